Source: an optimization exercise on an open RTL-to-GDS flow (aim: small area, a short achievable clock period and few clock cycles). Production flows keep margins and buffers that such runs may drop. Where RTL was checked, it was by simulation tests only, not by an equivalence proof against the original. The runs stand in the order in which they began. Some may have run side by side, so a run need not build on the results above it, and the first need not be the original design. The series may have gaps, and a smaller design here may also do less where the tests do not look. Function not checked in run 2: the RTL went through the layout flow alone. No activity file was given, so power comes from the tool's default toggle rates.

==> flow/design.v <==
package tkst_pkg;
	localparam int TABLE_SIZE_DEF = 64;
	localparam int MAX_RESULTS    = 64;
	localparam int SCORE_W        = 32;
	localparam int RANK_W         = 6;
	localparam int COUNT_W        = 7;
	localparam int OP_W           = 2;
	typedef enum logic [OP_W-1:0] {
		OP_INSERT = 2'd0,
		OP_CLEAR  = 2'd1,
		OP_READ   = 2'd2
	} op_t;
	typedef enum logic [2:0] {
		ST_IDLE,
		ST_DISPATCH,
		ST_INS_RD,
		ST_INS_CMP,
		ST_RD_REQ,
		ST_RD_OUT,
		ST_STATUS
	} state_t;
	typedef struct packed {
		logic latch;
		logic clear;
		logic ins_read;
		logic ins_shift;
		logic ins_place;
		logic rd_read;
		logic rd_emit;
		logic st_emit;
	} ctrl_cmd_t;
	typedef struct packed {
		logic [OP_W-1:0] op;
		logic            n_zero;
		logic            i_zero;
		logic            above;
		logic            last_entry;
		logic            out_free;
	} dp_stat_t;
endpackage
import tkst_pkg::*;
module tkst_ctrl (
	input  logic                 clk,
	input  logic                 arst_n,
	input  logic                 in_valid,
	output logic                 in_ready,
	input  tkst_pkg::dp_stat_t   st,
	output tkst_pkg::ctrl_cmd_t  cmd
);
	tkst_pkg::state_t state_q;
	tkst_pkg::state_t state_nxt;
	always_ff @(posedge clk or negedge arst_n) begin
		if (!arst_n) begin
			state_q <= ST_IDLE;
		end else begin
			state_q <= state_nxt;
		end
	end
	always_comb begin
		state_nxt = state_q;
		case (state_q)
			ST_IDLE: begin
				if (in_valid) state_nxt = ST_DISPATCH;
			end
			ST_DISPATCH: begin
				case (st.op)
					OP_INSERT: state_nxt = ST_INS_RD;
					OP_READ:   state_nxt = st.n_zero ? ST_STATUS : ST_RD_REQ;
					default:   state_nxt = ST_STATUS;
				endcase
			end
			ST_INS_RD: begin
				state_nxt = st.i_zero ? ST_STATUS : ST_INS_CMP;
			end
			ST_INS_CMP: begin
				state_nxt = st.above ? ST_INS_RD : ST_STATUS;
			end
			ST_RD_REQ: begin
				state_nxt = ST_RD_OUT;
			end
			ST_RD_OUT: begin
				if (st.out_free) state_nxt = st.last_entry ? ST_IDLE : ST_RD_REQ;
			end
			ST_STATUS: begin
				if (st.out_free) state_nxt = ST_IDLE;
			end
			default: state_nxt = ST_IDLE;
		endcase
	end
	always_comb begin
		cmd      = '0;
		in_ready = 1'b0;
		case (state_q)
			ST_IDLE: begin
				in_ready  = 1'b1;
				cmd.latch = in_valid;
			end
			ST_DISPATCH: begin
				cmd.clear = (st.op == OP_CLEAR);
			end
			ST_INS_RD: begin
				cmd.ins_place = st.i_zero;
				cmd.ins_read  = !st.i_zero;
			end
			ST_INS_CMP: begin
				cmd.ins_shift = st.above;
				cmd.ins_place = !st.above;
			end
			ST_RD_REQ: begin
				cmd.rd_read = 1'b1;
			end
			ST_RD_OUT: begin
				cmd.rd_emit = st.out_free;
			end
			ST_STATUS: begin
				cmd.st_emit = st.out_free;
			end
			default: begin
				cmd = '0;
			end
		endcase
	end
endmodule
import tkst_pkg::*;
module tkst_dp #(
	parameter int TABLE_SIZE = tkst_pkg::TABLE_SIZE_DEF
) (
	input  logic                         clk,
	input  logic                         arst_n,
	input  tkst_pkg::ctrl_cmd_t          cmd,
	output tkst_pkg::dp_stat_t           st,
	input  logic [tkst_pkg::OP_W-1:0]    in_op,
	input  logic [tkst_pkg::SCORE_W-1:0] in_score,
	input  logic [tkst_pkg::COUNT_W-1:0] in_read_count,
	output logic                         out_tvalid,
	input  logic                         out_tready,
	output logic [tkst_pkg::SCORE_W-1:0] out_score,
	output logic [tkst_pkg::RANK_W-1:0]  out_rank,
	output logic                         out_valid,
	output logic                         out_last,
	output logic [tkst_pkg::COUNT_W-1:0] out_count
);
	localparam int CW = $clog2(TABLE_SIZE + 1);
	localparam int AW = (TABLE_SIZE > 1) ? $clog2(TABLE_SIZE) : 1;
	localparam int XW = (CW > COUNT_W) ? CW : COUNT_W;
	logic [SCORE_W-1:0] mem [TABLE_SIZE];
	logic [SCORE_W-1:0] rd_data_q;
	logic [OP_W-1:0]    op_q;
	logic [SCORE_W-1:0] score_q;
	logic [CW-1:0]      held_q;
	logic [CW-1:0]      i_q;
	logic [COUNT_W-1:0] k_q;
	logic [COUNT_W-1:0] n_q;
	logic               tvalid_q;
	logic [CW-1:0]      i_m1;
	logic               i_in_table;
	logic               held_full;
	logic               mem_we;
	logic               mem_re;
	logic [AW-1:0]      waddr;
	logic [AW-1:0]      raddr;
	logic [SCORE_W-1:0] wdata;
	logic [XW-1:0]      held_x;
	logic [XW-1:0]      want_x;
	logic [XW-1:0]      n_x;
	logic               out_free;
	assign i_m1       = i_q - CW'(1);
	assign i_in_table = (i_q != CW'(TABLE_SIZE));
	assign held_full  = (held_q == CW'(TABLE_SIZE));
	assign held_x = XW'(held_q);
	assign want_x = XW'(in_read_count);
	always_comb begin
		n_x = want_x;
		if (n_x > held_x) n_x = held_x;
		if (n_x > XW'(MAX_RESULTS)) n_x = XW'(MAX_RESULTS);
	end
	assign mem_we = (cmd.ins_shift || cmd.ins_place) && i_in_table;
	assign waddr  = i_q[AW-1:0];
	assign wdata  = cmd.ins_shift ? rd_data_q : score_q;
	assign mem_re = cmd.ins_read || cmd.rd_read;
	assign raddr  = cmd.rd_read ? AW'(k_q) : i_m1[AW-1:0];
	always_ff @(posedge clk) begin
		if (mem_we) mem[waddr] <= wdata;
		if (mem_re) rd_data_q <= mem[raddr];
	end
	always_ff @(posedge clk) begin
		if (cmd.latch) begin
			op_q    <= in_op;
			score_q <= in_score;
			i_q     <= held_q;
			k_q     <= '0;
			n_q     <= COUNT_W'(n_x);
		end else begin
			if (cmd.ins_shift) i_q <= i_m1;
			if (cmd.rd_emit)   k_q <= k_q + COUNT_W'(1);
		end
	end
	always_ff @(posedge clk or negedge arst_n) begin
		if (!arst_n) begin
			held_q <= '0;
		end else if (cmd.clear) begin
			held_q <= '0;
		end else if (cmd.ins_place && !held_full) begin
			held_q <= held_q + CW'(1);
		end
	end
	assign out_free = !tvalid_q || out_tready;
	always_ff @(posedge clk or negedge arst_n) begin
		if (!arst_n) begin
			tvalid_q <= 1'b0;
		end else if (cmd.rd_emit || cmd.st_emit) begin
			tvalid_q <= 1'b1;
		end else if (out_tready) begin
			tvalid_q <= 1'b0;
		end
	end
	always_ff @(posedge clk) begin
		if (cmd.rd_emit) begin
			out_score <= rd_data_q;
			out_rank  <= k_q[RANK_W-1:0];
			out_valid <= 1'b1;
			out_last  <= st.last_entry;
			out_count <= COUNT_W'(held_q);
		end else if (cmd.st_emit) begin
			out_score <= '0;
			out_rank  <= '0;
			out_valid <= 1'b0;
			out_last  <= 1'b1;
			out_count <= COUNT_W'(held_q);
		end
	end
	assign out_tvalid = tvalid_q;
	assign st.op         = op_q;
	assign st.n_zero     = (n_q == '0);
	assign st.i_zero     = (i_q == '0);
	assign st.above      = $signed(score_q) > $signed(rd_data_q);
	assign st.last_entry = ((k_q + COUNT_W'(1)) == n_q);
	assign st.out_free   = out_free;
endmodule
import tkst_pkg::*;
module top_k_score_table #(
	parameter int TABLE_SIZE = tkst_pkg::TABLE_SIZE_DEF
) (
	input  logic        clk,
	input  logic        arst_n,
	input  logic        s_tvalid,
	output logic        s_tready,
	input  logic [39:0] s_tdata,    
	input  logic [1:0]  s_tuser,    
	output logic        m_tvalid,
	input  logic        m_tready,
	output logic [47:0] m_tdata,    
	output logic [0:0]  m_tuser,    
	output logic        m_tlast     
);
	tkst_pkg::ctrl_cmd_t          cmd;
	tkst_pkg::dp_stat_t           st;
	logic [SCORE_W-1:0] out_score;
	logic [RANK_W-1:0]  out_rank;
	logic               out_valid;
	logic [COUNT_W-1:0] out_count;
	tkst_ctrl u_ctrl (
		.clk      (clk),
		.arst_n   (arst_n),
		.in_valid (s_tvalid),
		.in_ready (s_tready),
		.st       (st),
		.cmd      (cmd)
	);
	tkst_dp #(
		.TABLE_SIZE (TABLE_SIZE)
	) u_dp (
		.clk           (clk),
		.arst_n        (arst_n),
		.cmd           (cmd),
		.st            (st),
		.in_op         (s_tuser),
		.in_score      (s_tdata[31:0]),
		.in_read_count (s_tdata[38:32]),
		.out_tvalid    (m_tvalid),
		.out_tready    (m_tready),
		.out_score     (out_score),
		.out_rank      (out_rank),
		.out_valid     (out_valid),
		.out_last      (m_tlast),
		.out_count     (out_count)
	);
	assign m_tdata    = {3'b000, out_count, out_rank, out_score};
	assign m_tuser[0] = out_valid;
endmodule
==> flow/run.sh <==
#!/bin/bash
# synth_recipe.tcl (not shown) runs the flow's synth.tcl, then flattens the netlist and writes it again
# the make line also repeats each setting of config.mk as NAME=value (left out here)
make -C /OpenROAD-flow-scripts/flow DESIGN_CONFIG=/design/flow/config.mk WORK_HOME=/design/flow/orfs CLKGATE_MAP_FILE= SYNTH_SCRIPT=/design/flow/synth_recipe.tcl finish
==> flow/config.mk <==
export PLATFORM = sky130hd
export DESIGN_NAME = top_k_score_table
export DESIGN_NICKNAME = top_k_score_table
export VERILOG_FILES = /design/flow/design.v
export SDC_FILE = /design/flow/constraint.sdc
export NUM_CORES = 4
export LEC_CHECK = 0
export CAP_MARGIN = 20
export CORE_MARGIN = 2
export CORE_UTILIZATION = 40
export SLEW_MARGIN = 20
==> flow/constraint.sdc <==
create_clock -name core_clock -period 6.0 [get_ports {clk}]
set_input_delay 1.2000 -clock core_clock [delete_from_list [all_inputs] [get_ports {clk}]]
set_output_delay 1.2000 -clock core_clock [all_outputs]
set_load 0.01 [all_outputs]
==> results of run 1 <==
[state kept, by name (all words and copies together) (netlist names), 6 cells and up]
name and count:
u_dp.mem 2048, u_dp.rd_data_q 32, u_dp.out_count 7, u_dp.n_q 7, u_dp.out_rank 6, u_dp.k_q 7, u_dp.score_q 32, u_dp.i_q 7
u_dp.held_q 7, u_dp.out_score 32
[tightest hold or removal path, delay by kind of cell (launching register included)]
family	cells	cell delay, ns
flip-flops	1	0.32
AND/OR/NAND/NOR	1	0.05
AO/OA/AOI/OAI	1	0.09
[logic make-up (layout without fill, tap and decap cells)]
kind of cell	Yosys count	count (layout)
muxes	699	699
xor gates and xnor gates	20	20
and+or+nand+nor	416	416
DFF	2193	2193
other	1	9
buffers and inverters	248	743
adders and majority gates	44	44
AOI/OAI and AO/OA	284	284
[cell type report]
cell class	instances	share of cell area (%)
well taps	2821	3.62
clock inverters	136	1.34
flip-flops and latches	2193	67.3
multi-input cells	1466	19.1
inverters	47	0.181
clock buffers	257	5.54
diodes	6	0.0154
repair buffers	303	2.86
[stage by stage]
step	setup slack [ns]	hold slack, ns	util [%]	area, um^2
after floorplan	2.36	0.484	-	85000
after global placement	1.16	0.466	42.9	90800
after detailed placement	1.13	0.494	42.9	90800
after CTS	1.07	0.504	46.1	97600
after global routing	0.694	0.544	46.1	97600
final	0.953	0.506	46.1	97600
[metal layers]
metal | GRT usage, % | vias to the layer above | wire, um
met1 | 28.6 | 22500 | 91100
met4 | 7.30 | 0 | 7700
met2 | 32.6 | 1923 | 107000
li1 | - | 17100 | -
met5 | 0 | - | 0
met3 | 3.94 | 349 | 19100
[worst paths after layout]
check / from / endpoint / slack (ns)
worst max register to register: u_dp.score_q[31] / u_dp.mem[23][14] / 0.95
worst min-delay path: u_dp.out_valid / u_dp.out_valid / 0.51
worst min register to register: u_dp.out_valid / u_dp.out_valid / 0.51
worst max-delay path: u_dp.score_q[31] / u_dp.mem[23][14] / 0.95
max in group asynchronous: arst_n / u_ctrl.state_q[1] / 4.89
min in group asynchronous: arst_n / u_ctrl.state_q[0] / 0.71
[report_power, final]
| group | internal [mW] | switching [mW] | total (mW) |
|---|---|---|---|
| clock | 7.18 | 5.78 | 13.0 |
| combinational | 7.68 | 13.0 | 20.7 |
| sequential | 19.2 | 0.307 | 19.5 |
[layout by cell type, fill, tap and decap left out, types with 11 or more instances in the layout]
master	instances
a21oi_1	38
a221oi_1	61
a22oi_1	28
a31oi_1	20
and3_1	24
and4_1	20
buf_12	21
buf_4	188
bufinv_16	17
clkbuf_1	48
clkbuf_16	209
clkdlybuf4s50_1	93
clkinv_1	61
clkinv_2	38
dfrtp_1	11
edfxtp_1	2174
ha_1	44
inv_1	46
mux2_2	32
mux2i_1	150
mux4_2	512
nand2_1	133
nand3_1	21
nand4_1	13
nor2_1	67
nor2_4	70
nor3_1	13
o21ai_0	69
o22ai_1	17
xor2_1	12
==> impl_metrics.env, run 1 <==
export IMPL_status="timing/DRC/antenna clean"
export IMPL_path_buf_inv=1
export IMPL_yosysMostFrequentCell="edfxtp_1"
export IMPL_synth_compound_area_share_pct=2.24
export IMPL_synth_main_ff_cell="edfxtp_1"
export IMPL_tightest_slew_ns=1.15
export IMPL_critical_path_top_delay_family="simple AND/OR/NAND/NOR gates"
export IMPL_path_depth=10
export IMPL_p_leak_nw=30.9
export IMPL_rows=169
export IMPL_setup_viol=0
export IMPL_clk_path_buf_depth=3
export IMPL_vias_per_cell=5.78
export IMPL_cts_buffers=209
export IMPL_drt_wl_total_mm=225
export IMPL_register_area_um2=65700
export IMPL_grt_pass1_wl_mm=314
export IMPL_final_setup_tns_ns=0
export IMPL_drive_gt1_share_pct=25.6
export IMPL_dpl_hpwl_mm=133
export IMPL_die_y_um=465
export IMPL_root_buffer="clkbuf_16"
export IMPL_nets=4310
export IMPL_synthTopCellsByArea="edfxtp_1 (77%), mux4_2 (14%), mux2i_1 (1.8%)"
export IMPL_ys_seq_elements=2193
export IMPL_clkTransAtPathRegs_ns=0.07
export IMPL_cpPeakStageDelay_ns=1.10
export IMPL_power_density_nw_per_um2=544
export IMPL_syn2layout_area_growth_pct=14.8
export IMPL_critical_path_slowest_cell="mux2_2"
export IMPL_track_usage_pct=20.6
export IMPL_syn_inst=3905
export IMPL_gp_congestion=0.855
export IMPL_cp_max_fo=33
export IMPL_drtAntennaViolNets=0
export IMPL_cp_cell_sequence="ha_1 -> nand4_1 -> nor2_1 -> a221oi_1 -> nand3_1 -> a21oi_1 -> xor2_1 -> nand3_2 -> mux2_2 -> buf_4"
export IMPL_initial_core_util_pct=40.2
export IMPL_grt_pass1_vias=41200
export IMPL_synth_mux_area_share_pct=15.8
export IMPL_skew_ns=0.0489
export IMPL_hold_depth=2
export IMPL_ios=98
export IMPL_grt_max_degree=107
export IMPL_synth_comb_area_leader="multiplexers"
export IMPL_core_um2=212000
export IMPL_rr_worst_depth=10
export IMPL_synth_distinct_cells=61
export IMPL_peakVddDrop_uv=659
export IMPL_finalCritPeriodShare_pct=84.1
export IMPL_wl_per_cell_um=31.1
export IMPL_multi_input_comb_area_um2=18700
export IMPL_first_iter_violations=5529
export IMPL_syn_area_um2=85000
export IMPL_totalPowerFinal_mw=53.1
export IMPL_synth_largest_area_cell="edfxtp_1"
export IMPL_hold_class="reg -> reg"
export IMPL_antenna_found_initial=13
export IMPL_syn_area_per_cell_um2=21.8
export IMPL_end_kind="register"
export IMPL_synth_xor_area_share_pct=0.206
export IMPL_layoutNonFillerInstCount=7229
export IMPL_post_cts_buffers=0
export IMPL_drc=0
export IMPL_yosysSeqAreaShare_pct=77.3
export IMPL_synth_fa_ha_area_share_pct=0.648
export IMPL_period_needed_ns=5.05
export IMPL_cp_required_ns=6.60
export IMPL_port_buffers=93
export IMPL_rsz0062_at_grt="false"
export IMPL_yosys_warnings=2
export IMPL_fmax_ghz=0.198
export IMPL_cp_start_kind="register"
export IMPL_drv_slew=0
export IMPL_critPathKind="reg -> reg"
export IMPL_dr_pass1_iters=6
export IMPL_via_count=41800
export IMPL_clock_latency_ns=0.87
export IMPL_synth_edf_count=2174
export IMPL_async_flop_share_pct=0.502
export IMPL_netlist_area_leader_share_pct=76.8
export IMPL_die_x_um=465
export IMPL_h_tree_depth=4
export IMPL_dp_cells=6829
export IMPL_arrival_ns=5.65
export IMPL_cap_violations=0
export IMPL_synth_top_cells_by_count="edfxtp_1 (2174), mux4_2 (512), mux2i_1 (151), nor2_1 (137), nand2_1 (133)"
export IMPL_cts_resized=0
export IMPL_nFillCells=17400
export IMPL_clock_sinks=2193
export IMPL_die_area_um2=216000
export IMPL_hold_buffers=0
export IMPL_overflow=0
export IMPL_cts_tree="done"
export IMPL_finalHoldViolCount=0
export IMPL_synth_simple_gate_area_share_pct=2.31
export IMPL_slew_headroom_pct=23.1
Testbench counts, summed over its fixed seeds: cycles 198,350.
==> run 2: changes to the inputs <==
==> flow/design.v (replaced) <==
package tkst_pkg;
	localparam int TABLE_SIZE_DEF = 64;
	localparam int SCORE_W        = 32;
	localparam int RANK_W         = 6;
	localparam int COUNT_W        = 7;
endpackage
module tkst_ctrl #(
	parameter int W = 47
) (
	input  logic         clk,
	input  logic         arst_n,
	input  logic         push,
	input  logic [W-1:0] push_data,
	output logic         space,        
	output logic         out_valid,
	input  logic         out_ready,
	output logic [W-1:0] out_data
);
	logic         v0_q, v1_q;
	logic [W-1:0] d0_q, d1_q;
	logic         pop;
	assign pop       = v0_q && out_ready;
	assign space     = !v1_q;
	assign out_valid = v0_q;
	assign out_data  = d0_q;
	always_ff @(posedge clk or negedge arst_n) begin
		if (!arst_n) begin
			v0_q <= 1'b0;
			v1_q <= 1'b0;
		end else begin
			if (v1_q) begin
				if (pop) v1_q <= 1'b0;
			end else begin
				if (push && v0_q && !pop) v1_q <= 1'b1;
				else if (!push && pop)    v0_q <= 1'b0;
				else if (push)            v0_q <= 1'b1;
			end
		end
	end
	always_ff @(posedge clk) begin
		if (v1_q) begin
			if (pop) d0_q <= d1_q;
		end else if (push) begin
			if (!v0_q || pop) d0_q <= push_data;
			else              d1_q <= push_data;
		end
	end
endmodule
module tkst_dp #(
	parameter int N = 64
) (
	input  logic         clk,
	input  logic [31:0]  x_cmp,      
	input  logic         load_ins,   
	input  logic [6:0]   held_nxt,   
	input  logic [31:0]  x_ins,      
	input  logic [N-1:0] rd_sel,     
	output logic [31:0]  rd_data
);
	function automatic logic gt_s32n(input logic [31:0] a, input logic [31:0] nb);
		logic [31:0] g, p;
		logic [31:0] aa, bb;
		aa = {~a[31], a[30:0]};
		bb = {~nb[31], nb[30:0]};
		g = aa & bb;
		p = aa | bb;
		for (int w = 16; w >= 1; w = w / 2) begin
			for (int j = 0; j < w; j++) begin
				g[j] = g[2*j+1] | (p[2*j+1] & g[2*j]);
				p[j] = p[2*j+1] & p[2*j];
			end
		end
		gt_s32n = g[0];
	endfunction
	logic [31:0]  ntbl [N];    
	logic [31:0]  nx_ins;
	logic [N-1:0] take_new_q, take_up_q, keep_q;
	logic [N-1:0] cmp, gt1;
	logic         cmp_ins;
	assign nx_ins  = ~x_ins;
	assign cmp_ins = gt_s32n(x_cmp, nx_ins);
	for (genvar i = 0; i < N; i++) begin : g_slot
		logic [31:0] up;
		logic        cmp_up, gt_up, c_adj;
		if (i == 0) begin : g_first
			assign up     = '0;
			assign cmp_up = 1'b0;
			assign gt_up  = 1'b0;
		end else begin : g_rest
			assign up     = ntbl[i-1];
			assign cmp_up = cmp[i-1];
			assign gt_up  = gt1[i-1];
		end
		always_ff @(posedge clk) begin
			ntbl[i] <= ({32{take_new_q[i]}} & nx_ins) | ({32{take_up_q[i]}} & up)
			         | ({32{keep_q[i]}} & ntbl[i]);
		end
		assign cmp[i] = gt_s32n(x_cmp, ntbl[i]);
		assign c_adj  = (keep_q[i] & cmp[i]) | (take_up_q[i] & cmp_up) | (take_new_q[i] & cmp_ins);
		assign gt1[i] = (held_nxt <= 7'(i)) || c_adj;
		always_ff @(posedge clk) begin
			take_new_q[i] <= load_ins && gt1[i] && !gt_up;
			take_up_q[i]  <= load_ins && gt1[i] && gt_up;
			keep_q[i]     <= !(load_ins && gt1[i]);
		end
	end
	always_comb begin
		logic [31:0] acc;
		acc = '0;
		for (int i = 0; i < N; i++) acc = acc | ({32{rd_sel[i]}} & ntbl[i]);
		rd_data = ~acc;
	end
endmodule
module top_k_score_table #(
	parameter int TABLE_SIZE = 64
) (
	input  logic        clk,
	input  logic        arst_n,
	input  logic        s_tvalid,
	output logic        s_tready,
	input  logic [39:0] s_tdata,    
	input  logic [1:0]  s_tuser,    
	output logic        m_tvalid,
	input  logic        m_tready,
	output logic [47:0] m_tdata,    
	output logic [0:0]  m_tuser,    
	output logic        m_tlast     
);
	localparam int N = 64;
	localparam logic [1:0] OP_INSERT = 2'd0;
	localparam logic [1:0] OP_CLEAR  = 2'd1;
	localparam logic [1:0] OP_READ   = 2'd2;
	logic        v1_q;
	logic [1:0]  op1_q;
	logic [31:0] x1_q;
	logic [6:0]  cnt1_q;
	logic        v2_q;
	logic [31:0] x2_q;
	logic        ins_new_q;    
	logic        clr_new_q;    
	logic        rd_q;         
	logic        last_q;       
	logic [6:0]  rem_q;        
	logic [5:0]  k_q;          
	logic [N-1:0] oh_q;        
	logic [6:0]  held_q;
	logic [6:0]  held_nxt;
	logic        go;
	logic        push;
	logic [46:0] res;
	logic        done2, free2, load2, load_ins;
	logic [6:0]  n1;
	logic [31:0] rd_data;
	assign push     = v2_q && go;
	assign done2    = push && (!rd_q || last_q);
	assign free2    = !v2_q || done2;
	assign load2    = free2 && v1_q;
	assign load_ins = load2 && (op1_q == OP_INSERT);
	always_comb begin
		held_nxt = held_q;
		if (ins_new_q && held_q != 7'(N)) held_nxt = held_q + 7'd1;
		if (clr_new_q)                    held_nxt = 7'd0;
	end
	assign n1 = (cnt1_q < held_nxt) ? cnt1_q : held_nxt;
	assign res = {!rd_q || last_q, rd_q, held_nxt, rd_q ? k_q : 6'd0,
	              {32{rd_q}} & rd_data};
	always_ff @(posedge clk or negedge arst_n) begin
		if (!arst_n) begin
			held_q    <= '0;
			v2_q      <= 1'b0;
			v1_q      <= 1'b0;
			ins_new_q <= 1'b0;
			clr_new_q <= 1'b0;
			rd_q      <= 1'b0;
		end else begin
			held_q    <= held_nxt;
			ins_new_q <= load_ins;
			clr_new_q <= load2 && (op1_q == OP_CLEAR);
			if (free2) begin
				v2_q <= v1_q;
				rd_q <= v1_q && (op1_q == OP_READ) && (n1 != 7'd0);
			end
			if (s_tready) v1_q <= s_tvalid;
		end
	end
	always_ff @(posedge clk) begin
		if (free2) begin
			x2_q   <= x1_q;
			rem_q  <= n1;
			last_q <= (n1 == 7'd1);
			k_q    <= '0;
			oh_q   <= N'(1);
		end else if (push) begin
			rem_q  <= rem_q - 7'd1;
			last_q <= (rem_q == 7'd2);
			k_q    <= k_q + 6'd1;
			oh_q   <= {oh_q[N-2:0], 1'b0};
		end
		if (s_tready) begin
			op1_q  <= s_tuser;
			x1_q   <= s_tdata[31:0];
			cnt1_q <= s_tdata[38:32];
		end
	end
	assign s_tready = !v1_q || free2;
	tkst_dp #(.N(N)) u_dp (
		.clk      (clk),
		.x_cmp    (x1_q),
		.load_ins (load_ins),
		.held_nxt (held_nxt),
		.x_ins    (x2_q),
		.rd_sel   (oh_q),
		.rd_data  (rd_data)
	);
	logic [46:0] out_d;
	tkst_ctrl #(.W(47)) u_out (
		.clk       (clk),
		.arst_n    (arst_n),
		.push      (push),
		.push_data (res),
		.space     (go),
		.out_valid (m_tvalid),
		.out_ready (m_tready),
		.out_data  (out_d)
	);
	assign m_tlast    = out_d[46];
	assign m_tuser[0] = out_d[45];
	assign m_tdata    = {3'b000, out_d[44:0]};
endmodule
--- a/flow/config.mk
+++ b/flow/config.mk
@@ -7,5 +7,6 @@
 export LEC_CHECK = 0
 export CAP_MARGIN = 20
 export CORE_MARGIN = 2
-export CORE_UTILIZATION = 40
+export CORE_UTILIZATION = 55
+export SETUP_SLACK_MARGIN = 3.0
 export SLEW_MARGIN = 20
==> run 2 against run 1 <==
Compared with the run above: the flow now stops in 5_1_grt; area after synthesis rose by 53%; synthesized cell count rose to 4.0 times the previous value.
==> impl_metrics.env, run 2 <==
export IMPL_status="stopped before the end"
export IMPL_stop_stage="5_1_grt"
export IMPL_stop_error="[ERROR GRT-0116] Global routing finished with congestion. Check the congestion regions in the DRC Viewer."
export IMPL_netlist_area_leader_share_pct=35.6
export IMPL_synth_mux_area_share_pct=0.476
export IMPL_synth_main_ff_cell="dfxtp_1"
export IMPL_synth_largest_area_cell="dfxtp_1"
export IMPL_initial_core_util_pct=55.2
export IMPL_synth_distinct_cells=111
export IMPL_yosys_warnings=4
export IMPL_overflow=8093
export IMPL_grt_max_degree=92
export IMPL_clock_sinks=2498
export IMPL_grt_pass1_vias=167000
export IMPL_grt_pass1_wl_mm=1530
export IMPL_cts_buffers=298
export IMPL_synth_fa_ha_area_share_pct=0.597
export IMPL_syn_area_um2=130000
export IMPL_syn_area_per_cell_um2=8.27
export IMPL_synthTopCellsByArea="dfxtp_1 (36%), a22oi_1 (17%), o21ai_0 (9.7%)"
export IMPL_rows=178
export IMPL_async_flop_share_pct=0.560
export IMPL_ys_seq_elements=2498
export IMPL_synth_xor_area_share_pct=0.0540
export IMPL_die_x_um=490
export IMPL_synth_simple_gate_area_share_pct=9.64
export IMPL_clk_path_buf_depth=4
export IMPL_root_buffer="clkbuf_16"
export IMPL_h_tree_depth=5
export IMPL_synth_top_cells_by_count="a22oi_1 (2874), o21ai_0 (2514), dfxtp_1 (2309), clkbuf_1 (1271), nor2_1 (960)"
export IMPL_synth_comb_area_leader="compound AO/OA/AOI/OAI gates"
export IMPL_synth_compound_area_share_pct=43.1
export IMPL_yosysSeqAreaShare_pct=39.9
export IMPL_gp_congestion=1.37
export IMPL_pre_cts_ws_ns=1.57
export IMPL_die_y_um=490
export IMPL_track_usage_pct=89.1
export IMPL_dpl_hpwl_mm=668
export IMPL_port_buffers=93
export IMPL_synth_edf_count=175
export IMPL_ios=98
export IMPL_syn_inst=15700
export IMPL_yosysMostFrequentCell="a22oi_1"
-- run 2: cell types whose count changed after synthesis, sizes merged, moves of 728 or more --
cell and delta:
nor2 +823, a22oi +2846, clkbuf +1205, dfxtp +2301, o21ai +2439, a21oi +728, edfxtp -1999
-- run 2: cell families after synthesis --
family,after synthesis
xor gates and xnor gates,8
AOI/OAI and AO/OA,8402
buffers and inverters,1986
and+or+nand+nor,2675
DFF,2498
other,1
muxes,56
adders and majority gates,74
-- run 2: worst max path at each step --
stage,slack [ns],depth (start not counted),startpoint,end
after floorplan,2.97,16,held_q[0],last_q
after global placement,1.63,10,x1_q[13],u_dp.take_new_q[25]
after detailed placement,1.57,11,x1_q[2],u_dp.take_new_q[46]
after CTS,2.58,4,rd_q,s_tready
-- run 2: routing by layer --
| layer | GRT overflow | track usage, % |
|---|---|---|
| met5 | 50 | 61.1 |
| met4 | 1719 | 84.1 |
| met3 | 448 | 77.5 |
| met2 | 5402 | 103 |
| met1 | 474 | 89.5 |
-- run 2: power by group through the flow --
stage	logic, mW	registers, mW	clock network [mW]
floorplan	13.8	20.5	0
global placement	21.8	23.2	0
detailed placement	22.2	23.3	0
CTS	27.8	22.6	18.2
-- run 2: repair_timing --
action / CTS
setup buffers: 264
pin swaps: 216
hold buffers: 0
gates cloned: 60
gates resized for setup: 1011
setup endpoints to repair: 411
-- run 2: per-stage QoR --
stage | utilization, % | area, um^2 | hold slack (ns) | std cells
after global placement | 56.3 | 132000 | 0.463 | 17700
after floorplan | - | 130000 | 0.421 | 15700
after CTS | 64.1 | 151000 | 0.479 | 18500
after detailed placement | 56.4 | 132000 | 0.471 | 17700
==> run 3: changes to the inputs <==
--- a/flow/design.v
+++ b/flow/design.v
@@ -46,16 +46,19 @@
 		end
 	end
 endmodule
-module tkst_dp #(
-	parameter int N = 64
-) (
-	input  logic         clk,
-	input  logic [31:0]  x_cmp,      
-	input  logic         load_ins,   
-	input  logic [6:0]   held_nxt,   
-	input  logic [31:0]  x_ins,      
-	input  logic [N-1:0] rd_sel,     
-	output logic [31:0]  rd_data
+module tkst_slot (
+	input  logic        clk,
+	input  logic [31:0] x_cmp,      
+	input  logic        cmp_ins,    
+	input  logic        load_ins,   
+	input  logic        valid,      
+	input  logic [31:0] nx_ins,     
+	input  logic [31:0] up,         
+	input  logic        cmp_up,     
+	input  logic        gt_up,      
+	output logic [31:0] q,          
+	output logic        cmp,        
+	output logic        gt          
 );
 	function automatic logic gt_s32n(input logic [31:0] a, input logic [31:0] nb);
 		logic [31:0] g, p;
@@ -72,44 +75,77 @@
 		end
 		gt_s32n = g[0];
 	endfunction
-	logic [31:0]  ntbl [N];    
+	logic take_new_q, take_up_q, keep_q;
+	logic c_adj;
+	always_ff @(posedge clk) begin
+		q <= ({32{take_new_q}} & nx_ins) | ({32{take_up_q}} & up) | ({32{keep_q}} & q);
+	end
+	assign cmp   = gt_s32n(x_cmp, q);
+	assign c_adj = (keep_q & cmp) | (take_up_q & cmp_up) | (take_new_q & cmp_ins);
+	assign gt    = !valid || c_adj;
+	always_ff @(posedge clk) begin
+		take_new_q <= load_ins && gt && !gt_up;
+		take_up_q  <= load_ins && gt && gt_up;
+		keep_q     <= !(load_ins && gt);
+	end
+endmodule
+module tkst_dp #(
+	parameter int N = 64
+) (
+	input  logic         clk,
+	input  logic [31:0]  x_cmp,      
+	input  logic         load_ins,   
+	input  logic [6:0]   held_nxt,   
+	input  logic [31:0]  x_ins,      
+	input  logic [N-1:0] rd_sel,     
+	output logic [31:0]  rd_data
+);
+	function automatic logic gt_s32n(input logic [31:0] a, input logic [31:0] nb);
+		logic [31:0] g, p;
+		logic [31:0] aa, bb;
+		aa = {~a[31], a[30:0]};
+		bb = {~nb[31], nb[30:0]};
+		g = aa & bb;
+		p = aa | bb;
+		for (int w = 16; w >= 1; w = w / 2) begin
+			for (int j = 0; j < w; j++) begin
+				g[j] = g[2*j+1] | (p[2*j+1] & g[2*j]);
+				p[j] = p[2*j+1] & p[2*j];
+			end
+		end
+		gt_s32n = g[0];
+	endfunction
 	logic [31:0]  nx_ins;
-	logic [N-1:0] take_new_q, take_up_q, keep_q;
-	logic [N-1:0] cmp, gt1;
 	logic         cmp_ins;
+	logic [N-1:0] cmp, gt, valid;
+	logic [31:0]  q    [N];
 	assign nx_ins  = ~x_ins;
 	assign cmp_ins = gt_s32n(x_cmp, nx_ins);
 	for (genvar i = 0; i < N; i++) begin : g_slot
-		logic [31:0] up;
-		logic        cmp_up, gt_up, c_adj;
+		assign valid[i] = (held_nxt > 7'(i));
 		if (i == 0) begin : g_first
-			assign up     = '0;
-			assign cmp_up = 1'b0;
-			assign gt_up  = 1'b0;
+			tkst_slot u_slot (
+				.clk (clk), .x_cmp (x_cmp), .cmp_ins (cmp_ins), .load_ins (load_ins),
+				.valid (valid[i]), .nx_ins (nx_ins), .up ('0), .cmp_up (1'b0), .gt_up (1'b0),
+				.q (q[i]), .cmp (cmp[i]), .gt (gt[i])
+			);
 		end else begin : g_rest
-			assign up     = ntbl[i-1];
-			assign cmp_up = cmp[i-1];
-			assign gt_up  = gt1[i-1];
-		end
-		always_ff @(posedge clk) begin
-			ntbl[i] <= ({32{take_new_q[i]}} & nx_ins) | ({32{take_up_q[i]}} & up)
-			         | ({32{keep_q[i]}} & ntbl[i]);
-		end
-		assign cmp[i] = gt_s32n(x_cmp, ntbl[i]);
-		assign c_adj  = (keep_q[i] & cmp[i]) | (take_up_q[i] & cmp_up) | (take_new_q[i] & cmp_ins);
-		assign gt1[i] = (held_nxt <= 7'(i)) || c_adj;
-		always_ff @(posedge clk) begin
-			take_new_q[i] <= load_ins && gt1[i] && !gt_up;
-			take_up_q[i]  <= load_ins && gt1[i] && gt_up;
-			keep_q[i]     <= !(load_ins && gt1[i]);
-		end
-	end
-	always_comb begin
-		logic [31:0] acc;
-		acc = '0;
-		for (int i = 0; i < N; i++) acc = acc | ({32{rd_sel[i]}} & ntbl[i]);
-		rd_data = ~acc;
-	end
+			tkst_slot u_slot (
+				.clk (clk), .x_cmp (x_cmp), .cmp_ins (cmp_ins), .load_ins (load_ins),
+				.valid (valid[i]), .nx_ins (nx_ins), .up (q[i-1]), .cmp_up (cmp[i-1]),
+				.gt_up (gt[i-1]), .q (q[i]), .cmp (cmp[i]),
+				.gt (gt[i])
+			);
+		end
+	end
+	logic [31:0] lvl [2*N-1];
+	for (genvar i = 0; i < N; i++) begin : g_leaf
+		assign lvl[i] = {32{rd_sel[i]}} & q[i];
+	end
+	for (genvar j = 0; j < N - 1; j++) begin : g_node
+		assign lvl[N + j] = lvl[2*j] | lvl[2*j+1];
+	end
+	assign rd_data = ~lvl[2*N-2];
 endmodule
 module top_k_score_table #(
 	parameter int TABLE_SIZE = 64
--- a/flow/config.mk
+++ b/flow/config.mk
@@ -7,6 +7,7 @@
 export LEC_CHECK = 0
 export CAP_MARGIN = 20
 export CORE_MARGIN = 2
-export CORE_UTILIZATION = 55
+export CORE_UTILIZATION = 45
 export SETUP_SLACK_MARGIN = 3.0
 export SLEW_MARGIN = 20
+export SYNTH_HIERARCHICAL = 1
==> run 3 against run 2 <==
Compared with the run above: area after synthesis increased by 1.6%; the flow again stops in 5_1_grt; synthesized cell count is 4.0% lower.
==> impl_metrics.env, run 3 <==
export IMPL_status="stopped before the end"
export IMPL_stop_stage="5_1_grt"
export IMPL_stop_error="[ERROR GRT-0116] Global routing finished with congestion. Check the congestion regions in the DRC Viewer."
export IMPL_die_y_um=545
export IMPL_syn_area_um2=132000
export IMPL_gp_congestion=1.26
export IMPL_rows=198
export IMPL_port_buffers=93
export IMPL_track_usage_pct=75.4
export IMPL_initial_core_util_pct=45.3
export IMPL_grt_pass1_wl_mm=1580
export IMPL_grt_pass1_vias=160000
export IMPL_clock_sinks=2499
export IMPL_yosys_warnings=13
export IMPL_grt_max_degree=157
export IMPL_dpl_hpwl_mm=737
export IMPL_h_tree_depth=5
export IMPL_root_buffer="clkbuf_16"
export IMPL_syn_inst=15100
export IMPL_ios=98
export IMPL_overflow=568
export IMPL_dp_cells=18600
export IMPL_cts_buffers=299
export IMPL_clk_path_buf_depth=4
export IMPL_syn_area_per_cell_um2=8.75
export IMPL_die_x_um=545
-- run 3: what timing repair did --
| action | CTS |
|---|---|
| setup buffers | 359 |
| resized for setup | 1009 |
| endpoints found under the setup margin | 310 |
| hold buffers | 0 |
| pin swaps | 313 |
| gates cloned | 44 |
| endpoints found under the hold margin | 0 |
-- run 3: layer usage --
layer,global-route usage [%],overflow
met1,79.6,2
met2,89.5,333
met5,27.2,0
met4,68.8,224
met3,60.5,9
-- run 3: how the worst min path moves through the flow --
| stage | endpoint | depth (start not counted) |
|---|---|---|
| CTS | k_q[1] | 2 |
| global placement | k_q[5] | 2 |
| floorplan | k_q[5] | 2 |
| detailed placement | k_q[1] | 2 |
-- run 3: metrics by stage --
step	instance area (um^2)	util [%]	setup WS [ns]
after global placement	139000	47.7	1.84
after CTS	159000	54.4	2.75
after detailed placement	139000	47.8	1.83
after floorplan	132000	-	0.535
-- run 3: power groups by stage --
stage,registers (mW),logic (mW),clock network [mW]
detailed placement,24.7,20.8,0
CTS,24.2,24.3,19.7
global placement,24.6,20.5,0
floorplan,22.2,11.2,0
Testbench counts for the RTL of run 3, summed over its fixed seeds: cycles 18,906.
==> run 4: changes to the inputs <==
--- a/flow/design.v
+++ b/flow/design.v
@@ -89,63 +89,128 @@
 		keep_q     <= !(load_ins && gt);
 	end
 endmodule
+module tkst_pair (
+	input  logic        clk,
+	input  logic [31:0] x_cmp,
+	input  logic        cmp_ins,
+	input  logic        load_ins,
+	input  logic [1:0]  valid,
+	input  logic [31:0] nx_ins,
+	input  logic [31:0] up,
+	input  logic        cmp_up,
+	input  logic        gt_up,
+	input  logic [1:0]  rd_sel,
+	output logic [31:0] q,          
+	output logic        cmp,        
+	output logic        gt,         
+	output logic [31:0] rd_n
+);
+	logic [31:0] q0;
+	logic        cmp0, gt0;
+	tkst_slot u_s0 (
+		.clk (clk), .x_cmp (x_cmp), .cmp_ins (cmp_ins), .load_ins (load_ins),
+		.valid (valid[0]), .nx_ins (nx_ins), .up (up), .cmp_up (cmp_up), .gt_up (gt_up),
+		.q (q0), .cmp (cmp0), .gt (gt0)
+	);
+	tkst_slot u_s1 (
+		.clk (clk), .x_cmp (x_cmp), .cmp_ins (cmp_ins), .load_ins (load_ins),
+		.valid (valid[1]), .nx_ins (nx_ins), .up (q0), .cmp_up (cmp0), .gt_up (gt0),
+		.q (q), .cmp (cmp), .gt (gt)
+	);
+	assign rd_n = ({32{rd_sel[0]}} & q0) | ({32{rd_sel[1]}} & q);
+endmodule
+module tkst_grp (
+	input  logic        clk,
+	input  logic        load_x,     
+	input  logic [31:0] x_in,       
+	input  logic        cmp_ins,
+	input  logic        load_ins,
+	input  logic [7:0]  valid,
+	input  logic [31:0] nx_ins,
+	input  logic [31:0] up,
+	input  logic        cmp_up,
+	input  logic        gt_up,
+	input  logic [7:0]  rd_sel,
+	output logic [31:0] q,
+	output logic        cmp,
+	output logic        gt,
+	output logic [31:0] rd_n
+);
+	logic [31:0] x_q;           
+	logic [31:0] pq   [4];
+	logic        pcmp [4];
+	logic        pgt  [4];
+	logic [31:0] prd  [4];
+	always_ff @(posedge clk) begin
+		if (load_x) x_q <= x_in;
+	end
+	for (genvar j = 0; j < 4; j++) begin : g_p
+		tkst_pair u_pair (
+			.clk (clk), .x_cmp (x_q), .cmp_ins (cmp_ins), .load_ins (load_ins),
+			.valid (valid[2*j+1:2*j]), .nx_ins (nx_ins),
+			.up (j == 0 ? up : pq[j == 0 ? 0 : j-1]),
+			.cmp_up (j == 0 ? cmp_up : pcmp[j == 0 ? 0 : j-1]),
+			.gt_up (j == 0 ? gt_up : pgt[j == 0 ? 0 : j-1]),
+			.rd_sel (rd_sel[2*j+1:2*j]), .q (pq[j]), .cmp (pcmp[j]), .gt (pgt[j]), .rd_n (prd[j])
+		);
+	end
+	assign q    = pq[3];
+	assign cmp  = pcmp[3];
+	assign gt   = pgt[3];
+	assign rd_n = prd[0] | prd[1] | prd[2] | prd[3];
+endmodule
+module tkst_or4 (
+	input  logic [31:0] a, b, c, d,
+	output logic [31:0] y
+);
+	assign y = a | b | c | d;
+endmodule
 module tkst_dp #(
 	parameter int N = 64
 ) (
 	input  logic         clk,
-	input  logic [31:0]  x_cmp,      
+	input  logic         load_x,     
+	input  logic [31:0]  x_in,       
 	input  logic         load_ins,   
-	input  logic [6:0]   held_nxt,   
+	input  logic [6:0]   held_q,     
+	input  logic         ins_new,    
+	input  logic         clr_new,    
 	input  logic [31:0]  x_ins,      
+	input  logic         cmp_ins,    
 	input  logic [N-1:0] rd_sel,     
 	output logic [31:0]  rd_data
 );
-	function automatic logic gt_s32n(input logic [31:0] a, input logic [31:0] nb);
-		logic [31:0] g, p;
-		logic [31:0] aa, bb;
-		aa = {~a[31], a[30:0]};
-		bb = {~nb[31], nb[30:0]};
-		g = aa & bb;
-		p = aa | bb;
-		for (int w = 16; w >= 1; w = w / 2) begin
-			for (int j = 0; j < w; j++) begin
-				g[j] = g[2*j+1] | (p[2*j+1] & g[2*j]);
-				p[j] = p[2*j+1] & p[2*j];
-			end
-		end
-		gt_s32n = g[0];
-	endfunction
-	logic [31:0]  nx_ins;
-	logic         cmp_ins;
-	logic [N-1:0] cmp, gt, valid;
-	logic [31:0]  q    [N];
-	assign nx_ins  = ~x_ins;
-	assign cmp_ins = gt_s32n(x_cmp, nx_ins);
-	for (genvar i = 0; i < N; i++) begin : g_slot
-		assign valid[i] = (held_nxt > 7'(i));
-		if (i == 0) begin : g_first
-			tkst_slot u_slot (
-				.clk (clk), .x_cmp (x_cmp), .cmp_ins (cmp_ins), .load_ins (load_ins),
-				.valid (valid[i]), .nx_ins (nx_ins), .up ('0), .cmp_up (1'b0), .gt_up (1'b0),
-				.q (q[i]), .cmp (cmp[i]), .gt (gt[i])
+	localparam int NG = N / 8;
+	logic [31:0]   nx_ins;
+	logic [N-1:0]  valid;
+	logic [NG-1:0] cmp, gt;
+	logic [31:0]   q    [NG];
+	logic [31:0]   rd_n [NG];
+	assign nx_ins = ~x_ins;
+	for (genvar i = 0; i < N; i++) begin : g_valid
+		assign valid[i] = !clr_new && ((held_q > 7'(i)) || (ins_new && held_q == 7'(i)));
+	end
+	for (genvar j = 0; j < NG; j++) begin : g_grp
+		if (j == 0) begin : g_first
+			tkst_grp u_grp (
+				.clk (clk), .load_x (load_x), .x_in (x_in), .cmp_ins (cmp_ins), .load_ins (load_ins),
+				.valid (valid[7:0]), .nx_ins (nx_ins), .up ('0), .cmp_up (1'b0), .gt_up (1'b0),
+				.rd_sel (rd_sel[7:0]), .q (q[0]), .cmp (cmp[0]), .gt (gt[0]), .rd_n (rd_n[0])
 			);
 		end else begin : g_rest
-			tkst_slot u_slot (
-				.clk (clk), .x_cmp (x_cmp), .cmp_ins (cmp_ins), .load_ins (load_ins),
-				.valid (valid[i]), .nx_ins (nx_ins), .up (q[i-1]), .cmp_up (cmp[i-1]),
-				.gt_up (gt[i-1]), .q (q[i]), .cmp (cmp[i]),
-				.gt (gt[i])
+			tkst_grp u_grp (
+				.clk (clk), .load_x (load_x), .x_in (x_in), .cmp_ins (cmp_ins), .load_ins (load_ins),
+				.valid (valid[8*j+7:8*j]), .nx_ins (nx_ins), .up (q[j-1]), .cmp_up (cmp[j-1]),
+				.gt_up (gt[j-1]), .rd_sel (rd_sel[8*j+7:8*j]), .q (q[j]), .cmp (cmp[j]),
+				.gt (gt[j]), .rd_n (rd_n[j])
 			);
 		end
 	end
-	logic [31:0] lvl [2*N-1];
-	for (genvar i = 0; i < N; i++) begin : g_leaf
-		assign lvl[i] = {32{rd_sel[i]}} & q[i];
-	end
-	for (genvar j = 0; j < N - 1; j++) begin : g_node
-		assign lvl[N + j] = lvl[2*j] | lvl[2*j+1];
+	logic [31:0] l1 [2];
+	for (genvar j = 0; j < 2; j++) begin : g_l1
+		tkst_or4 u_or (.a (rd_n[4*j]), .b (rd_n[4*j+1]), .c (rd_n[4*j+2]), .d (rd_n[4*j+3]), .y (l1[j]));
 	end
-	assign rd_data = ~lvl[2*N-2];
+	assign rd_data = ~(l1[0] | l1[1]);
 endmodule
 module top_k_score_table #(
 	parameter int TABLE_SIZE = 64
@@ -187,6 +252,22 @@
 	logic        done2, free2, load2, load_ins;
 	logic [6:0]  n1;
 	logic [31:0] rd_data;
+	logic        cmp_ins_q;    
+	function automatic logic gt_s32n(input logic [31:0] a, input logic [31:0] nb);
+		logic [31:0] g, p;
+		logic [31:0] aa, bb;
+		aa = {~a[31], a[30:0]};
+		bb = {~nb[31], nb[30:0]};
+		g = aa & bb;
+		p = aa | bb;
+		for (int w = 16; w >= 1; w = w / 2) begin
+			for (int j = 0; j < w; j++) begin
+				g[j] = g[2*j+1] | (p[2*j+1] & g[2*j]);
+				p[j] = p[2*j+1] & p[2*j];
+			end
+		end
+		gt_s32n = g[0];
+	endfunction
 	assign push     = v2_q && go;
 	assign done2    = push && (!rd_q || last_q);
 	assign free2    = !v2_q || done2;
@@ -233,6 +314,7 @@
 			oh_q   <= {oh_q[N-2:0], 1'b0};
 		end
 		if (s_tready) begin
+			cmp_ins_q <= gt_s32n(s_tdata[31:0], ~x1_q);
 			op1_q  <= s_tuser;
 			x1_q   <= s_tdata[31:0];
 			cnt1_q <= s_tdata[38:32];
@@ -241,10 +323,14 @@
 	assign s_tready = !v1_q || free2;
 	tkst_dp #(.N(N)) u_dp (
 		.clk      (clk),
-		.x_cmp    (x1_q),
+		.load_x   (s_tready),
+		.x_in     (s_tdata[31:0]),
 		.load_ins (load_ins),
-		.held_nxt (held_nxt),
+		.held_q   (held_q),
+		.ins_new  (ins_new_q),
+		.clr_new  (clr_new_q),
 		.x_ins    (x2_q),
+		.cmp_ins  (cmp_ins_q),
 		.rd_sel   (oh_q),
 		.rd_data  (rd_data)
 	);
--- a/flow/config.mk
+++ b/flow/config.mk
@@ -7,7 +7,11 @@
 export LEC_CHECK = 0
 export CAP_MARGIN = 20
 export CORE_MARGIN = 2
-export CORE_UTILIZATION = 45
+export CORE_UTILIZATION = 30
+export CTS_BUF_LIST = sky130_fd_sc_hd__clkbuf_8
+export CTS_CLUSTER_DIAMETER = 80
+export CTS_CLUSTER_SIZE = 40
+export MIN_ROUTING_LAYER = met2
 export SETUP_SLACK_MARGIN = 3.0
 export SLEW_MARGIN = 20
 export SYNTH_HIERARCHICAL = 1
==> run 4 against run 3 <==
Compared with the run above: the run again fails in 5_1_grt; synthesized cell count increased by 3.7%; area after synthesis grew 8.6%.
==> impl_metrics.env, run 4 <==
export IMPL_track_usage_pct=52.4
export IMPL_h_tree_depth=4
export IMPL_stop_stage="5_1_grt"
export IMPL_syn_area_um2=143000
export IMPL_clk_path_buf_depth=4
export IMPL_clock_sinks=2756
export IMPL_place_area_um2=150000
export IMPL_die_x_um=695
export IMPL_rows=253
export IMPL_status="stopped before the end"
export IMPL_dp_cells=21500
export IMPL_gp_congestion=1.06
export IMPL_dpl_hpwl_mm=538
export IMPL_syn_area_per_cell_um2=9.17
export IMPL_yosys_warnings=18
export IMPL_overflow=1
export IMPL_syn_inst=15600
export IMPL_root_buffer="clkbuf_8"
export IMPL_ios=98
export IMPL_cts_buffers=173
export IMPL_grt_max_degree=109
export IMPL_port_buffers=93
export IMPL_initial_core_util_pct=30.1
export IMPL_stop_error="[ERROR GRT-0232] Routing congestion too high. Check the congestion heatmap in the GUI."
export IMPL_die_y_um=695
==> run 4: through the flow <==
stage | setup WS, ns | utilization, % | power (mW)
4_1_cts | 2.51 | 33.6 | 61.7
3_5_place_dp | 1.86 | 31.5 | 47.5
3_3_place_gp | 1.88 | 31.5 | 47.4
2_1_floorplan | 0.426 | - | 35.8
==> run 4: metal layers <==
| metal | track usage, % | GRT overflow |
|---|---|---|
| met1 | - | - |
| met5 | 53.1 | 0 |
| met4 | 32.1 | 0 |
| met2 | 51.4 | 0 |
| met3 | 65.9 | 1 |
==> run 4: worst max-delay path by stage <==
stage                     to  slack [ns]  cells past startpoint
detailed placement  s_tready        1.86                      5
global placement    s_tready        1.88                      5
CTS                 s_tready        2.51                      5
floorplan           register        0.43                      8
==> run 4: timing repair <==
item,CTS
pin swaps,41
setup buffers,392
endpoints found under the setup margin,617
endpoints found under the hold margin,0
hold buffers,0
cloned,4
gates resized for setup,596
==> run 4: power groups by stage <==
stage,clock [mW],combinational (mW),sequential [mW]
after CTS,12.2,23.9,25.6
after detailed placement,0,19.6,27.9
after global placement,0,19.6,27.9
after floorplan,0,10.8,25.0
Testbench counts for the RTL of run 4, summed over its fixed seeds: cycles 18,906.
==> run 5: changes to the inputs <==
==> flow/design.v (replaced) <==
package tkst_pkg;
	localparam int TABLE_SIZE_DEF = 64;
	localparam int MAX_RESULTS    = 64;
	localparam int SCORE_W        = 32;
	localparam int RANK_W         = 6;
	localparam int COUNT_W        = 7;
	localparam int OP_W           = 2;
	typedef enum logic [OP_W-1:0] {
		OP_INSERT = 2'd0,
		OP_CLEAR  = 2'd1,
		OP_READ   = 2'd2
	} op_t;
	typedef enum logic [2:0] {
		ST_IDLE,
		ST_DISPATCH,
		ST_INS_RD,
		ST_INS_CMP,
		ST_RD_REQ,
		ST_RD_OUT,
		ST_STATUS
	} state_t;
	typedef struct packed {
		logic latch;
		logic clear;
		logic ins_read;
		logic ins_shift;
		logic ins_place;
		logic rd_read;
		logic rd_emit;
		logic st_emit;
	} ctrl_cmd_t;
	typedef struct packed {
		logic [OP_W-1:0] op;
		logic            n_zero;
		logic            i_zero;
		logic            above;
		logic            last_entry;
		logic            out_free;
	} dp_stat_t;
endpackage
import tkst_pkg::*;
module tkst_ctrl (
	input  logic                 clk,
	input  logic                 arst_n,
	input  logic                 in_valid,
	output logic                 in_ready,
	input  tkst_pkg::dp_stat_t   st,
	output tkst_pkg::ctrl_cmd_t  cmd
);
	tkst_pkg::state_t state_q;
	tkst_pkg::state_t state_nxt;
	always_ff @(posedge clk or negedge arst_n) begin
		if (!arst_n) begin
			state_q <= ST_IDLE;
		end else begin
			state_q <= state_nxt;
		end
	end
	always_comb begin
		state_nxt = state_q;
		cmd       = '0;
		in_ready  = 1'b0;
		case (state_q)
			ST_IDLE: begin
				in_ready  = 1'b1;
				cmd.latch = in_valid;
				if (in_valid) state_nxt = ST_DISPATCH;
			end
			ST_DISPATCH: begin
				case (st.op)
					OP_INSERT: begin
						cmd.ins_read = 1'b1;           
						state_nxt    = ST_INS_CMP;
					end
					OP_READ: begin
						if (st.n_zero) state_nxt = ST_STATUS;
						else begin
							cmd.rd_read = 1'b1;        
							state_nxt   = ST_RD_OUT;
						end
					end
					default: begin
						cmd.clear = (st.op == OP_CLEAR);
						state_nxt = ST_STATUS;
					end
				endcase
			end
			ST_INS_CMP: begin
				if (!st.i_zero && st.above) begin
					cmd.ins_shift = 1'b1;
				end else begin
					cmd.ins_place = 1'b1;
					state_nxt     = ST_STATUS;
				end
			end
			ST_RD_OUT: begin
				if (st.out_free) begin
					cmd.rd_emit = 1'b1;
					if (st.last_entry) state_nxt = ST_IDLE;
				end
			end
			ST_STATUS: begin
				if (st.out_free) begin
					cmd.st_emit = 1'b1;
					state_nxt   = ST_IDLE;
				end
			end
			default: state_nxt = ST_IDLE;
		endcase
	end
endmodule
import tkst_pkg::*;
module tkst_dp #(
	parameter int TABLE_SIZE = tkst_pkg::TABLE_SIZE_DEF
) (
	input  logic                         clk,
	input  logic                         arst_n,
	input  tkst_pkg::ctrl_cmd_t          cmd,
	output tkst_pkg::dp_stat_t           st,
	input  logic [tkst_pkg::OP_W-1:0]    in_op,
	input  logic [tkst_pkg::SCORE_W-1:0] in_score,
	input  logic [tkst_pkg::COUNT_W-1:0] in_read_count,
	output logic                         out_tvalid,
	input  logic                         out_tready,
	output logic [tkst_pkg::SCORE_W-1:0] out_score,
	output logic [tkst_pkg::RANK_W-1:0]  out_rank,
	output logic                         out_valid,
	output logic                         out_last,
	output logic [tkst_pkg::COUNT_W-1:0] out_count
);
	localparam int CW = $clog2(TABLE_SIZE + 1);
	localparam int AW = (TABLE_SIZE > 1) ? $clog2(TABLE_SIZE) : 1;
	localparam int XW = (CW > COUNT_W) ? CW : COUNT_W;
	logic [SCORE_W-1:0] mem [TABLE_SIZE];
	logic [SCORE_W-1:0] rd_data_q;
	logic [OP_W-1:0]    op_q;
	logic [SCORE_W-1:0] score_q;
	logic [CW-1:0]      held_q;
	logic [CW-1:0]      i_q;
	logic [COUNT_W-1:0] k_q;
	logic [COUNT_W-1:0] n_q;
	logic               tvalid_q;
	logic [CW-1:0]      i_m1, i_m2;
	logic [COUNT_W-1:0] k_p1;
	logic               i_in_table;
	logic               held_full;
	logic               mem_we;
	logic               mem_re;
	logic [AW-1:0]      waddr;
	logic [AW-1:0]      raddr;
	logic [SCORE_W-1:0] wdata;
	logic [XW-1:0]      held_x;
	logic [XW-1:0]      want_x;
	logic [XW-1:0]      n_x;
	logic               out_free;
	assign i_m1       = i_q - CW'(1);
	assign i_m2       = i_q - CW'(2);
	assign k_p1       = k_q + COUNT_W'(1);
	assign i_in_table = (i_q != CW'(TABLE_SIZE));
	assign held_full  = (held_q == CW'(TABLE_SIZE));
	assign held_x = XW'(held_q);
	assign want_x = XW'(in_read_count);
	always_comb begin
		n_x = want_x;
		if (n_x > held_x) n_x = held_x;
		if (n_x > XW'(MAX_RESULTS)) n_x = XW'(MAX_RESULTS);
	end
	assign mem_we = (cmd.ins_shift || cmd.ins_place) && i_in_table;
	assign waddr  = i_q[AW-1:0];
	assign wdata  = cmd.ins_shift ? rd_data_q : score_q;
	assign mem_re = cmd.ins_read || cmd.ins_shift || cmd.rd_read || cmd.rd_emit;
	always_comb begin
		if (cmd.ins_read)       raddr = i_m1[AW-1:0];
		else if (cmd.ins_shift) raddr = i_m2[AW-1:0];
		else if (cmd.rd_read)   raddr = '0;
		else                    raddr = k_p1[AW-1:0];
	end
	always_ff @(posedge clk) begin
		if (mem_we) mem[waddr] <= wdata;
		if (mem_re) rd_data_q <= mem[raddr];
	end
	always_ff @(posedge clk) begin
		if (cmd.latch) begin
			op_q    <= in_op;
			score_q <= in_score;
			i_q     <= held_q;
			k_q     <= '0;
			n_q     <= COUNT_W'(n_x);
		end else begin
			if (cmd.ins_shift) i_q <= i_m1;
			if (cmd.rd_emit)   k_q <= k_p1;
		end
	end
	always_ff @(posedge clk or negedge arst_n) begin
		if (!arst_n) begin
			held_q <= '0;
		end else if (cmd.clear) begin
			held_q <= '0;
		end else if (cmd.ins_place && !held_full) begin
			held_q <= held_q + CW'(1);
		end
	end
	assign out_free = !tvalid_q || out_tready;
	always_ff @(posedge clk or negedge arst_n) begin
		if (!arst_n) begin
			tvalid_q <= 1'b0;
		end else if (cmd.rd_emit || cmd.st_emit) begin
			tvalid_q <= 1'b1;
		end else if (out_tready) begin
			tvalid_q <= 1'b0;
		end
	end
	always_ff @(posedge clk) begin
		if (cmd.rd_emit) begin
			out_score <= rd_data_q;
			out_rank  <= k_q[RANK_W-1:0];
			out_valid <= 1'b1;
			out_last  <= st.last_entry;
			out_count <= COUNT_W'(held_q);
		end else if (cmd.st_emit) begin
			out_score <= '0;
			out_rank  <= '0;
			out_valid <= 1'b0;
			out_last  <= 1'b1;
			out_count <= COUNT_W'(held_q);
		end
	end
	assign out_tvalid = tvalid_q;
	assign st.op         = op_q;
	assign st.n_zero     = (n_q == '0);
	assign st.i_zero     = (i_q == '0);
	assign st.above      = $signed(score_q) > $signed(rd_data_q);
	assign st.last_entry = (k_p1 == n_q);
	assign st.out_free   = out_free;
endmodule
import tkst_pkg::*;
module top_k_score_table #(
	parameter int TABLE_SIZE = tkst_pkg::TABLE_SIZE_DEF
) (
	input  logic        clk,
	input  logic        arst_n,
	input  logic        s_tvalid,
	output logic        s_tready,
	input  logic [39:0] s_tdata,    
	input  logic [1:0]  s_tuser,    
	output logic        m_tvalid,
	input  logic        m_tready,
	output logic [47:0] m_tdata,    
	output logic [0:0]  m_tuser,    
	output logic        m_tlast     
);
	tkst_pkg::ctrl_cmd_t          cmd;
	tkst_pkg::dp_stat_t           st;
	logic [SCORE_W-1:0] out_score;
	logic [RANK_W-1:0]  out_rank;
	logic               out_valid;
	logic [COUNT_W-1:0] out_count;
	tkst_ctrl u_ctrl (
		.clk      (clk),
		.arst_n   (arst_n),
		.in_valid (s_tvalid),
		.in_ready (s_tready),
		.st       (st),
		.cmd      (cmd)
	);
	tkst_dp #(
		.TABLE_SIZE (TABLE_SIZE)
	) u_dp (
		.clk           (clk),
		.arst_n        (arst_n),
		.cmd           (cmd),
		.st            (st),
		.in_op         (s_tuser),
		.in_score      (s_tdata[31:0]),
		.in_read_count (s_tdata[38:32]),
		.out_tvalid    (m_tvalid),
		.out_tready    (m_tready),
		.out_score     (out_score),
		.out_rank      (out_rank),
		.out_valid     (out_valid),
		.out_last      (m_tlast),
		.out_count     (out_count)
	);
	assign m_tdata    = {3'b000, out_count, out_rank, out_score};
	assign m_tuser[0] = out_valid;
endmodule
==> flow/config.mk (replaced) <==
export PLATFORM = sky130hd
export DESIGN_NAME = top_k_score_table
export DESIGN_NICKNAME = top_k_score_table
export VERILOG_FILES = /design/flow/design.v
export SDC_FILE = /design/flow/constraint.sdc
export NUM_CORES = 4
export LEC_CHECK = 0
export CAP_MARGIN = 20
export CORE_MARGIN = 2
export CORE_UTILIZATION = 40
export SLEW_MARGIN = 20
==> run 5 against run 4 <==
Compared with the run above: synthesized cell count down 60%; area after synthesis fell by 38%; the run now finishes clean.
==> impl_metrics.env, run 5 <==
export IMPL_cp_max_fo=18
export IMPL_syn_inst=6326
export IMPL_arrival_ns=6.47
export IMPL_port_buffers=93
export IMPL_drv_slew=0
export IMPL_dr_pass1_iters=6
export IMPL_worst_slack_ns=0.190
export IMPL_core_um2=219000
export IMPL_root_buffer="clkbuf_16"
export IMPL_nets=6653
export IMPL_ys_seq_elements=2193
export IMPL_die_area_um2=224000
export IMPL_drive_gt1_share_pct=11.2
export IMPL_cts_tree="done"
export IMPL_critPathKind="reg -> reg"
export IMPL_largest_register="u_dp.mem"
export IMPL_grt_pass1_vias=52800
export IMPL_setup_viol=0
export IMPL_syn_area_per_cell_um2=13.9
export IMPL_syn_area_um2=88100
export IMPL_p_leak_nw=33.8
export IMPL_final_common_cell="edfxtp_1"
export IMPL_fmax_ghz=0.172
export IMPL_power_density_nw_per_um2=538
export IMPL_critical_path_slowest_cell="a31oi_1"
export IMPL_status="timing/DRC/antenna clean"
export IMPL_finalCritPeriodShare_pct=96.8
export IMPL_cp_required_ns=6.66
export IMPL_synth_main_ff_cell="edfxtp_1"
export IMPL_cpPeakStageDelay_ns=0.78
export IMPL_p_sw_mw=21.6
export IMPL_post_cts_buffers=0
export IMPL_syn2layout_area_growth_pct=15.4
export IMPL_clock_sinks=2193
export IMPL_yosysMostFrequentCell="edfxtp_1"
export IMPL_peakVddDrop_uv=525
export IMPL_clkTransAtPathRegs_ns=0.06
export IMPL_p_seq_share_pct=35.2
export IMPL_hold_buffers=0
export IMPL_hold_depth=2
export IMPL_pre_cts_ws_ns=0.426
export IMPL_path_depth=15
export IMPL_vias_per_cell=5.83
export IMPL_nFillCells=18900
export IMPL_skew_ns=0.0310
export IMPL_combPwrFrac_pct=40.7
export IMPL_via_count=56000
export IMPL_tightest_slew_ns=1.19
export IMPL_path_buf_inv=2
export IMPL_rsz0062_at_grt="false"
export IMPL_yosysSeqAreaShare_pct=74.6
export IMPL_p_clk_share_pct=24.1
export IMPL_critical_path_top_delay_family="simple AND/OR/NAND/NOR gates"
export IMPL_drtAntennaViolNets=0
export IMPL_synth_largest_area_cell="edfxtp_1"
export IMPL_gp_congestion=0.873
export IMPL_finalHoldViolCount=0
export IMPL_dpl_hpwl_mm=159
export IMPL_power_internal_mw=33.1
export IMPL_cp_start_kind="register"
export IMPL_hold_class="reg -> reg"
export IMPL_ios=98
export IMPL_grt_max_degree=114
export IMPL_die_x_um=473
export IMPL_period_needed_ns=5.81
export IMPL_wl_per_cell_um=27.3
export IMPL_synthTopCellsByArea="edfxtp_1 (74%), nand2_1 (6.1%), nand3_1 (4.1%)"
export IMPL_synth_distinct_cells=80
export IMPL_hold_slack_ns=0.482
export IMPL_initial_core_util_pct=40.2
export IMPL_drt_wl_total_mm=262
export IMPL_cts_buffers=216
export IMPL_drc=0
export IMPL_synth_top_cells_by_count="edfxtp_1 (2174), nand2_1 (1432), nand3_1 (714), mux2i_1 (310), buf_2 (169)"
export IMPL_synth_edf_count=2174
export IMPL_netlist_area_leader_share_pct=74.1
export IMPL_final_setup_tns_ns=0
export IMPL_p_sw_share_pct=39.5
export IMPL_grt_pass1_wl_mm=375
export IMPL_clk_path_buf_depth=3
export IMPL_cap_violations=0
export IMPL_die_y_um=473
export IMPL_cts_resized=0
export IMPL_async_flop_share_pct=0.502
export IMPL_rows=172
export IMPL_clock_latency_ns=0.86
export IMPL_final_cell_mix="edfxtp_1 (2174), nand2_1 (1432), nand3_1 (713), mux2i_1 (310), buf_4 (261)"
export IMPL_end_kind="register"
export IMPL_largest_reg_flops=2048
export IMPL_slew_headroom_pct=20.3
export IMPL_overflow=0
export IMPL_yosys_warnings=2
export IMPL_cp_cell_sequence="inv_1 -> ha_1 -> nand4_1 -> nor3_1 -> nand2_1 -> nand4b_1 -> nor3_4 -> o211ai_2 -> mux2i_1 -> or2_2 -> buf_4 -> nor2_4 -> nand3_1 -> a31oi_1 -> or4_1"
export IMPL_antenna_found_initial=12
export IMPL_first_iter_violations=7363
export IMPL_rr_worst_depth=15
export IMPL_h_tree_depth=4
export IMPL_track_usage_pct=23.0
[run 5: logic make-up after synthesis]
kind of cell,after synthesis,share of synthesized area [%]
xor gates and xnor gates,26,0.258
other,1,0.00426
adders and majority gates,49,0.696
DFF,2193,74.6
AOI/OAI and AO/OA,722,5.81
and+or+nand+nor,2500,12.4
muxes,312,3.55
buffers and inverters,523,2.72
[run 5: power by group through the flow]
stage	registers [mW]	logic, mW	clock network (mW)
after global routing	19.3	23.8	13.9
after detailed placement	19.5	22.0	0
final	19.2	22.2	13.2
after floorplan	19.6	13.5	0
after CTS	19.2	22.0	13.3
after global placement	19.6	21.6	0
[run 5: layout make-up]
| class | count | area, um^2 | share of cell area [%] |
|---|---|---|---|
| clock buffer | 262 | 5600 | 5.51 |
| multi-input combinational | 3612 | 21000 | 20.6 |
| sequential | 2193 | 65700 | 64.7 |
| antenna | 4 | 10.0 | 0.00985 |
| timing repair buffer | 412 | 4100 | 4.03 |
| inverter | 123 | 462 | 0.454 |
| clock inverter | 136 | 1210 | 1.19 |
| tap | 2871 | 3590 | 3.53 |
[run 5: worst register-to-register path, stage by stage (launching register included)]
cell and delay [ns]:
edfxtp_1 0.52, inv_1 0.25, ha_1 0.31, nand4_1 0.24, nor3_1 0.08, nand2_1 0.09, nand4b_1 0.34, nor3_4 0.48
o211ai_2 0.20, mux2i_1 0.29, or2_2 0.54, buf_4 0.26, nor2_4 0.65, nand3_1 0.21, a31oi_1 0.78, or4_1 0.38
[run 5: worst paths after layout]
check / endpoint / startpoint / slack (ns)
max reg2reg: u_dp.rd_data_q[17] / u_dp.rd_data_q[23] / 0.19
min in group asynchronous: u_ctrl.state_q[0] / arst_n / 0.73
max: u_dp.rd_data_q[17] / u_dp.rd_data_q[23] / 0.19
max in group asynchronous: u_dp.held_q[4] / arst_n / 4.84
min: u_dp.out_valid / u_dp.out_valid / 0.48
min reg2reg: u_dp.out_valid / u_dp.out_valid / 0.48
[run 5: per-layer routing]
layer | global-route usage [%] | part of all wire (%) | up-vias
met2 | 35.2 | 45 | 2915
li1 | - | - | 24200
met4 | 8.13 | 3.7 | 2
met1 | 33.0 | 41 | 28400
met3 | 3.97 | 9.9 | 432
met5 | 0 | 0.0038 | -
[run 5: per-stage QoR]
stage          instance area (um^2)  total power [mW]  util [%]  instances
2_1_floorplan                 88100              33.1         -       6328
3_3_place_gp                  94500              41.2      43.1       9197
3_5_place_dp                  94700              41.5      43.2       9205
4_1_cts                      101000              54.6      46.3       9603
5_1_grt                      102000              57.0      46.3       9609
6_report                     102000              54.6      46.3       9613
Testbench counts for the RTL of run 5, summed over its fixed seeds: cycles 110,907.
==> run 6: changes to the inputs <==
==> flow/design.v (replaced) <==
package tkst_pkg;
	localparam int TABLE_SIZE_DEF = 64;
	localparam int SCORE_W        = 32;
	localparam int RANK_W         = 6;
	localparam int COUNT_W        = 7;
endpackage
module tkst_ctrl #(
	parameter int W = 47
) (
	input  logic         clk,
	input  logic         arst_n,
	input  logic         push,
	input  logic [W-1:0] push_data,
	output logic         space,        
	output logic         out_valid,
	input  logic         out_ready,
	output logic [W-1:0] out_data
);
	logic         v0_q, v1_q;
	logic [W-1:0] d0_q, d1_q;
	logic         pop;
	assign pop       = v0_q && out_ready;
	assign space     = !v1_q;
	assign out_valid = v0_q;
	assign out_data  = d0_q;
	always_ff @(posedge clk or negedge arst_n) begin
		if (!arst_n) begin
			v0_q <= 1'b0;
			v1_q <= 1'b0;
		end else begin
			if (v1_q) begin
				if (pop) v1_q <= 1'b0;
			end else begin
				if (push && v0_q && !pop) v1_q <= 1'b1;
				else if (!push && pop)    v0_q <= 1'b0;
				else if (push)            v0_q <= 1'b1;
			end
		end
	end
	always_ff @(posedge clk) begin
		if (v1_q) begin
			if (pop) d0_q <= d1_q;
		end else if (push) begin
			if (!v0_q || pop) d0_q <= push_data;
			else              d1_q <= push_data;
		end
	end
endmodule
module tkst_slot (
	input  logic        clk,
	input  logic [31:0] x_cmp,      
	input  logic        cmp_ins,    
	input  logic        load_ins,   
	input  logic        valid,      
	input  logic [31:0] nx_ins,     
	input  logic [31:0] up,         
	input  logic        cmp_up,     
	input  logic        gt_up,      
	output logic [31:0] q,          
	output logic        cmp,        
	output logic        gt          
);
	function automatic logic gt_s32n(input logic [31:0] a, input logic [31:0] nb);
		logic [31:0] g, p;
		logic [31:0] aa, bb;
		aa = {~a[31], a[30:0]};
		bb = {~nb[31], nb[30:0]};
		g = aa & bb;
		p = aa | bb;
		for (int w = 16; w >= 1; w = w / 2) begin
			for (int j = 0; j < w; j++) begin
				g[j] = g[2*j+1] | (p[2*j+1] & g[2*j]);
				p[j] = p[2*j+1] & p[2*j];
			end
		end
		gt_s32n = g[0];
	endfunction
	logic take_new_q, take_up_q, keep_q;
	logic c_adj;
	always_ff @(posedge clk) begin
		q <= ({32{take_new_q}} & nx_ins) | ({32{take_up_q}} & up) | ({32{keep_q}} & q);
	end
	assign cmp   = gt_s32n(x_cmp, q);
	assign c_adj = (keep_q & cmp) | (take_up_q & cmp_up) | (take_new_q & cmp_ins);
	assign gt    = !valid || c_adj;
	always_ff @(posedge clk) begin
		take_new_q <= load_ins && gt && !gt_up;
		take_up_q  <= load_ins && gt && gt_up;
		keep_q     <= !(load_ins && gt);
	end
endmodule
module tkst_pair (
	input  logic        clk,
	input  logic [31:0] x_cmp,
	input  logic        cmp_ins,
	input  logic        load_ins,
	input  logic [1:0]  valid,
	input  logic [31:0] nx_ins,
	input  logic [31:0] up,
	input  logic        cmp_up,
	input  logic        gt_up,
	input  logic [1:0]  rd_sel,
	output logic [31:0] q,          
	output logic        cmp,        
	output logic        gt,         
	output logic [31:0] rd_n
);
	logic [31:0] q0;
	logic        cmp0, gt0;
	tkst_slot u_s0 (
		.clk (clk), .x_cmp (x_cmp), .cmp_ins (cmp_ins), .load_ins (load_ins),
		.valid (valid[0]), .nx_ins (nx_ins), .up (up), .cmp_up (cmp_up), .gt_up (gt_up),
		.q (q0), .cmp (cmp0), .gt (gt0)
	);
	tkst_slot u_s1 (
		.clk (clk), .x_cmp (x_cmp), .cmp_ins (cmp_ins), .load_ins (load_ins),
		.valid (valid[1]), .nx_ins (nx_ins), .up (q0), .cmp_up (cmp0), .gt_up (gt0),
		.q (q), .cmp (cmp), .gt (gt)
	);
	assign rd_n = ({32{rd_sel[0]}} & q0) | ({32{rd_sel[1]}} & q);
endmodule
module tkst_grp (
	input  logic        clk,
	input  logic        load_x,     
	input  logic [31:0] x_in,       
	input  logic        cmp_ins,
	input  logic        load_ins,
	input  logic [7:0]  valid,
	input  logic [31:0] nx_ins,
	input  logic [31:0] up,
	input  logic        cmp_up,
	input  logic        gt_up,
	input  logic [7:0]  rd_sel,
	output logic [31:0] q,
	output logic        cmp,
	output logic        gt,
	output logic [31:0] rd_n
);
	logic [31:0] x_q;           
	logic [31:0] pq   [4];
	logic        pcmp [4];
	logic        pgt  [4];
	logic [31:0] prd  [4];
	always_ff @(posedge clk) begin
		if (load_x) x_q <= x_in;
	end
	for (genvar j = 0; j < 4; j++) begin : g_p
		tkst_pair u_pair (
			.clk (clk), .x_cmp (x_q), .cmp_ins (cmp_ins), .load_ins (load_ins),
			.valid (valid[2*j+1:2*j]), .nx_ins (nx_ins),
			.up (j == 0 ? up : pq[j == 0 ? 0 : j-1]),
			.cmp_up (j == 0 ? cmp_up : pcmp[j == 0 ? 0 : j-1]),
			.gt_up (j == 0 ? gt_up : pgt[j == 0 ? 0 : j-1]),
			.rd_sel (rd_sel[2*j+1:2*j]), .q (pq[j]), .cmp (pcmp[j]), .gt (pgt[j]), .rd_n (prd[j])
		);
	end
	assign q    = pq[3];
	assign cmp  = pcmp[3];
	assign gt   = pgt[3];
	assign rd_n = prd[0] | prd[1] | prd[2] | prd[3];
endmodule
module tkst_or4 (
	input  logic [31:0] a, b, c, d,
	output logic [31:0] y
);
	assign y = a | b | c | d;
endmodule
module tkst_dp #(
	parameter int N = 64
) (
	input  logic         clk,
	input  logic         load_x,     
	input  logic [31:0]  x_in,       
	input  logic         load_ins,   
	input  logic [6:0]   held_q,     
	input  logic         ins_new,    
	input  logic         clr_new,    
	input  logic [31:0]  x_ins,      
	input  logic         cmp_ins,    
	input  logic [N-1:0] rd_sel,     
	output logic [31:0]  rd_data
);
	localparam int NG = N / 8;
	logic [31:0]   nx_ins;
	logic [N-1:0]  valid;
	logic [NG-1:0] cmp, gt;
	logic [31:0]   q    [NG];
	logic [31:0]   rd_n [NG];
	assign nx_ins = ~x_ins;
	for (genvar i = 0; i < N; i++) begin : g_valid
		assign valid[i] = !clr_new && ((held_q > 7'(i)) || (ins_new && held_q == 7'(i)));
	end
	for (genvar j = 0; j < NG; j++) begin : g_grp
		if (j == 0) begin : g_first
			tkst_grp u_grp (
				.clk (clk), .load_x (load_x), .x_in (x_in), .cmp_ins (cmp_ins), .load_ins (load_ins),
				.valid (valid[7:0]), .nx_ins (nx_ins), .up ('0), .cmp_up (1'b0), .gt_up (1'b0),
				.rd_sel (rd_sel[7:0]), .q (q[0]), .cmp (cmp[0]), .gt (gt[0]), .rd_n (rd_n[0])
			);
		end else begin : g_rest
			tkst_grp u_grp (
				.clk (clk), .load_x (load_x), .x_in (x_in), .cmp_ins (cmp_ins), .load_ins (load_ins),
				.valid (valid[8*j+7:8*j]), .nx_ins (nx_ins), .up (q[j-1]), .cmp_up (cmp[j-1]),
				.gt_up (gt[j-1]), .rd_sel (rd_sel[8*j+7:8*j]), .q (q[j]), .cmp (cmp[j]),
				.gt (gt[j]), .rd_n (rd_n[j])
			);
		end
	end
	logic [31:0] l1 [2];
	for (genvar j = 0; j < 2; j++) begin : g_l1
		tkst_or4 u_or (.a (rd_n[4*j]), .b (rd_n[4*j+1]), .c (rd_n[4*j+2]), .d (rd_n[4*j+3]), .y (l1[j]));
	end
	assign rd_data = ~(l1[0] | l1[1]);
endmodule
module top_k_score_table #(
	parameter int TABLE_SIZE = 64
) (
	input  logic        clk,
	input  logic        arst_n,
	input  logic        s_tvalid,
	output logic        s_tready,
	input  logic [39:0] s_tdata,    
	input  logic [1:0]  s_tuser,    
	output logic        m_tvalid,
	input  logic        m_tready,
	output logic [47:0] m_tdata,    
	output logic [0:0]  m_tuser,    
	output logic        m_tlast     
);
	localparam int N = 64;
	localparam logic [1:0] OP_INSERT = 2'd0;
	localparam logic [1:0] OP_CLEAR  = 2'd1;
	localparam logic [1:0] OP_READ   = 2'd2;
	logic        v1_q;
	logic [1:0]  op1_q;
	logic [31:0] x1_q;
	logic [6:0]  cnt1_q;
	logic        v2_q;
	logic [31:0] x2_q;
	logic        ins_new_q;    
	logic        clr_new_q;    
	logic        rd_q;         
	logic        last_q;       
	logic [6:0]  rem_q;        
	logic [5:0]  k_q;          
	logic [N-1:0] oh_q;        
	logic [6:0]  held_q;
	logic [6:0]  held_p1_q;    
	logic [6:0]  held_nxt;
	logic        go;
	logic        push;
	logic [46:0] res;
	logic        done2, free2, load2, load_ins;
	logic [6:0]  n1;
	logic [31:0] rd_data;
	logic        cmp_ins_q;    
	function automatic logic gt_s32n(input logic [31:0] a, input logic [31:0] nb);
		logic [31:0] g, p;
		logic [31:0] aa, bb;
		aa = {~a[31], a[30:0]};
		bb = {~nb[31], nb[30:0]};
		g = aa & bb;
		p = aa | bb;
		for (int w = 16; w >= 1; w = w / 2) begin
			for (int j = 0; j < w; j++) begin
				g[j] = g[2*j+1] | (p[2*j+1] & g[2*j]);
				p[j] = p[2*j+1] & p[2*j];
			end
		end
		gt_s32n = g[0];
	endfunction
	assign push     = v2_q && go;
	assign done2    = push && (!rd_q || last_q);
	assign free2    = !v2_q || done2;
	assign load2    = free2 && v1_q;
	assign load_ins = load2 && (op1_q == OP_INSERT);
	always_comb begin
		held_nxt = held_q;
		if (ins_new_q && !held_q[6]) held_nxt = held_p1_q;    
		if (clr_new_q)               held_nxt = 7'd0;
	end
	assign n1 = (cnt1_q < held_nxt) ? cnt1_q : held_nxt;
	assign res = {!rd_q || last_q, rd_q, held_nxt, rd_q ? k_q : 6'd0,
	              {32{rd_q}} & rd_data};
	always_ff @(posedge clk or negedge arst_n) begin
		if (!arst_n) begin
			held_q    <= '0;
			held_p1_q <= 7'd1;
			v2_q      <= 1'b0;
			v1_q      <= 1'b0;
			ins_new_q <= 1'b0;
			clr_new_q <= 1'b0;
			rd_q      <= 1'b0;
		end else begin
			held_q    <= held_nxt;
			held_p1_q <= held_nxt + 7'd1;
			ins_new_q <= load_ins;
			clr_new_q <= load2 && (op1_q == OP_CLEAR);
			if (free2) begin
				v2_q <= v1_q;
				rd_q <= v1_q && (op1_q == OP_READ) && (n1 != 7'd0);
			end
			if (s_tready) v1_q <= s_tvalid;
		end
	end
	always_ff @(posedge clk) begin
		if (free2) begin
			x2_q   <= x1_q;
			rem_q  <= n1;
			last_q <= (n1 == 7'd1);
			k_q    <= '0;
			oh_q   <= N'(1);
		end else if (push) begin
			rem_q  <= rem_q - 7'd1;
			last_q <= (rem_q == 7'd2);
			k_q    <= k_q + 6'd1;
			oh_q   <= {oh_q[N-2:0], 1'b0};
		end
		if (s_tready) begin
			cmp_ins_q <= gt_s32n(s_tdata[31:0], ~x1_q);
			op1_q  <= s_tuser;
			x1_q   <= s_tdata[31:0];
			cnt1_q <= s_tdata[38:32];
		end
	end
	assign s_tready = !v1_q || free2;
	tkst_dp #(.N(N)) u_dp (
		.clk      (clk),
		.load_x   (s_tready),
		.x_in     (s_tdata[31:0]),
		.load_ins (load_ins),
		.held_q   (held_q),
		.ins_new  (ins_new_q),
		.clr_new  (clr_new_q),
		.x_ins    (x2_q),
		.cmp_ins  (cmp_ins_q),
		.rd_sel   (oh_q),
		.rd_data  (rd_data)
	);
	logic [46:0] out_d;
	tkst_ctrl #(.W(47)) u_out (
		.clk       (clk),
		.arst_n    (arst_n),
		.push      (push),
		.push_data (res),
		.space     (go),
		.out_valid (m_tvalid),
		.out_ready (m_tready),
		.out_data  (out_d)
	);
	assign m_tlast    = out_d[46];
	assign m_tuser[0] = out_d[45];
	assign m_tdata    = {3'b000, out_d[44:0]};
endmodule
--- a/flow/config.mk
+++ b/flow/config.mk
@@ -6,6 +6,10 @@
 export NUM_CORES = 4
 export LEC_CHECK = 0
 export CAP_MARGIN = 20
+export CELL_PAD_IN_SITES_DETAIL_PLACEMENT = 1
 export CORE_MARGIN = 2
-export CORE_UTILIZATION = 40
+export CORE_UTILIZATION = 30
+export PLACE_DENSITY = 0.35
+export SETUP_SLACK_MARGIN = 3.0
 export SLEW_MARGIN = 20
+export SYNTH_HIERARCHICAL = 1
==> run 6 against run 5 <==
Compared with the run above: highest routed layer unchanged; largest cell class is now multi-input combinational cells; hold slack got worse by 0.30 ns; worst setup slack improved by 2.5 ns; clock skew rose by 0.039 ns; critical path type is now reg -> out; critical endpoint is now s_tready; critical path depth fell by 10; synthesized cell count rose by 150%; routed wire length rose to 3.1 times the previous value.
==> impl_metrics.env, run 6 <==
export IMPL_first_iter_violations=25000
export IMPL_cts_tree="done"
export IMPL_cp_start_kind="register"
export IMPL_cp_required_ns=4.80
export IMPL_initial_core_util_pct=30.2
export IMPL_power_density_nw_per_um2=428
export IMPL_hold_class="in -> async"
export IMPL_fmax_ghz=0.300
export IMPL_syn_inst=15600
export IMPL_drt_wl_total_mm=822
export IMPL_hold_slack_ns=0.181
export IMPL_core_um2=475000
export IMPL_clock_latency_ns=1.05
export IMPL_dr_pass1_iters=13
export IMPL_cpPeakStageDelay_ns=0.49
export IMPL_combPwrFrac_pct=34.9
export IMPL_path_buf_inv=1
export IMPL_p_seq_share_pct=33.9
export IMPL_yosys_warnings=18
export IMPL_nFillCells=53800
export IMPL_final_common_cell="dfxtp_1"
export IMPL_rr_worst_depth=12
export IMPL_path_depth=5
export IMPL_status="timing/DRC/antenna clean"
export IMPL_port_buffers=93
export IMPL_antenna_found_initial=102
export IMPL_syn2layout_area_growth_pct=18.9
export IMPL_final_cell_mix="dfxtp_1 (2246), inv_1 (2217), a222oi_1 (2050), nor2_1 (1335), a22o_1 (1216)"
export IMPL_drc=0
export IMPL_syn_area_per_cell_um2=9.18
export IMPL_drive_gt1_share_pct=15.8
export IMPL_final_util_pct=35.9
export IMPL_via_count=150000
export IMPL_grt_pass1_vias=142000
export IMPL_die_y_um=695
export IMPL_cp_max_fo=2
export IMPL_nets=16100
export IMPL_critical_path_slowest_cell="dfrtp_4"
export IMPL_rsz0062_at_grt="true"
export IMPL_final_setup_tns_ns=0
export IMPL_h_tree_depth=5
export IMPL_clkTransAtPathRegs_ns=0.06
export IMPL_grt_max_degree=116
export IMPL_ios=98
export IMPL_period_needed_ns=3.34
export IMPL_die_x_um=695
export IMPL_drv_slew=0
export IMPL_register_area_um2=59900
export IMPL_skew_ns=0.0703
export IMPL_gp_congestion=0.926
export IMPL_clk_path_buf_depth=4
export IMPL_finalHoldViolCount=0
export IMPL_slew_headroom_pct=16.4
export IMPL_top_regs="u_dp.g_grp.g_rest.u_grp.g_p.u_pair.u_s0.q x896, u_dp.g_grp.g_rest.u_grp.g_p.u_pair.u_s1.q x896, u_dp.g_grp.g_rest.u_grp.x_q x224"
export IMPL_p_sw_mw=31.4
export IMPL_critPathKind="reg -> out"
export IMPL_vias_per_cell=6.57
export IMPL_cts_buffers=362
export IMPL_syn_area_um2=143000
export IMPL_power_internal_mw=41.5
export IMPL_overflow=0
export IMPL_die_area_um2=483000
export IMPL_critical_path_top_delay_family="flip-flops"
export IMPL_setup_viol=0
export IMPL_hold_buffers=0
export IMPL_cp_cell_sequence="nand2b_4 -> nand2_2 -> and2_4 -> nand2_8 -> buf_6"
export IMPL_dpl_hpwl_mm=598
export IMPL_wl_per_cell_um=36.0
export IMPL_cap_violations=0
export IMPL_arrival_ns=2.14
export IMPL_track_usage_pct=32.3
export IMPL_end_kind="primary output"
export IMPL_p_leak_nw=75.6
export IMPL_grt_pass1_wl_mm=1130
export IMPL_rows=253
export IMPL_root_buffer="clkbuf_16"
export IMPL_clock_sinks=2763
export IMPL_multi_input_comb_area_um2=72500
export IMPL_drtAntennaViolNets=0
export IMPL_p_clk_share_pct=31.2
export IMPL_finalCritPeriodShare_pct=55.6
export IMPL_peakVddDrop_uv=412
export IMPL_tightest_slew_ns=1.25
export IMPL_p_sw_share_pct=43.1
run 6: worst paths after layout:
check	from	to	slack (ns)
min in group core_clock	x1_q[5]	x2_q[5]	0.45
hold / removal	arst_n	v1_q	0.18
setup / recovery	rd_q	s_tready	2.66
hold reg to reg	x1_q[5]	x2_q[5]	0.45
setup reg to reg	u_dp.g_grp[3].g_rest.u_grp.x_q[2]	register	2.96
max in group asynchronous	arst_n	ins_new_q	5.41
run 6: worst reg2reg max path: stages, from the launching register on:
cell and delay [ns]:
edfxtp_1 0.55, buf_4 0.22, buf_4 0.13, a21oi_1 0.15
o32ai_1 0.12, a211oi_2 0.40, nor4_4 0.10, or4_4 0.55
nand2_2 0.11, nand2_2 0.06, a21oi_2 0.20, nand2_2 0.15
a211oi_2 0.20
run 6: layout make-up:
cell class | count | area share [%]
flip-flops and latches | 2763 | 35.1
multi-input cells | 9609 | 42.5
diodes | 114 | 0.167
clock buffers | 521 | 6.16
well taps | 6375 | 4.68
repair buffers | 1058 | 5.38
inverters | 2255 | 5.03
clock inverters | 147 | 0.972
run 6: timing repair:
item	CTS	global route
cloned	2	2
resized for setup	437	318
setup buffers	388	166
endpoints found under the setup margin	794	263
pin swaps	44	143
run 6: power by group through the flow:
stage | clock network, mW | logic [mW] | registers [mW]
final | 22.8 | 25.5 | 24.7
after CTS | 23.3 | 23.7 | 24.8
after global routing | 23.9 | 26.6 | 25.0
after global placement | 0 | 19.4 | 26.7
after detailed placement | 0 | 20.0 | 26.9
after floorplan | 0 | 10.5 | 25.0
run 6: layer usage:
layer	wire length, um	vias to the layer above	share of wire (%)	track usage, %
met1	346000	77600	42	43.4
met3	67800	1236	8.2	5.29
met2	353000	7179	43	48.6
met5	167	-	0.020	0
li1	-	64000	-	-
met4	55900	26	6.8	19.4
run 6: through the flow:
| step | cells | total power, mW | worst slack [ns] | instance area [um^2] |
|---|---|---|---|---|
| CTS | 22600 | 71.8 | 2.56 | 167000 |
| global route | 22800 | 75.6 | 2.62 | 170000 |
| detailed placement | 21500 | 46.9 | 1.63 | 150000 |
| floorplan | 15700 | 35.5 | 0.429 | 144000 |
| global placement | 21500 | 46.2 | 1.64 | 150000 |
| finish | 22800 | 72.9 | 2.66 | 170000 |
Testbench counts for the RTL of run 6, summed over its fixed seeds: cycles 18,906.
==> run 7: changes to the inputs <==
--- a/flow/config.mk
+++ b/flow/config.mk
@@ -8,8 +8,8 @@
 export CAP_MARGIN = 20
 export CELL_PAD_IN_SITES_DETAIL_PLACEMENT = 1
 export CORE_MARGIN = 2
-export CORE_UTILIZATION = 30
-export PLACE_DENSITY = 0.35
+export CORE_UTILIZATION = 28
+export PLACE_DENSITY = 0.33
 export SETUP_SLACK_MARGIN = 3.0
 export SLEW_MARGIN = 20
 export SYNTH_HIERARCHICAL = 1
==> run 7 against run 6 <==
Compared with the run above: sequential power hardly changed; largest cell class unchanged; the layout now fails its checks (antenna violations); critical endpoint unchanged; via count up 0.88%; routed wire length rose by 5.1%; clock power barely moved; critical path depth grew 1; non-clock buffer count fell by 34.
==> impl_metrics.env, run 7 <==
export IMPL_rsz0062_at_grt="true"
export IMPL_clkTransAtPathRegs_ns=0.06
export IMPL_p_leak_nw=75.3
export IMPL_cpPeakStageDelay_ns=0.49
export IMPL_nets=16100
export IMPL_p_clk_share_pct=31.0
export IMPL_port_buffers=93
export IMPL_dpl_hpwl_mm=622
export IMPL_yosys_warnings=18
export IMPL_first_iter_violations=24700
export IMPL_cp_cell_sequence="inv_4 -> nand2_2 -> and2_4 -> buf_12 -> nand2_8 -> buf_8"
export IMPL_fmax_ghz=0.292
export IMPL_setup_viol=0
export IMPL_cp_start_kind="register"
export IMPL_wl_per_cell_um=37.3
export IMPL_drive_gt1_share_pct=15.4
export IMPL_rows=262
export IMPL_clk_path_buf_depth=4
export IMPL_syn_area_per_cell_um2=9.18
export IMPL_final_common_cell="dfxtp_1"
export IMPL_final_cell_mix="dfxtp_1 (2236), inv_1 (2218), a222oi_1 (2050), nor2_1 (1325), a22o_1 (1216)"
export IMPL_finalHoldViolCount=0
export IMPL_clock_sinks=2763
export IMPL_vias_per_cell=6.53
export IMPL_syn_inst=15600
export IMPL_drt_wl_total_mm=864
export IMPL_skew_ns=0.0726
export IMPL_cap_violations=0
export IMPL_syn2layout_area_growth_pct=18.8
export IMPL_layoutNonFillerInstCount=23200
export IMPL_core_um2=509000
export IMPL_via_count=151000
export IMPL_rr_startpoint="oh_q[24]"
export IMPL_pre_cts_ws_ns=1.98
export IMPL_hold_class="in -> async"
export IMPL_period_needed_ns=3.43
export IMPL_worstSetupEndpoint="s_tready"
export IMPL_finalCritPeriodShare_pct=57.1
export IMPL_r2r_slack_ns=2.96
export IMPL_critPathKind="reg -> out"
export IMPL_cts_buffers=364
export IMPL_drc=0
export IMPL_status="complete, but fails checks"
export IMPL_combPwrFrac_pct=35.3
export IMPL_so_violations="antenna violations"
export IMPL_cp_required_ns=4.80
export IMPL_drtAntennaViolNets=1
export IMPL_p_seq_share_pct=33.7
export IMPL_worst_slack_ns=2.57
export IMPL_die_y_um=720
export IMPL_die_x_um=720
export IMPL_overflow=0
export IMPL_tightest_slew_ns=1.25
export IMPL_syn_area_um2=143000
export IMPL_peakVddDrop_uv=347
export IMPL_dp_cells=21900
export IMPL_multi_input_comb_area_um2=72000
export IMPL_cp_max_fo=2
export IMPL_end_kind="primary output"
export IMPL_drv_slew=0
export IMPL_critical_path_slowest_cell="dfrtp_4"
export IMPL_startpoint="u_out.v1_q"
export IMPL_arrival_ns=2.23
export IMPL_p_sw_mw=32.3
export IMPL_grt_pass1_wl_mm=1180
export IMPL_power_density_nw_per_um2=434
export IMPL_dr_pass1_iters=14
export IMPL_clock_latency_ns=1.04
export IMPL_grt_pass1_vias=144000
export IMPL_slew_headroom_pct=16.4
export IMPL_power_internal_mw=41.6
export IMPL_gp_congestion=0.918
export IMPL_h_tree_depth=5
export IMPL_rr_worst_depth=7
export IMPL_antenna_found_initial=109
export IMPL_nFillCells=57600
export IMPL_grt_max_degree=87
export IMPL_root_buffer="clkbuf_16"
export IMPL_regToRegEndpoint="u_out.d0_q[25]"
export IMPL_die_area_um2=518000
export IMPL_initial_core_util_pct=28.1
export IMPL_ios=98
export IMPL_hold_buffers=0
export IMPL_p_sw_share_pct=43.7
export IMPL_final_setup_tns_ns=0
export IMPL_track_usage_pct=31.6
export IMPL_cts_tree="done"
export IMPL_register_area_um2=59900
export IMPL_top_regs="u_dp.g_grp.g_rest.u_grp.g_p.u_pair.u_s0.q x896, u_dp.g_grp.g_rest.u_grp.g_p.u_pair.u_s1.q x896, u_dp.g_grp.g_rest.u_grp.x_q x224"
[run 7: cell count changes in the layout (fill, tap and decap cells not counted), sizes merged]
cell           change
buf               -37
clkbuf            +17
diode             +14
clkinv             -9
clkdlybuf4s15      +6
clkinvlp           -4
inv                -2
clkdlybuf4s50      -1
dlygate4sd2        +1
[run 7: per-layer routing]
layer | wire length [um] | share of wire (%) | GRT usage (%)
met3 | 72400 | 8.4 | 5.83
met1 | 360000 | 42 | 41.7
met2 | 375000 | 43 | 48.7
met5 | 262 | 0.030 | 0
met4 | 56500 | 6.5 | 17.1
[run 7: power groups by stage]
stage / clock, mW / combinational (mW) / sequential, mW
4_1_cts: 23.5 / 24.7 / 25.0
6_report: 22.9 / 26.1 / 24.9
3_3_place_gp: 0 / 20.6 / 26.8
5_1_grt: 24.1 / 27.2 / 25.2
2_1_floorplan: 0 / 10.5 / 25.0
3_5_place_dp: 0 / 21.1 / 27.0
[run 7: worst min-delay path by stage]
stage	from	endpoint	cells past startpoint
floorplan	x1_q[0]	x2_q[0]	0
global placement	x1_q[0]	x2_q[0]	0
detailed placement	x1_q[0]	x2_q[0]	0
CTS	x1_q[0]	x2_q[0]	0
global route	arst_n	v1_q	1
finish	arst_n	v1_q	1
[run 7: area by class of cell]
cell class | instances | area share [%]
Multi-Input combinational cell | 9609 | 42.3
Sequential cell | 2763 | 35.1
Clock buffer | 541 | 6.27
Timing Repair Buffer | 1024 | 5.29
Inverter | 2255 | 5.02
Tap cell | 6732 | 4.94
Clock inverter | 132 | 0.891
Antenna cell | 128 | 0.188
[run 7: per-stage QoR]
step	cell area, um^2	hold slack, ns	total power [mW]	util (%)
global route	170000	0.179	76.5	33.4
CTS	168000	0.447	73.1	32.9
finish	170000	0.192	74.0	33.4
floorplan	144000	0.417	35.5	-
detailed placement	151000	0.433	48.1	29.6
global placement	151000	0.425	47.4	29.6
[run 7: timing repair]
| item | 4_1_cts | 5_1_grt |
|---|---|---|
| setup endpoints to repair | 614 | 273 |
| pin swaps | 52 | 117 |
| resized for setup | 385 | 303 |
| setup buffers | 372 | 118 |
| cloned | 0 | 1 |
[run 7: critical path, delay by kind of cell (launching register included)]
kind	cells	cell delay (ns)
DFF	1	0.49
buffers and inverters	3	0.34
and+or+nand+nor	3	0.33

==> static timing again, ports no longer ideal <==
No port has a modelled driver above. Below, the same layouts with a new extraction and two added sets of constraints. Step 1 assumes that a clkbuf_16 drives the clock port and a buf_2 every other input. Step 2 adds t to the input delays and takes it off the output delays; t is the mean of the earliest and latest rising clock arrival at the registers after step 1. Input paths then give back, and output paths get back, about the clock's delay inside the block. Slacks: ideal ports / drivers / drivers and shift; pairs: ideal ports / drivers.
| run | t (ns) | setup slack, ns | hold slack, ns | slew at the worst register clock pin (ns) | cell pins on the clock port's net |
|---|---|---|---|---|---|
| run 1 | 0.939 | 0.953 / 0.953 / 0.953 | 0.506 / 0.506 / 0.506 | 0.07 / 0.07 | 1 |
| run 5 | 0.935 | 0.190 / 0.190 / 0.190 | 0.482 / 0.482 / 0.482 | 0.07 / 0.07 | 1 |
| run 6 | 1.151 | 2.664 / 2.522 / 2.312 | 0.181 / 0.061 / 0.449 | 0.07 / 0.07 | 1 |
| run 7 | 1.127 | 2.573 / 2.450 / 1.950 | 0.192 / 0.096 / 0.442 | 0.07 / 0.07 | 1 |
The setup slack of run 7, which loses most, moves by -0.123 ns with the drivers and by -0.623 ns with both steps.
